From an optimization exercise on the open Yosys and OpenROAD flow, aimed at small area, a short achievable clock period and few clock cycles per item; shortcuts taken in it are not production practice. Where RTL was checked, it was by simulation tests only, not by an equivalence proof against the original. The runs stand in the order in which they began. Some may have run side by side, so a run need not build on the results above it, and the first need not be the original design. The series may have gaps, and a smaller design here may also do less where the tests do not look. Function not checked in run 1: the RTL went through the layout flow alone. No activity file was given, so power comes from the tool's default toggle rates.

--- design.v ---
package cache_pkg;
  typedef logic [9-1:0]  addr_t;   
  typedef logic [8-1:0]  data_t;   
  typedef logic [2-1:0]   tag_t;    
  typedef logic [7-1:0] index_t;  
  typedef enum logic [2:0] {
    line_i = 3'b000,  
    line_s = 3'b001,  
    line_e = 3'b010,  
    line_o = 3'b011,  
    line_m = 3'b100   
  } moesi_e;
  typedef enum logic [2:0] {
    op_none      = 3'd0,
    op_cpu_read  = 3'd1,
    op_cpu_write = 3'd2,
    op_dir_inv   = 3'd3,  
    op_dir_gets  = 3'd4   
  } op_e;
endpackage
module moesi_cache_top
(
  input  logic  clk,
  input  logic  rst_n,
  input  logic  cpu_read_req,
  input  cache_pkg::addr_t cpu_read_addr,
  output logic  cpu_read_ack,
  output cache_pkg::data_t cpu_read_data,
  input  logic  cpu_write_req,
  input  cache_pkg::addr_t cpu_write_addr,
  input  cache_pkg::data_t cpu_write_data,
  output logic  cpu_write_ack,
  output logic  read_s,
  output logic  read_ex,
  output cache_pkg::addr_t cache_req_addr,
  output logic  write_back,
  output cache_pkg::tag_t  wb_tag,
  output cache_pkg::data_t wb_data,
  input  logic  read_s_ack,
  input  logic  read_ex_ack,
  input  cache_pkg::data_t mem_data,
  input  logic  shared,
  input  logic  inv_req,
  input  cache_pkg::addr_t inv_addr,
  output logic  inv_ack,
  input  logic  gets_req,
  input  cache_pkg::addr_t gets_addr,
  output logic  gets_ack,
  output cache_pkg::data_t owned_data
);
  localparam int N = 128;
  logic [N-1:0]       v_mem, d_mem, x_mem;
  cache_pkg::tag_t    tag_mem  [N];
  cache_pkg::data_t   data_mem [N];
  logic busy;       
  logic waiting;    
  logic op_rd, op_wr, op_inv, op_gets;
  cache_pkg::addr_t addr_q;
  cache_pkg::data_t wdata_q;
  logic l_v, l_d, l_x;
  cache_pkg::tag_t  l_tag;
  cache_pkg::data_t l_data;
  logic any_req;
  cache_pkg::addr_t sel_addr;
  assign any_req  = cpu_read_req | cpu_write_req | inv_req | gets_req;
  assign sel_addr = ({9{cpu_read_req}}  & cpu_read_addr)  |
                    ({9{cpu_write_req}} & cpu_write_addr) |
                    ({9{inv_req}}       & inv_addr)       |
                    ({9{gets_req}}      & gets_addr);
  cache_pkg::index_t sel_index;
  assign sel_index = sel_addr[7-1:0];
  always_ff @(posedge clk) begin
    if (!busy) begin
      op_rd   <= cpu_read_req;
      op_wr   <= cpu_write_req;
      op_inv  <= inv_req;
      op_gets <= gets_req;
      addr_q  <= sel_addr;
      wdata_q <= cpu_write_data;
      l_v     <= v_mem[sel_index];
      l_d     <= d_mem[sel_index];
      l_x     <= x_mem[sel_index];
      l_tag   <= tag_mem[sel_index];
      l_data  <= data_mem[sel_index];
    end
  end
  logic hit, look, need_dir, dir_ack, done;
  assign look     = busy & ~waiting;
  assign hit      = l_v & (l_tag == addr_q[8:7]);
  assign need_dir = (op_rd & ~hit) | (op_wr & ~(hit & l_x));
  assign dir_ack  = waiting & ((op_rd & read_s_ack) | (op_wr & read_ex_ack));
  assign done     = (look & ~need_dir) | dir_ack;
  always_ff @(posedge clk) begin
    if (!rst_n) begin
      busy    <= 1'b0;
      waiting <= 1'b0;
    end else if (!busy) begin
      busy    <= any_req;
    end else if (done) begin
      busy    <= 1'b0;
      waiting <= 1'b0;
    end else begin
      waiting <= 1'b1;
    end
  end
  logic st_we, td_we;
  logic v_n, d_n, x_n;
  cache_pkg::data_t data_n;
  assign st_we  = (look & hit & (op_inv | op_gets | (op_wr & l_x))) | dir_ack;
  assign td_we  = (look & hit & op_wr & l_x) | dir_ack;
  assign v_n    = ~op_inv;
  assign d_n    = op_wr | (op_gets & l_d);
  assign x_n    = op_wr | (op_rd & ~shared);
  assign data_n = op_wr ? wdata_q : mem_data;
  always_ff @(posedge clk) begin
    if (!rst_n) begin
      v_mem <= '0;
    end else if (st_we) begin
      v_mem[addr_q[6:0]] <= v_n;
    end
  end
  always_ff @(posedge clk) begin
    if (st_we) begin
      d_mem[addr_q[6:0]] <= d_n;
      x_mem[addr_q[6:0]] <= x_n;
    end
    if (td_we) begin
      tag_mem[addr_q[6:0]]  <= addr_q[8:7];
      data_mem[addr_q[6:0]] <= data_n;
    end
  end
  assign cpu_read_ack  = op_rd   & done;
  assign cpu_write_ack = op_wr   & done;
  assign inv_ack       = op_inv  & look;
  assign gets_ack      = op_gets & look;
  assign read_s         = busy & op_rd & need_dir;
  assign read_ex        = busy & op_wr & need_dir;
  assign write_back     = busy & (op_rd | op_wr) & l_v & ~hit;
  assign cache_req_addr = addr_q;
  assign wb_tag         = l_tag;
  assign cpu_read_data = waiting ? mem_data : l_data;
  assign owned_data    = (hit & l_d) ? l_data : '0;
  assign wb_data       = (op_inv & ~(hit & (l_d | l_x))) ? '0 : l_data;
endmodule
--- run.sh ---
#!/bin/bash
# synth_recipe.tcl (not shown) runs the flow's synth.tcl, then flattens the netlist and writes it again
# the make line also repeats each setting of config.mk as NAME=value (left out here)
make -C /OpenROAD-flow-scripts/flow DESIGN_CONFIG=/design/flow/config.mk WORK_HOME=/design/flow/orfs CLKGATE_MAP_FILE= SYNTH_SCRIPT=/design/flow/synth_recipe.tcl finish
--- config.mk ---
export PLATFORM = sky130hd
export DESIGN_NAME = moesi_cache_top
export DESIGN_NICKNAME = moesi_cache_top
export VERILOG_FILES = /design/flow/design.v
export SDC_FILE = /design/flow/constraint.sdc
export NUM_CORES = 4
export LEC_CHECK = 0
export CAP_MARGIN = 20
export CORE_MARGIN = 2
export CORE_UTILIZATION = 40
export SLEW_MARGIN = 20
--- constraint.sdc ---
create_clock -name core_clock -period 7.0 [get_ports {clk}]
set_input_delay 1.4000 -clock core_clock [delete_from_list [all_inputs] [get_ports {clk}]]
set_output_delay 1.4000 -clock core_clock [all_outputs]
set_load 0.01 [all_outputs]
==> run summary, run 1 <==
status no timing/DRC/antenna violations; worst-path fanout max 54; Mean Syn Cell Area 13.72 um^2; Root Buffer clkbuf_16; worst path arrival time 5.97 ns; TritonCTS clock tree built; Post-synth ARST share 0; Layout Cells excl Fill 7803; NumNets Final 5359; post-DP HPWL 136.0 mm; most frequent cells after synthesis 1570 x edfxtp_1, 618 x nand2_1, 422 x o21ai_0, 322 x mux2i_1, 302 x nor2_1; H-tree depth 4; # IOs 103; most frequent cell after synthesis edfxtp_1; cts hold-fix bufs 0; worst slew pin tran 1.305 ns; Core Util, Final 0.4561; post-synth design cell area 71900 um^2; latest clock arrival within the worst-skew pair 0.83 ns; post-synth net total 5304; Die Wd 428.0 um; yosys warns 1; Die Y-Extent 428.0 um; Final Cell Area 81470 um^2; Yosys reg bits 1700; post-CTS sizing 0; WHS 0.4717 ns; Via Count 47590; 1st-iter DRT viols 6402; cells along the critical path clkdlybuf4s50_1 -> a22o_4 -> nor2_4 -> inv_8 -> buf_4 -> buf_4 -> a211oi_1 -> a311o_1 -> a211oi_1 -> o41ai_1 -> nand4_1; initial core utilization 0.4025; IR drop worst, VDD 0.2658 mV; CTS Buf Count 176; Max-Cap Viols 0; Final Hold Viols 0; CP startpoint kind input port; row count 155; Final WS setup 1.490 ns; placed cells 7468; pre-CTS setup slack 0.7341 ns; CP Capture Type register; Port Buffers 102; core area 178600 um^2; LEAKAGE 25.74 nW; slew margin rel. 0.1233; Crit path max-delay family compound AO/OA/AOI/OAI gates; HP Class reg2reg; Peak Freq 181.5 MHz; CP bufs+invs 4; vias in the first global route 45100; Period Utilization, post-route 0.7872; clk slew on worst S/H paths 0.06 ns; Crit-path slowest cell o41ai_1; Seq/Total Area, Yosys 0.6919; WL per Instance 28.69 um; global-route wire length before repair 323.0 mm; area leader, netlist edfxtp_1; via-per-instance ratio 6.099; Bufs on Longest Clock Path 3; Post-Synthesis Cells 5240; fin crit period 5.510 ns; die area 183200 um^2; largest net degree at the start of global routing 146; Overall Global Routing Usage 0.2383; First-pass DRT Iterations 8; top cells by area, synth edfxtp_1 66%, mux2i_1 4.5%, dfxtp_1 3.6%, nand2_1 3.2%, o21ai_0 2.9%; DRC viols 0; GPL Wtd Cong 0.8908; Setup violations, final 0; initial antenna violation count 13; post-route ant nets 0; Crit Path Category in2reg; Synth top area share 0.6557; P&R area growth vs syn 13.31%; drt total wl 223.9 mm; fillers 15580; # clock sinks 1700; share of layout cells above drive strength 1 0.1228; Synth cell types 71; Synth Flop Type edfxtp_1; clk_skew 0.04341 ns; setup TNS 0 ns; Worst EP required 7.46 ns; grt ovf 0; RSZ-0062 raised after global routing false; Total Power 23.51 mW; Pins Over Slew Limit 0; PwrDens 288.5 nW/um^2; placed inst area 75730 um^2; Post-CTS Setup Bufs 0; slowest stage delay, CP 0.75 ns; EDFF count, synth 1570
==> cell usage in the layout (no fill, tap or decap), drive strengths merged, types with 9 or more instances in the layout <==
cell           synthesis  layout
edfxtp              1570    1570
nand2                618     618
o21ai                426     426
mux2i                322     322
nor2                 306     306
nand3                270     270
clkbuf               229     227
a21oi                199     199
buf                  165     169
dfxtp                130     130
and3                 103     103
clkdlybuf4s50          0     102
o22ai                102     102
nand4                 96      96
mux4                  83      83
a32oi                 81      81
mux2                  81      81
clkinv                 0      78
a311oi                69      69
a2111oi               46      46
a31oi                 33      33
a211oi                32      32
o41ai                 29      29
a22oi                 28      28
or4                   26      26
nor3                  23      23
inv                   12      22
a311o                 20      20
and2                  16      16
bufinv                 0      13
a22o                  13      13
a221o                 12      12
nand2b                12      12
nor2b                 10      10
o211ai                 9       9
==> cells by family (layout without fill, tap and decap cells) <==
group,after synthesis,in the layout,share of synthesized area
other,0,2,0
buffers and inverters,406,612,0.02711
AO/OA/AOI/OAI,1129,1129,0.1004
flip-flops,1700,1700,0.6919
XOR/XNOR,5,5,0.0006090
adder cells (fa/ha/maj),3,3,0.0005221
multiplexers,486,486,0.08351
AND/OR/NAND/NOR,1511,1511,0.09594
==> power breakdown <==
part	internal (mW)	total [mW]	switching [mW]	leakage, nW
clock	5.25	9.27	4.02	2.77
combinational	0.717	2.59	1.88	7.76
sequential	11.5	11.6	0.158	15.2
==> flip-flops by register name, indices dropped and copies added, names as in the netlist, 2 cells and up <==
signal    flops
wdata_q       8
addr_q        9
l_data        8
data_mem   1024
d_mem       128
l_tag         2
tag_mem     256
x_mem       128
v_mem       128
==> worst paths after layout <==
path                          startpoint                endpoint  slack [ns]  cells after the start
setup / recovery           cpu_write_req           l_v$_DFFE_PN_        1.49                     11
hold / removal    v_mem[37]$_SDFFE_PN0P_  v_mem[37]$_SDFFE_PN0P_        0.47                      2
setup reg to reg     addr_q[0]$_DFFE_PN_     d_mem[86]$_DFFE_PP_        2.56                      8
hold reg to reg   v_mem[37]$_SDFFE_PN0P_  v_mem[37]$_SDFFE_PN0P_        0.47                      2
==> worst register-to-register path: cells and delay by family (launching register included) <==
kind | cells | cell delay, ns
muxes | 1 | 0.35
DFF | 1 | 0.72
buffers and inverters | 1 | 0.20
and+or+nand+nor | 4 | 1.74
xor gates and xnor gates | 1 | 0.85
adders and majority gates | 1 | 0.33
==> area by class of cell <==
cell class / instances / area, um^2 / share of cell area
Timing Repair Buffer: 271 / 2519 / 0.03091
Inverter: 12 / 70.07 / 0.0008600
Sequential cell: 1700 / 49750 / 0.6106
Tap cell: 2355 / 2947 / 0.03617
Clock inverter: 102 / 985.9 / 0.01210
Antenna cell: 2 / 5.005 / 0.00006143
Multi-Input combinational cell: 3134 / 20510 / 0.2518
Clock buffer: 227 / 4688 / 0.05754
==> routing by layer <==
layer  wire (um)  GRT usage
met3       20680    0.04908
met4       11470     0.1154
met1       89710     0.3234
met5          23          0
met2      102000     0.3661
==> run 2: changes to the inputs <==
==> design.v (replaced) <==
package cache_pkg;
  typedef logic [9-1:0]  addr_t;   
  typedef logic [8-1:0]  data_t;   
  typedef logic [2-1:0]   tag_t;    
  typedef logic [7-1:0] index_t;  
  typedef enum logic [2:0] {
    line_i = 3'b000,  
    line_s = 3'b001,  
    line_e = 3'b010,  
    line_o = 3'b011,  
    line_m = 3'b100   
  } moesi_e;
  typedef enum logic [2:0] {
    op_none      = 3'd0,
    op_cpu_read  = 3'd1,
    op_cpu_write = 3'd2,
    op_dir_inv   = 3'd3,  
    op_dir_gets  = 3'd4   
  } op_e;
endpackage
module moesi_cache_top
(
  input  logic  clk,
  input  logic  rst_n,
  input  logic  cpu_read_req,
  input  cache_pkg::addr_t cpu_read_addr,
  output logic  cpu_read_ack,
  output cache_pkg::data_t cpu_read_data,
  input  logic  cpu_write_req,
  input  cache_pkg::addr_t cpu_write_addr,
  input  cache_pkg::data_t cpu_write_data,
  output logic  cpu_write_ack,
  output logic  read_s,
  output logic  read_ex,
  output cache_pkg::addr_t cache_req_addr,
  output logic  write_back,
  output cache_pkg::tag_t  wb_tag,
  output cache_pkg::data_t wb_data,
  input  logic  read_s_ack,
  input  logic  read_ex_ack,
  input  cache_pkg::data_t mem_data,
  input  logic  shared,
  input  logic  inv_req,
  input  cache_pkg::addr_t inv_addr,
  output logic  inv_ack,
  input  logic  gets_req,
  input  cache_pkg::addr_t gets_addr,
  output logic  gets_ack,
  output cache_pkg::data_t owned_data
);
  localparam int N = 128;
  logic [N-1:0]     v_mem, d_mem, x_mem;
  cache_pkg::tag_t  tag_mem  [N];
  cache_pkg::data_t data_mem [N];
  logic any_req;
  cache_pkg::addr_t sel_addr;
  assign any_req  = cpu_read_req | cpu_write_req | inv_req | gets_req;
  assign sel_addr = ({9{cpu_read_req}}  & cpu_read_addr)  |
                    ({9{cpu_write_req}} & cpu_write_addr) |
                    ({9{inv_req}}       & inv_addr)       |
                    ({9{gets_req}}      & gets_addr);
  logic [7:0]  rd_hi;
  logic [15:0] rd_lo;
  always_comb begin
    for (int j = 0; j < 8; j++)  rd_hi[j] = (sel_addr[6:4] == j[2:0]);
    for (int k = 0; k < 16; k++) rd_lo[k] = (sel_addr[3:0] == k[3:0]);
  end
  logic [12:0] rd_grp [8];
  logic [12:0] rd_line;
  always_comb begin
    rd_line = '0;
    for (int j = 0; j < 8; j++) begin
      rd_grp[j] = '0;
      for (int k = 0; k < 16; k++)
        rd_grp[j] = rd_grp[j] | ({13{rd_lo[k]}} &
                    {v_mem[16*j+k], d_mem[16*j+k], x_mem[16*j+k], tag_mem[16*j+k], data_mem[16*j+k]});
      rd_line = rd_line | ({13{rd_hi[j]}} & rd_grp[j]);
    end
  end
  logic busy, waiting;
  logic op_rd, op_wr, op_inv, op_gets;
  cache_pkg::addr_t addr_q;
  logic l_v, l_d, l_x;
  cache_pkg::tag_t  l_tag;
  cache_pkg::data_t l_data;
  always_ff @(posedge clk) begin
    if (!busy) begin
      op_rd   <= cpu_read_req;
      op_wr   <= cpu_write_req;
      op_inv  <= inv_req;
      op_gets <= gets_req;
      addr_q  <= sel_addr;
      l_v     <= rd_line[12];
      l_d     <= rd_line[11];
      l_x     <= rd_line[10];
      l_tag   <= rd_line[9:8];
      l_data  <= rd_line[7:0];
    end
  end
  logic look, hit, tagne, rd_miss, wr_dir, fill_s, fill_x;
  assign look    = busy & ~waiting;
  assign tagne   = l_tag != addr_q[8:7];
  assign hit     = l_v & ~tagne;
  assign rd_miss = op_rd & ~hit;
  assign wr_dir  = op_wr & ~(hit & l_x);      
  assign fill_s  = waiting & op_rd & read_s_ack;
  assign fill_x  = waiting & op_wr & read_ex_ack;
  always_ff @(posedge clk) begin
    if (!rst_n) begin
      busy    <= 1'b0;
      waiting <= 1'b0;
    end else if (!busy) begin
      busy    <= any_req;
    end else if (look) begin
      busy    <= rd_miss | wr_dir;
      waiting <= rd_miss | wr_dir;
    end else if (fill_s | fill_x) begin
      busy    <= 1'b0;
      waiting <= 1'b0;
    end
  end
  logic wr_hit, we_v, we_x, we_d;
  logic v_n, x_n;
  cache_pkg::data_t data_n;
  assign wr_hit = look & op_wr & hit & l_x;
  assign we_v   = (look & op_inv & hit) | fill_s | fill_x;
  assign we_x   = wr_hit | (look & op_gets & hit) | fill_s | fill_x;
  assign we_d   = wr_hit | fill_s | fill_x;         
  assign v_n    = ~op_inv;
  assign x_n    = op_wr | (op_rd & ~shared);
  assign data_n = op_rd ? mem_data : cpu_write_data;
  logic [7:0]  wr_hi;
  logic [15:0] wr_lo;
  logic [N-1:0] wr_row;
  always_comb begin
    for (int j = 0; j < 8; j++)  wr_hi[j] = (addr_q[6:4] == j[2:0]);
    for (int k = 0; k < 16; k++) wr_lo[k] = (addr_q[3:0] == k[3:0]);
    for (int i = 0; i < N; i++)  wr_row[i] = wr_hi[i/16] & wr_lo[i%16];
  end
  for (genvar i = 0; i < N; i++) begin : g_row
    always_ff @(posedge clk) begin
      if (!rst_n || (we_v && wr_row[i])) v_mem[i] <= rst_n & v_n;
      if (we_x && wr_row[i]) x_mem[i] <= x_n;
      if (we_d && wr_row[i]) begin
        d_mem[i]    <= op_wr;
        tag_mem[i]  <= addr_q[8:7];
        data_mem[i] <= data_n;
      end
    end
  end
  assign cpu_read_ack   = (look & op_rd & hit) | fill_s;
  assign cpu_write_ack  = wr_hit | fill_x;
  assign inv_ack        = look & op_inv;
  assign gets_ack       = look & op_gets;
  assign read_s         = busy & rd_miss;
  assign read_ex        = busy & wr_dir;
  assign write_back     = busy & (op_rd | op_wr) & l_v & tagne;
  assign cache_req_addr = addr_q;
  assign wb_tag         = l_tag;
  assign wb_data        = (op_inv & ~(hit & (l_d | l_x))) ? '0 : l_data;
  assign owned_data     = (hit & l_d) ? l_data : '0;
  assign cpu_read_data  = waiting ? mem_data : l_data;
endmodule
--- a/config.mk
+++ b/config.mk
@@ -7,5 +7,6 @@
 export LEC_CHECK = 0
 export CAP_MARGIN = 20
 export CORE_MARGIN = 2
-export CORE_UTILIZATION = 40
+export CORE_UTILIZATION = 60
+export SETUP_SLACK_MARGIN = 3.3
 export SLEW_MARGIN = 20
==> run summary, run 2 <==
CP Capture Type output pin; sw frac 0.2499; worst slew pin tran 1.265 ns; NumNets Final 4281; Mean Syn Cell Area 16.56 um^2; Die Wd 332.7 um; most frequent cells in the layout 1690 x edfxtp_1, 487 x a22oi_1, 222 x a22o_1; clk_skew 0.03950 ns; Post-Synthesis Cells 3914; met2 wire length 98.16 mm; worst path arrival time 2.57 ns; Crit Path Category reg2out; top cells by area, synth edfxtp_1 78%, a22oi_1 5.9%, a22o_1 3.0%, a222oi_1 1.6%, nor2_1 1.6%; row count 120; Peak Freq 251.9 MHz; PwrDens 290.8 nW/um^2; GPL Wtd Cong 0.9002; CTS Buf Count 163; clock network power share 0.377; yosys warns 4; grt ovf 0; share of layout cells above drive strength 1 0.2141; CP bufs+invs 3; WHS 0.5779 ns; max FFs per register 1024; Seq/Total Area, Yosys 0.7836; status no timing/DRC/antenna violations; LEAKAGE 24.33 nW; Seq pwr share 0.509; post-synth design cell area 64820 um^2; RSZ-0062 raised after global routing true; worst-path fanout max 4; most frequent cells after synthesis 1690 x edfxtp_1, 508 x a22oi_1, 275 x nor2_1, 225 x a22o_1, 196 x clkbuf_1; most frequent cell after synthesis edfxtp_1; Max-Cap Viols 0; First-pass DRT Iterations 7; clk slew on worst S/H paths 0.06 ns; slowest stage delay, CP 0.49 ns; Sw Pwr 5.651 mW; Synth cell types 60; Int Pwr 16.96 mW; Root Buffer clkbuf_16; uppermost routed layer met5; post-synth net total 3975; initial antenna violation count 19; IR drop worst, VDD 0.2259 mV; Final Hold Viols 0; slew margin rel. 0.1558; Pins Over Slew Limit 0; TritonCTS clock tree built; post-DP HPWL 116.9 mm; Crit path max-delay family simple AND/OR/NAND/NOR gates; initial core utilization 0.6055; largest net degree at the start of global routing 129; Via Count 42630; H-tree depth 4; DRC viols 0; post-route ant nets 0; WL per Instance 39.24 um; Setup violations, final 0; Yosys reg bits 1692; # IOs 103; vias in the first global route 39670; drt total wl 226.4 mm; Worst EP required 5.60 ns; Worst path most repeated cell buf_6; Post-synth ARST share 0; cts hold-fix bufs 0; die area 110700 um^2; area leader, netlist edfxtp_1; 1st-iter DRT viols 8370; Synth Flop Type edfxtp_1; fin crit period 3.970 ns; commonest non-fill, non-tap cell in the layout edfxtp_1; CP startpoint kind register; Total Power 22.61 mW; Post-Route M1 WL 80.03 mm; Overall Global Routing Usage 0.3962; EDFF count, synth 1690; Worst R2R Start l_tag[0]$_DFFE_PN_; setup TNS 0 ns; Worst Setup SP l_tag[0]$_DFFE_PN_; HP Class reg2reg; Die Y-Extent 332.7 um; via-per-instance ratio 7.391; core area 107100 um^2; Crit-path slowest cell edfxtp_1; P&R area growth vs syn 19.94%; Period Utilization, post-route 0.5672; combinational fraction of design power 0.114; Bufs on Longest Clock Path 3; latest clock arrival within the worst-skew pair 0.80 ns; Synth top area share 0.7829; cells along the critical path xor2_2 -> nor2_4 -> and2_4 -> o21ai_2 -> nand2_2 -> buf_6 -> buf_6 -> and2_4 -> buf_6; Port Buffers 102; # clock sinks 1692; Worst Hold Launch busy$_SDFF_PN0_; global-route wire length before repair 304.5 mm; Met3 Wirelength 37.09 mm
[run 2: final timing paths]
kind	end	slack, ns	cells past startpoint
max	wb_data[3]	3.03	9
min	waiting$_SDFFE_PN0P_	0.58	3
max reg2reg	tag_mem[8][0]$_DFFE_PP_	3.37	12
min reg2reg	waiting$_SDFFE_PN0P_	0.58	3
[run 2: cell type report]
class / instances / area (um^2)
timing repair buffer: 427 / 5169
sequential: 1692 / 50790
antenna: 11 / 27.53
multi-input combinational: 1927 / 14850
tap: 1403 / 1755
clock inverter: 87 / 708.2
clock buffer: 212 / 4390
inverter: 9 / 50.05
fill: 6588 / 29310
[run 2: power by group through the flow]
stage	Sequential (mW)	Clock (mW)	Combinational (mW)
6_report	11.5	8.53	2.57
5_1_grt	11.5	8.89	2.60
4_1_cts	11.5	8.52	2.30
3_5_place_dp	11.7	0	1.94
3_3_place_gp	11.7	0	1.90
2_1_floorplan	11.7	0	1.03
[run 2: repair_timing]
item / in CTS / in global routing
gates cloned: 39 / 16
resized for setup: 373 / 120
setup buffers: 103 / 76
pin swaps: 113 / 87
setup endpoints to repair: 229 / 299
[run 2: worst min-delay path: cells and delay by family (launching register included)]
family           cells  cell delay (ns)
AND/OR/NAND/NOR      3             0.20
flip-flops           1             0.34
[run 2: routing by layer]
layer  GRT usage  vias up
li1            -    16890
met5           0        -
met3      0.1314      525
met4      0.1802       18
met1      0.5575    21660
met2      0.5669     3540
[run 2: logic make-up (layout without fill, tap and decap cells)]
logic type	count (synthesis)	after routing	synth area share
flops	1692	1692	0.7836
mux	16	16	0.002780
compound gates	1246	1249	0.1455
simple gates	641	660	0.04710
other cells	0	11	0
buf+inv	317	735	0.02075
xor+xnor	2	2	0.0002703
[run 2: metrics by stage]
step	area (um^2)	std cells	worst slack, ns	util
after CTS	76230	5664	3.074	0.7121
final	77740	5768	3.030	0.7262
after global placement	68620	5223	1.463	0.6410
after floorplan	66090	3914	2.765	-
after detailed placement	68620	5223	1.394	0.6410
after global routing	77720	5758	3.020	0.7260
Testbench counts for the RTL of run 2, summed over its fixed seeds: cycles 84,376, items 24,000.
==> run 3: changes to the inputs <==
==> design.v (replaced) <==
package cache_pkg;
  typedef logic [9-1:0]  addr_t;   
  typedef logic [8-1:0]  data_t;   
  typedef logic [2-1:0]   tag_t;    
  typedef logic [7-1:0] index_t;  
  typedef enum logic [2:0] {
    line_i = 3'b000,  
    line_s = 3'b001,  
    line_e = 3'b010,  
    line_o = 3'b011,  
    line_m = 3'b100   
  } moesi_e;
  typedef enum logic [2:0] {
    op_none      = 3'd0,
    op_cpu_read  = 3'd1,
    op_cpu_write = 3'd2,
    op_dir_inv   = 3'd3,  
    op_dir_gets  = 3'd4   
  } op_e;
endpackage
module moesi_cache_top
(
  input  logic  clk,
  input  logic  rst_n,
  input  logic  cpu_read_req,
  input  cache_pkg::addr_t cpu_read_addr,
  output logic  cpu_read_ack,
  output cache_pkg::data_t cpu_read_data,
  input  logic  cpu_write_req,
  input  cache_pkg::addr_t cpu_write_addr,
  input  cache_pkg::data_t cpu_write_data,
  output logic  cpu_write_ack,
  output logic  read_s,
  output logic  read_ex,
  output cache_pkg::addr_t cache_req_addr,
  output logic  write_back,
  output cache_pkg::tag_t  wb_tag,
  output cache_pkg::data_t wb_data,
  input  logic  read_s_ack,
  input  logic  read_ex_ack,
  input  cache_pkg::data_t mem_data,
  input  logic  shared,
  input  logic  inv_req,
  input  cache_pkg::addr_t inv_addr,
  output logic  inv_ack,
  input  logic  gets_req,
  input  cache_pkg::addr_t gets_addr,
  output logic  gets_ack,
  output cache_pkg::data_t owned_data
);
  localparam int N = 128;
  logic [N-1:0]     v_mem, d_mem, x_mem;
  cache_pkg::tag_t  tag_mem  [N];
  cache_pkg::data_t data_mem [N];
  logic any_req;
  cache_pkg::addr_t sel_addr;
  assign any_req  = cpu_read_req | cpu_write_req | inv_req | gets_req;
  assign sel_addr = ({9{cpu_read_req}}  & cpu_read_addr)  |
                    ({9{cpu_write_req}} & cpu_write_addr) |
                    ({9{inv_req}}       & inv_addr)       |
                    ({9{gets_req}}      & gets_addr);
  logic [7:0]  rd_hi;
  logic [15:0] rd_lo;
  always_comb begin
    for (int j = 0; j < 8; j++)
      rd_hi[j] = (cpu_read_req  & (cpu_read_addr[6:4]  == j[2:0])) |
                 (cpu_write_req & (cpu_write_addr[6:4] == j[2:0])) |
                 (inv_req       & (inv_addr[6:4]       == j[2:0])) |
                 (gets_req      & (gets_addr[6:4]      == j[2:0]));
    for (int k = 0; k < 16; k++)
      rd_lo[k] = (cpu_read_req  & (cpu_read_addr[3:0]  == k[3:0])) |
                 (cpu_write_req & (cpu_write_addr[3:0] == k[3:0])) |
                 (inv_req       & (inv_addr[3:0]       == k[3:0])) |
                 (gets_req      & (gets_addr[3:0]      == k[3:0]));
  end
  logic [12:0] rd_grp [8];
  logic [12:0] rd_line;
  always_comb begin
    rd_line = '0;
    for (int j = 0; j < 8; j++) begin
      rd_grp[j] = '0;
      for (int k = 0; k < 16; k++)
        rd_grp[j] = rd_grp[j] | ({13{rd_lo[k]}} &
                    {v_mem[16*j+k], d_mem[16*j+k], x_mem[16*j+k], tag_mem[16*j+k], data_mem[16*j+k]});
      rd_line = rd_line | ({13{rd_hi[j]}} & rd_grp[j]);
    end
  end
  logic rd_v, rd_d, rd_x;
  assign rd_v = rd_line[12];
  assign rd_d = rd_line[11];
  assign rd_x = rd_line[10];
  logic busy;                             
  logic lk_rd, lk_wr, lk_inv, lk_gets;    
  logic w_rd, w_wr;                       
  cache_pkg::addr_t addr_q;
  cache_pkg::tag_t  l_tx;
  cache_pkg::data_t l_data;
  logic l_v, l_vd, l_vx, l_vdx;
  always_ff @(posedge clk) begin
    if (!busy) begin
      addr_q <= sel_addr;
      l_tx   <= rd_line[9:8] ^ sel_addr[8:7];
      l_data <= rd_line[7:0];
      l_v    <= rd_v;
      l_vd   <= rd_v & rd_d;
      l_vx   <= rd_v & rd_x;
      l_vdx  <= rd_v & (rd_d | rd_x);
    end
  end
  logic eq, hit, rd_miss, wr_dir, fill_s, fill_x;
  assign eq      = (l_tx == 2'b00);
  assign hit     = l_v & eq;
  assign rd_miss = ~hit;                   
  assign wr_dir  = ~(eq & l_vx);           
  assign fill_s  = w_rd & read_s_ack;
  assign fill_x  = w_wr & read_ex_ack;
  always_ff @(posedge clk) begin
    if (!rst_n) begin
      busy    <= 1'b0;
      lk_rd   <= 1'b0;
      lk_wr   <= 1'b0;
      lk_inv  <= 1'b0;
      lk_gets <= 1'b0;
      w_rd    <= 1'b0;
      w_wr    <= 1'b0;
    end else begin
      lk_rd   <= ~busy & cpu_read_req;
      lk_wr   <= ~busy & cpu_write_req;
      lk_inv  <= ~busy & inv_req;
      lk_gets <= ~busy & gets_req;
      w_rd    <= (lk_rd & rd_miss) | (w_rd & ~read_s_ack);
      w_wr    <= (lk_wr & wr_dir)  | (w_wr & ~read_ex_ack);
      busy    <= ~busy ? any_req :
                 ((lk_rd & rd_miss) | (w_rd & ~read_s_ack) |
                  (lk_wr & wr_dir)  | (w_wr & ~read_ex_ack));
    end
  end
  logic wr_hit, we;
  logic v_n, d_n, x_n;
  cache_pkg::data_t data_n;
  assign wr_hit = lk_wr & eq & l_vx;
  assign we     = ~rst_n | ((lk_inv | lk_gets) & hit) | wr_hit | fill_s | fill_x;
  assign v_n    = rst_n & ~lk_inv;
  assign d_n    = lk_gets ? l_vd : ~w_rd;
  assign x_n    = ~lk_gets & ~(w_rd & shared);
  assign data_n = w_rd ? mem_data : (lk_gets ? l_data : cpu_write_data);
  logic [7:0]   wr_hi;
  logic [15:0]  wr_lo;
  logic [N-1:0] wr_row;
  always_comb begin
    for (int j = 0; j < 8; j++)  wr_hi[j] = ~rst_n | (addr_q[6:4] == j[2:0]);
    for (int k = 0; k < 16; k++) wr_lo[k] = ~rst_n | (addr_q[3:0] == k[3:0]);
    for (int i = 0; i < N; i++)  wr_row[i] = wr_hi[i/16] & wr_lo[i%16];
  end
  for (genvar i = 0; i < N; i++) begin : g_row
    always_ff @(posedge clk) begin
      if (we && wr_row[i]) begin
        v_mem[i]    <= v_n;
        d_mem[i]    <= d_n;
        x_mem[i]    <= x_n;
        tag_mem[i]  <= addr_q[8:7];
        data_mem[i] <= data_n;
      end
    end
  end
  assign cpu_read_ack   = (lk_rd & hit) | fill_s;
  assign cpu_write_ack  = wr_hit | fill_x;
  assign inv_ack        = lk_inv;
  assign gets_ack       = lk_gets;
  assign read_s         = (lk_rd & rd_miss) | w_rd;
  assign read_ex        = (lk_wr & wr_dir) | w_wr;
  assign write_back     = (lk_rd | lk_wr | w_rd | w_wr) & l_v & ~eq;
  assign cache_req_addr = addr_q;
  assign wb_tag         = l_tx ^ addr_q[8:7];
  assign wb_data        = l_data & {8{~lk_inv | (eq & l_vdx)}};
  assign owned_data     = l_data & {8{eq & l_vd}};
  assign cpu_read_data  = w_rd ? mem_data : l_data;
endmodule
--- a/config.mk
+++ b/config.mk
@@ -8,5 +8,7 @@
 export CAP_MARGIN = 20
 export CORE_MARGIN = 2
 export CORE_UTILIZATION = 60
-export SETUP_SLACK_MARGIN = 3.3
+export CTS_CLUSTER_DIAMETER = 100
+export CTS_CLUSTER_SIZE = 20
+export SETUP_SLACK_MARGIN = 3.4
 export SLEW_MARGIN = 20
==> run summary, run 3 <==
NumNets Final 4345; Period Utilization, post-route 0.5587; clk slew on worst S/H paths 0.08 ns; area leader, netlist edfxtp_1; Synth Flop Type edfxtp_1; Die Wd 330.5 um; Peak Freq 255.7 MHz; most frequent cells after synthesis 1687 x edfxtp_1, 573 x o21ai_0, 278 x a22o_1, 258 x a221oi_1, 201 x nand4_1; P&R area growth vs syn 18.15%; Total Power 21.78 mW; CTS Buf Count 95; fin crit period 3.911 ns; LEAKAGE 24.61 nW; Die Y-Extent 330.5 um; vias in the first global route 40900; EDFF count, synth 1687; Overall Global Routing Usage 0.4589; Bufs on Longest Clock Path 3; commonest non-fill, non-tap cell in the layout edfxtp_1; row count 119; most frequent cell after synthesis edfxtp_1; worst path arrival time 4.40 ns; cts hold-fix bufs 0; post-synth net total 3865; die area 109200 um^2; # IOs 103; latest clock arrival within the worst-skew pair 0.76 ns; via-per-instance ratio 7.820; post-route ant nets 0; global-route wire length before repair 336.9 mm; Max-Cap Viols 0; most frequent cells in the layout 1687 x edfxtp_1, 544 x o21ai_0, 385 x buf_4; yosys warns 4; RSZ-0062 raised after global routing true; First-pass DRT Iterations 11; Final WS setup 3.089 ns; DRC viols 0; Synth top area share 0.7922; Final Hold Viols 0; IR drop worst, VDD 0.2615 mV; setup TNS 0 ns; Port Buffers 102; pre-CTS setup slack 0.8924 ns; drt total wl 251.9 mm; worst slew pin tran 1.162 ns; slew margin rel. 0.2253; initial antenna violation count 15; initial core utilization 0.6058; post-DP HPWL 132.1 mm; core area 105600 um^2; TritonCTS clock tree built; CP Capture Type register; max FFs per register 1024; Seq/Total Area, Yosys 0.7943; Mean Syn Cell Area 16.81 um^2; share of layout cells above drive strength 1 0.2232; top cells by area, synth edfxtp_1 79%, o21ai_0 4.5%, a22o_1 3.8%, a221oi_1 3.5%, nand4_1 2.0%; Yosys reg bits 1694; CP startpoint kind input port; H-tree depth 3; clk_skew 0.05003 ns; PwrDens 288.3 nW/um^2; Root Buffer clkbuf_16; Worst EP required 7.48 ns; # clock sinks 1694; Setup violations, final 0; Post-Synthesis Cells 3804; Post-synth ARST share 0; grt ovf 0; post-synth design cell area 63950 um^2; Pins Over Slew Limit 0; status no timing/DRC/antenna violations; GPL Wtd Cong 0.9548; HP Class reg2reg; worst-path fanout max 7; Synth cell types 52; Via Count 44590; largest net degree at the start of global routing 97; Crit Path Category in2reg; WL per Instance 44.17 um; 1st-iter DRT viols 9503
-- run 3: changes by cell type in the layout (fill, tap and decap cells not counted), moves of 86 or more --
cell / before / now
a22oi_1: 487 / 42
o21ai_0: 145 / 544
buf_4: 181 / 385
a221oi_1: 0 / 172
nor2_4: 132 / 4
nand2_1: 140 / 22
nand4_1: 91 / 201
a222oi_1: 104 / 0
a221oi_2: 1 / 87
-- run 3: critical path, cell delays in order --
cell,delay [ns]
buf_6,0.09
buf_8,0.13
nand3b_1,0.17
o22ai_4,0.12
buf_12,0.13
or2_4,0.33
buf_12,0.16
buf_8,0.11
a22o_4,0.26
a221oi_4,0.20
nand4_1,0.56
a22oi_2,0.58
nand4_1,0.13
-- run 3: layer usage --
layer / vias up / track usage / share of wire
met5: - / 0 / 0.00070
met4: 16 / 0.2527 / 0.072
met3: 913 / 0.1976 / 0.18
li1: 16760 / - / -
met2: 4578 / 0.6380 / 0.41
met1: 22330 / 0.6124 / 0.33
-- run 3: final cells by class --
cell class                 count  area, um^2
sequential                  1694       50800
timing repair buffer         609        6125
clock inverter                 6       111.4
timing repair inverter         1       7.507
multi-input combinational   1862       14180
clock buffer                 103        2471
inverter                      21       83.83
tap                         1391        1740
fill                        6592       30010
antenna                       15       37.54
-- run 3: logic make-up after synthesis --
family / count (synthesis) / share of synthesized area
DFF: 1694 / 0.7943
xor gates and xnor gates: 4 / 0.0005479
muxes: 8 / 0.001252
buffers and inverters: 273 / 0.01882
and+or+nand+nor: 532 / 0.04553
AOI/OAI and AO/OA: 1293 / 0.1395
-- run 3: per-stage QoR --
| step | std cells | util | cell area, um^2 | hold slack [ns] |
|---|---|---|---|---|
| 3_5_place_dp | 5317 | 0.6472 | 68320 | 0.4607 |
| 5_1_grt | 5687 | 0.7154 | 75520 | 0.4916 |
| 3_3_place_gp | 5315 | 0.6469 | 68290 | 0.4543 |
| 2_1_floorplan | 3804 | - | 64060 | 0.4310 |
| 4_1_cts | 5657 | 0.7083 | 74770 | 0.4731 |
| 6_report | 5702 | 0.7157 | 75560 | 0.4767 |
-- run 3: path summary, 6_finish.rpt --
check,to,startpoint,cells past startpoint,slack [ns]
min reg2reg,busy$_SDFF_PN0_,busy$_SDFF_PN0_,1,0.48
max reg2reg,data_mem[8][4]$_DFFE_PP_,l_tx[1]$_DFFE_PN_,7,3.75
min,busy$_SDFF_PN0_,busy$_SDFF_PN0_,1,0.48
max,l_data[7]$_DFFE_PN_,gets_req,13,3.09
-- run 3: repair_timing --
item | 4_1_cts | 5_1_grt
endpoints found under the setup margin | 1049 | 192
gates cloned | 33 | 2
pin swaps | 121 | 68
setup buffers | 198 | 27
gates resized for setup | 495 | 93
-- run 3: where the power goes --
part	switching (mW)	leakage (nW)	internal (mW)	total (mW)
clock	3.20	1.26	2.52	5.72
sequential	0.298	15.5	12.3	12.6
combinational	2.49	7.88	0.952	3.44
Testbench counts for the RTL of run 3, summed over its fixed seeds: cycles 84,376, items 24,000.
==> run 4: changes to the inputs <==
--- a/config.mk
+++ b/config.mk
@@ -10,5 +10,6 @@
 export CORE_UTILIZATION = 60
 export CTS_CLUSTER_DIAMETER = 100
 export CTS_CLUSTER_SIZE = 20
-export SETUP_SLACK_MARGIN = 3.4
+export SETUP_SLACK_MARGIN = 3.5
 export SLEW_MARGIN = 20
+export TNS_END_PERCENT = 10
==> run summary, run 4 <==
status no timing/DRC/antenna violations; Die Y-Extent 330.5 um; Peak Freq 244.3 MHz; clock network power share 0.260; post-synth net total 3865; Int Pwr 15.77 mW; Pins Over Slew Limit 0; Overall Global Routing Usage 0.4578; Crit-path slowest cell nand4_1; Synth Flop Type edfxtp_1; Worst EP required 7.45 ns; IR drop worst, VDD 0.2619 mV; DRC viols 0; share of layout cells above drive strength 1 0.2199; cts hold-fix bufs 0; NumNets Final 4380; row count 119; Root Buffer clkbuf_16; cells along the critical path buf_8 -> buf_8 -> or3b_4 -> o22ai_4 -> buf_6 -> or2_4 -> buf_4 -> a22o_1 -> a221oi_1 -> nand4_1 -> a22oi_2 -> nand4_1; XOR/XNOR Fraction of Synth Area 0.0005478; die area 109200 um^2; # IOs 103; Bufs on Longest Clock Path 3; most frequent cells in the layout 1687 x edfxtp_1, 547 x o21ai_0, 447 x buf_4; 1st-iter DRT viols 9258; Crit path max-delay family simple AND/OR/NAND/NOR gates; Layout Cells excl Fill 5729; RR Endpoint data_mem[72][2]$_DFFE_PP_; Synth top area share 0.7922; slew margin rel. 0.2605; Setup violations, final 0; Yosys reg bits 1694; First-pass DRT Iterations 8; post-DP HPWL 131.9 mm; EDFF count, synth 1687; initial core utilization 0.6058; Worst Hold End busy$_SDFF_PN0_; reg2reg path depth 5; area share of fa/ha/maj cells after synthesis 0; slowest stage delay, CP 0.50 ns; worst-path fanout max 5; worst path arrival time 4.54 ns; Synth cell types 52; fraction of the mapped netlist area in compound gates 0.1395; latest clock arrival within the worst-skew pair 0.74 ns; most frequent cells after synthesis 1687 x edfxtp_1, 573 x o21ai_0, 278 x a22o_1, 258 x a221oi_1, 201 x nand4_1; WL per Instance 43.87 um; P&R area growth vs syn 17.69%; Sw Pwr 5.900 mW; Port Buffers 102; most frequent cell after synthesis edfxtp_1; fin crit period 4.094 ns; Worst R2R Start lk_gets$_SDFF_PN0_; Post-synth ARST share 0; Via Count 44480; core area 105600 um^2; placed cells 5314; combinational fraction of design power 0.158; setup TNS 0 ns; simple-gate share of the synthesized area 0.04553; Die Wd 330.5 um; post-route ant nets 0; Worst R2R Setup Slack 3.32 ns; Max-Cap Viols 0; clk slew on worst S/H paths 0.08 ns; Crit Path Category in2reg; CP Capture Type register; H-tree depth 3; TritonCTS clock tree built; Worst Hold Launch busy$_SDFF_PN0_; GPL Wtd Cong 0.9643; Mean Syn Cell Area 16.81 um^2; max FFs per register 1024; # clock sinks 1694; Hold Crit Depth 1; CTS Buf Count 94; initial antenna violation count 22; RSZ-0062 raised after global routing true; worst slew pin tran 1.109 ns; Seq/Total Area, Yosys 0.7943; LEAKAGE 24.49 nW; vias in the first global route 40450; clk_skew 0.03459 ns; via-per-instance ratio 7.763; commonest non-fill, non-tap cell in the layout edfxtp_1; mux cell area share after synthesis 0.001252; sw frac 0.2723; yosys warns 4; Seq pwr share 0.582; Core Util, Final 0.7130; Total Power 21.67 mW; global-route wire length before repair 335.9 mm; Period Utilization, post-route 0.5849; Worst path depth 12; PwrDens 287.9 nW/um^2; area leader, netlist edfxtp_1; post-synth design cell area 63950 um^2; grt ovf 0; largest family of logic cells by synthesized area compound AO/OA/AOI/OAI gates; Post-Synthesis Cells 3804; top cells by area, synth edfxtp_1 79%, o21ai_0 4.5%, a22o_1 3.8%, a221oi_1 3.5%, nand4_1 2.0%; Final Hold Viols 0; CP startpoint kind input port; largest net degree at the start of global routing 130; HP Class reg2reg; drt total wl 251.3 mm; WHS 0.4817 ns; CP bufs+invs 4; fillers 6657
run 4: cell type report:
| type | count | area, um^2 | area share |
|---|---|---|---|
| antenna | 13 | 32.53 | 0.0004322 |
| clock buffer | 97 | 2427 | 0.03225 |
| clock inverter | 5 | 71.32 | 0.0009476 |
| inverter | 21 | 86.33 | 0.001147 |
| multi-input combinational | 1870 | 14120 | 0.1876 |
| sequential | 1694 | 50800 | 0.6749 |
| tap | 1391 | 1740 | 0.02312 |
| timing repair buffer | 637 | 5986 | 0.07953 |
| timing repair inverter | 1 | 5.005 | 0.00006650 |
run 4: worst max-delay path by stage:
stage,startpoint,endpoint,slack (ns)
after detailed placement,gets_req,l_data[4]$_DFFE_PN_,0.75
after floorplan,rst_n,v_mem[0]$_DFFE_PP_,2.45
after global placement,gets_req,l_data[4]$_DFFE_PN_,0.76
after CTS,rst_n,data_mem[7][2]$_DFFE_PP_,3.15
after global routing,cpu_read_req,l_data[6]$_DFFE_PN_,3.00
final,cpu_read_req,l_data[7]$_DFFE_PN_,2.91
run 4: kinds of logic after synthesis:
family	Yosys count
AO/OA/AOI/OAI	1293
XOR/XNOR	4
buffers and inverters	273
flip-flops	1694
multiplexers	8
AND/OR/NAND/NOR	532
run 4: repair_timing:
item                       4_1_cts  5_1_grt
pin swaps                      127       54
cloned                          38        3
resized for setup              454       63
setup buffers                  203       56
setup endpoints to repair      730      996
run 4: power groups by stage:
stage | clock (mW) | combinational, mW | sequential [mW]
floorplan | 0 | 1.25 | 12.7
global placement | 0 | 2.76 | 12.8
detailed placement | 0 | 2.81 | 12.8
CTS | 5.59 | 3.17 | 12.6
global route | 5.92 | 3.44 | 12.7
finish | 5.63 | 3.43 | 12.6
run 4: per-stage QoR:
step,instance area (um^2),setup WS (ns)
global placement,68400,0.7647
detailed placement,68410,0.7526
finish,75260,2.906
floorplan,64040,2.450
CTS,74310,3.147
global route,75230,3.001
run 4: worst reg2reg max path: stages, from the launching register on:
cell	delay, ns
dfxtp_1	0.83
nor2_1	0.09
o2111ai_1	0.85
nand2_1	0.68
nor2_1	0.52
buf_4	0.37
run 4: per-layer routing:
| layer | GRT usage | routed length, um | vias up |
|---|---|---|---|
| li1 | - | - | 16860 |
| met1 | 0.6131 | 84370 | 22110 |
| met2 | 0.6348 | 104800 | 4580 |
| met3 | 0.1960 | 45220 | 904 |
| met4 | 0.2522 | 16790 | 22 |
| met5 | 0.004348 | 160 | - |
==> run 5: changes to the inputs <==
--- a/design.v
+++ b/design.v
@@ -97,15 +97,13 @@
   cache_pkg::data_t l_data;
   logic l_v, l_vd, l_vx, l_vdx;
   always_ff @(posedge clk) begin
-    if (!busy) begin
-      addr_q <= sel_addr;
-      l_tx   <= rd_line[9:8] ^ sel_addr[8:7];
-      l_data <= rd_line[7:0];
-      l_v    <= rd_v;
-      l_vd   <= rd_v & rd_d;
-      l_vx   <= rd_v & rd_x;
-      l_vdx  <= rd_v & (rd_d | rd_x);
-    end
+    addr_q <= sel_addr;
+    l_tx   <= rd_line[9:8] ^ sel_addr[8:7];
+    l_data <= rd_line[7:0];
+    l_v    <= rd_v;
+    l_vd   <= rd_v & rd_d;
+    l_vx   <= rd_v & rd_x;
+    l_vdx  <= rd_v & (rd_d | rd_x);
   end
   logic eq, hit, rd_miss, wr_dir, fill_s, fill_x;
   assign eq      = (l_tx == 2'b00);
--- a/config.mk
+++ b/config.mk
@@ -10,6 +10,5 @@
 export CORE_UTILIZATION = 60
 export CTS_CLUSTER_DIAMETER = 100
 export CTS_CLUSTER_SIZE = 20
-export SETUP_SLACK_MARGIN = 3.5
+export SETUP_SLACK_MARGIN = 3.4
 export SLEW_MARGIN = 20
-export TNS_END_PERCENT = 10
==> run summary, run 5 <==
GR Util met2 0.6334; LEAKAGE 24.57 nW; H-tree depth 3; Worst Hold End busy$_SDFF_PN0_; PwrDens 292.7 nW/um^2; grt ovf 0; global-route wire length before repair 335.2 mm; fin crit period 3.918 ns; slew margin rel. 0.1979; drt total wl 251.4 mm; CTS Buf Count 94; sequential cell area 50590 um^2; clk_skew 0.03046 ns; Crit Path Category in2reg; vias in the first global route 40640; Worst EP required 7.66 ns; Die Y-Extent 330.3 um; Setup violations, final 0; Worst R2R Setup Slack 3.46 ns; commonest non-fill, non-tap cell in the layout edfxtp_1; core area 105400 um^2; First-pass DRT Iterations 23; area leader, netlist edfxtp_1; post-synth design cell area 63880 um^2; IR drop worst, VDD 0.2745 mV; DRC viols 0; Post-Synthesis Cells 3852; Peak Freq 255.2 MHz; worst slew pin tran 1.202 ns; top cells by area, synth edfxtp_1 78%, o21ai_0 4.5%, a22o_1 3.1%, a221oi_1 2.7%, a22oi_1 1.9%; Seq/Total Area, Yosys 0.7916; die area 109100 um^2; RR Endpoint data_mem[98][6]$_DFFE_PP_; Crit-path slowest cell a31oi_1; reg2reg path depth 7; initial core utilization 0.6060; # clock sinks 1694; Crit path max-delay family compound AO/OA/AOI/OAI gates; Pins Over Slew Limit 0; CP bufs+invs 4; Via Count 44300; met1 Use GR 0.6147; TritonCTS clock tree built; clk slew on worst S/H paths 0.09 ns; # IOs 103; Worst R2R Start l_tx[1]$_DFF_P_; NumNets Final 4365; most frequent cells after synthesis 1664 x edfxtp_1, 573 x o21ai_0, 224 x a22o_1, 200 x a221oi_1, 170 x nand4_1; post-route ant nets 0; worst path arrival time 4.58 ns; HP Class reg2reg; Post-synth ARST share 0; Synth cell types 56; cts hold-fix bufs 0; 1st-iter DRT viols 9511; yosys warns 4; CP Capture Type register; Max-Cap Viols 0; max FFs per register 1024; latest clock arrival within the worst-skew pair 0.73 ns; Yosys reg bits 1694; Total Power 22.07 mW; most frequent cell after synthesis edfxtp_1; status no timing/DRC/antenna violations; area taken by multi-input logic gates 14240 um^2; Bufs on Longest Clock Path 3; slowest stage delay, CP 0.72 ns; via-per-instance ratio 7.682; WL per Instance 43.59 um; Worst Hold Launch busy$_SDFF_PN0_; EDFF count, synth 1664; post-synth net total 3913; Final Hold Viols 0; met3 GRT Util 0.1771; Worst path most repeated cell buf_4; share of layout cells above drive strength 1 0.2127; Root Buffer clkbuf_16; Port Buffers 102; largest net degree at the start of global routing 129; Hold Crit Depth 1; GR peak layer met2; placed inst area 68040 um^2; Die Wd 330.3 um; GPL Wtd Cong 0.9622; post-DP HPWL 132.2 mm; Overall Global Routing Usage 0.4574; Mean Syn Cell Area 16.58 um^2; Period Utilization, post-route 0.5597; row count 119; worst-path fanout max 20; Final Cell Area 75400 um^2; CP startpoint kind input port; Core Util, Final 0.7153; P&R area growth vs syn 18.04%; Synth Flop Type edfxtp_1; setup TNS 0 ns; Synth top area share 0.7822; fillers 6666; most frequent cells in the layout 1664 x edfxtp_1, 552 x o21ai_0, 372 x buf_4; RSZ-0062 raised after global routing true; initial antenna violation count 13; cells along the critical path clkbuf_4 -> nand3b_1 -> buf_12 -> o22ai_4 -> buf_4 -> buf_4 -> o21ai_0 -> nand4_1 -> nor3_1 -> a31oi_1 -> a2111oi_4 -> a21oi_2
run 5: cell count changes in the layout (fill, tap and decap cells not counted), moves of 26 or more:
cell / delta
a22oi_1: +107
a221oi_1: -86
buf_4: -75
a22o_1: -58
nand2_1: +57
clkbuf_1: +52
nand4_1: -31
a221oi_2: +26
run 5: worst max path at each step:
stage                     start                 end  slack, ns  cells after the start
3_5_place_dp   cpu_read_addr[3]   l_data[4]$_DFF_P_       0.76                     10
6_report       cpu_read_addr[0]        l_vd$_DFF_P_       3.08                     12
4_1_cts                 inv_req   l_data[0]$_DFF_P_       3.24                     12
5_1_grt                 inv_req   l_data[1]$_DFF_P_       3.18                     13
3_3_place_gp   cpu_read_addr[3]       l_vdx$_DFF_P_       0.67                     12
2_1_floorplan             rst_n  v_mem[0]$_DFFE_PP_       2.96                      3
run 5: timing repair:
action / 4_1_cts / 5_1_grt
gates cloned: 35 / 2
resized for setup: 428 / 123
setup buffers: 180 / 39
hold endpoints to repair: 0 / 0
pin swaps: 101 / 68
endpoints found under the setup margin: 674 / 80
run 5: cell families (layout without fill, tap and decap cells):
family | Yosys count | after routing | synth area share
DFF | 1694 | 1694 | 0.7916
buffers and inverters | 270 | 760 | 0.01974
xor gates and xnor gates | 4 | 4 | 0.0005485
muxes | 8 | 8 | 0.001254
AOI/OAI and AO/OA | 1293 | 1295 | 0.1381
and+or+nand+nor | 583 | 601 | 0.04869
other | 0 | 14 | 0
run 5: layout make-up:
class	instances	share of cell area
flip-flops and latches	1694	0.6709
multi-input cells	1908	0.1889
inverters	19	0.0009458
clock buffers	148	0.03445
repair buffers	587	0.08001
clock inverters	6	0.001228
well taps	1391	0.02308
diodes	14	0.0004646
run 5: layer usage:
| layer | wire length (um) | vias up | part of all wire |
|---|---|---|---|
| li1 | - | 16830 | - |
| met1 | 84000 | 22060 | 0.33 |
| met2 | 103900 | 4448 | 0.41 |
| met3 | 43050 | 950 | 0.17 |
| met4 | 20230 | 10 | 0.080 |
| met5 | 206 | - | 0.00082 |
run 5: report_power, final:
part	switching [mW]	internal, mW
Combinational	2.54	1.01
Clock	3.20	2.57
Sequential	0.350	12.4
run 5: through the flow:
step	setup WS, ns	hold WS (ns)	cells
after floorplan	2.958	0.4314	3852
after global placement	0.6707	0.4546	5341
after detailed placement	0.7581	0.5202	5342
after CTS	3.237	0.5352	5711
after global routing	3.177	0.5487	5756
final	3.082	0.5345	5767
Testbench counts for the RTL of run 5, summed over its fixed seeds: cycles 84,376, items 24,000.
==> run 6: changes to the inputs <==
--- a/config.mk
+++ b/config.mk
@@ -10,5 +10,5 @@
 export CORE_UTILIZATION = 60
 export CTS_CLUSTER_DIAMETER = 100
 export CTS_CLUSTER_SIZE = 20
-export SETUP_SLACK_MARGIN = 3.4
+export SETUP_SLACK_MARGIN = 3.6
 export SLEW_MARGIN = 20
==> run summary, run 6 <==
Seq/Total Area, Yosys 0.7916; die area 109100 um^2; CTS Buf Count 94; yosys warns 4; placed inst area 68040 um^2; most frequent cell after synthesis edfxtp_1; Max-Cap Viols 0; Post-Synthesis Cells 3852; HP Class reg2reg; worst path arrival time 4.39 ns; Port Buffers 102; most frequent cells after synthesis 1664 x edfxtp_1, 573 x o21ai_0, 224 x a22o_1, 200 x a221oi_1, 170 x nand4_1; Overall Global Routing Usage 0.4604; Peak Freq 256.0 MHz; Final Cell Area 76020 um^2; setup TNS 0 ns; initial core utilization 0.6060; clk slew on worst S/H paths 0.08 ns; max FFs per register 1024; Worst R2R Setup Slack 3.88 ns; WL per Instance 43.66 um; post-DP HPWL 132.2 mm; Pins Over Slew Limit 0; # IOs 103; Post-synth ARST share 0; reg2reg path depth 7; share of layout cells above drive strength 1 0.2281; EDFF count, synth 1664; worst-path fanout max 7; via-per-instance ratio 7.660; grt ovf 0; fin crit period 3.906 ns; slew margin rel. 0.1736; top cells by area, synth edfxtp_1 78%, o21ai_0 4.5%, a22o_1 3.1%, a221oi_1 2.7%, a22oi_1 1.9%; status no timing/DRC/antenna violations; drt total wl 252.6 mm; PwrDens 291.4 nW/um^2; Mean Syn Cell Area 16.58 um^2; Setup violations, final 0; LEAKAGE 24.86 nW; First-pass DRT Iterations 21; latest clock arrival within the worst-skew pair 0.74 ns; Worst Setup SP gets_addr[0]; 1st-iter DRT viols 9165; Die Wd 330.3 um; core area 105400 um^2; clk_skew 0.03159 ns; P&R area growth vs syn 19.01%; TritonCTS clock tree built; Synth top area share 0.7822; most frequent cells in the layout 1664 x edfxtp_1, 547 x o21ai_0, 373 x buf_4; RR Endpoint data_mem[98][6]$_DFFE_PP_; largest net degree at the start of global routing 129; Root Buffer clkbuf_16; NumNets Final 4388; Worst R2R Start l_tx[1]$_DFF_P_; RSZ-0062 raised after global routing true; crit path to l_data[4]$_DFF_P_; # clock sinks 1694; Synth Flop Type edfxtp_1; CP Capture Type register; post-synth design cell area 63880 um^2; Synth cell types 56; row count 119; GPL Wtd Cong 0.9622; post-synth net total 3913; IR drop worst, VDD 0.2748 mV; DRC viols 0; Crit Path Category in2reg; H-tree depth 3; Via Count 44320; Period Utilization, post-route 0.5581; post-route ant nets 0; worst slew pin tran 1.240 ns; CP startpoint kind input port; initial antenna violation count 16; global-route wire length before repair 337.5 mm; Final Hold Viols 0; Worst EP required 7.48 ns; area leader, netlist edfxtp_1; fillers 6592; vias in the first global route 41080; cts hold-fix bufs 0; Yosys reg bits 1694; Bufs on Longest Clock Path 3; commonest non-fill, non-tap cell in the layout edfxtp_1; Die Y-Extent 330.3 um
run 6: cell counts after synthesis:
No cell type changed its count.
run 6: cells by family (layout without fill, tap and decap cells):
| family | Yosys count | in the layout | share of synthesized area |
|---|---|---|---|
| DFF | 1694 | 1694 | 0.7916 |
| AOI/OAI and AO/OA | 1293 | 1295 | 0.1381 |
| and+or+nand+nor | 583 | 602 | 0.04869 |
| buffers and inverters | 270 | 782 | 0.01974 |
| muxes | 8 | 8 | 0.001254 |
| xor gates and xnor gates | 4 | 4 | 0.0005485 |
| other | 0 | 9 | 0 |
run 6: area by class of cell:
class	count	area, um^2	area share
Inverter	19	73.82	0.0009710
Antenna cell	9	22.52	0.0002962
Tap cell	1391	1740	0.02289
Sequential cell	1694	50600	0.6655
Multi-Input combinational cell	1909	14590	0.1919
Clock buffer	148	2597	0.03417
Clock inverter	6	92.59	0.001218
Timing Repair Buffer	609	6312	0.08303
run 6: critical path: stages:
cell      delay, ns
buf_2          0.18
nand3b_1       0.30
o22ai_4        0.26
or2_4          0.41
a22o_1         0.23
a221oi_4       0.36
nand4b_1       0.38
a22oi_2        0.45
nand4_1        0.38
run 6: worst min-delay path by stage:
stage,slack [ns],to,cells past startpoint,startpoint
floorplan,0.43,busy$_SDFF_PN0_,1,busy$_SDFF_PN0_
detailed placement,0.52,busy$_SDFF_PN0_,1,busy$_SDFF_PN0_
global route,0.54,busy$_SDFF_PN0_,1,busy$_SDFF_PN0_
finish,0.52,busy$_SDFF_PN0_,1,busy$_SDFF_PN0_
global placement,0.45,busy$_SDFF_PN0_,1,busy$_SDFF_PN0_
CTS,0.54,busy$_SDFF_PN0_,1,busy$_SDFF_PN0_
run 6: through the flow:
stage               setup WS [ns]    util  cells  hold WS [ns]  power, mW
finish                      3.094  0.7212   5785        0.5227      22.15
global route                3.214  0.7211   5780        0.5376      22.54
CTS                         3.239  0.7107   5723        0.5360      21.79
detailed placement         0.7581  0.6455   5342        0.5202      15.82
global placement           0.6707  0.6452   5341        0.4546      15.74
floorplan                   2.958       -   3852        0.4314      14.12
run 6: repair_timing:
| action | 4_1_cts | 5_1_grt |
|---|---|---|
| cloned | 35 | 5 |
| endpoints found under the setup margin | 976 | 161 |
| setup buffers | 192 | 47 |
| gates resized for setup | 525 | 153 |
| pin swaps | 120 | 89 |
run 6: power by group:
group          leakage, nW  switching [mW]  internal (mW)  total (mW)
Clock                 1.29            3.20           2.57        5.77
Combinational         8.16            2.60           1.04        3.64
Sequential            15.4           0.343           12.4        12.7
run 6: layer usage:
layer / track usage / part of all wire / vias up / wire length [um]
met5: 0.01087 / 0.0011 / - / 280
met2: 0.6400 / 0.42 / 4461 / 105400
met1: 0.6142 / 0.33 / 22140 / 83500
met4: 0.2745 / 0.077 / 14 / 19390
li1: - / - / 16860 / -
met3: 0.1849 / 0.17 / 833 / 43980
==> run 7: changes to the inputs <==
--- a/config.mk
+++ b/config.mk
@@ -10,5 +10,5 @@
 export CORE_UTILIZATION = 60
 export CTS_CLUSTER_DIAMETER = 100
 export CTS_CLUSTER_SIZE = 20
-export SETUP_SLACK_MARGIN = 3.6
+export SETUP_SLACK_MARGIN = 3.0
 export SLEW_MARGIN = 20
==> run summary, run 7 <==
Via Count 43470; status no timing/DRC/antenna violations; yosys warns 4; Mean Syn Cell Area 16.58 um^2; CTS Buf Count 95; NumNets Final 4264; HP Class reg2reg; initial core utilization 0.6060; DRC viols 0; most frequent cells after synthesis 1664 x edfxtp_1, 573 x o21ai_0, 224 x a22o_1, 200 x a221oi_1, 170 x nand4_1; Bufs on Longest Clock Path 3; # clock sinks 1694; Final WS setup 2.878 ns; clk slew on worst S/H paths 0.08 ns; Port Buffers 102; Final Cell Area 73320 um^2; slowest stage delay, CP 0.53 ns; die area 109100 um^2; Overall Global Routing Usage 0.4448; Sw Pwr 5.905 mW; post-DP HPWL 125.7 mm; Total Power 21.78 mW; most frequent cell after synthesis edfxtp_1; Post-Synthesis Cells 3852; Root Buffer clkbuf_16; share of layout cells above drive strength 1 0.1626; initial antenna violation count 16; CP Capture Type register; placed inst area 68070 um^2; via-per-instance ratio 7.675; RSZ-0062 raised after global routing false; Core Util, Final 0.6955; combinational fraction of design power 0.153; First-pass DRT Iterations 25; IR drop worst, VDD 0.2421 mV; grt ovf 0; P&R area growth vs syn 14.77%; H-tree depth 3; PwrDens 297.0 nW/um^2; Yosys reg bits 1694; area leader, netlist edfxtp_1; Die Y-Extent 330.3 um; WHS 0.4828 ns; latest clock arrival within the worst-skew pair 0.72 ns; clk_skew 0.03622 ns; fillers 6894; most frequent cells in the layout 1664 x edfxtp_1, 563 x o21ai_0, 296 x buf_4; Synth top area share 0.7822; Crit Path Category in2reg; cts hold-fix bufs 0; worst slew pin tran 1.321 ns; worst-path fanout max 34; drt total wl 242.6 mm; Final Hold Viols 0; slew margin rel. 0.1196; fin crit period 4.122 ns; Seq pwr share 0.583; CP startpoint kind input port; Peak Freq 242.6 MHz; WL per Instance 42.83 um; worst path arrival time 4.70 ns; Setup violations, final 0; Worst path most repeated cell buf_4; Die Wd 330.3 um; post-synth design cell area 63880 um^2; LEAKAGE 23.58 nW; clock network power share 0.264; largest net degree at the start of global routing 129; Crit-path slowest cell o22ai_1; sw frac 0.2711; global-route wire length before repair 327.2 mm; top cells by area, synth edfxtp_1 78%, o21ai_0 4.5%, a22o_1 3.1%, a221oi_1 2.7%, a22oi_1 1.9%; Pins Over Slew Limit 0; EDFF count, synth 1664; post-route ant nets 0; setup TNS 0 ns; Worst EP required 7.58 ns; 1st-iter DRT viols 9101; Max-Cap Viols 0; cells along the critical path dlygate4sd2_1 -> or3b_4 -> buf_4 -> o22ai_4 -> buf_6 -> o21ai_0 -> nand4_1 -> nor4_2 -> o22ai_1 -> nor4_1 -> buf_4 -> xnor2_1; row count 119; core area 105400 um^2; placed cells 5341; commonest non-fill, non-tap cell in the layout edfxtp_1; post-synth net total 3913; max FFs per register 1024; Layout Cells excl Fill 5664; Int Pwr 15.87 mW; Period Utilization, post-route 0.5889; # IOs 103; Seq/Total Area, Yosys 0.7916; Synth cell types 56; Post-synth ARST share 0; vias in the first global route 40040; TritonCTS clock tree built; GPL Wtd Cong 0.9151; pre-CTS setup slack 1.292 ns; Synth Flop Type edfxtp_1
## run 7: changes by cell type in the layout (fill, tap and decap cells not counted), sizes merged
cell           previous run  this run
clkinv                    1         3
dlygate4sd2              11        21
o22ai                    60        58
dlymetal6s2s              9         2
inv                      23        21
buf                     519       370
or2                      39        49
bufbuf                   10         4
clkdlybuf4s50            42        72
clkinvlp                  1         0
clkbuf                  164       151
diode                     9        16
## run 7: path summary, 6_finish.rpt
path / startpoint / endpoint / slack [ns] / cells after the start
worst min register to register: busy$_SDFF_PN0_ / busy$_SDFF_PN0_ / 0.48 / 1
worst max register to register: lk_gets$_SDFF_PN0_ / data_mem[109][2]$_DFFE_PP_ / 3.27 / 5
worst min-delay path: busy$_SDFF_PN0_ / busy$_SDFF_PN0_ / 0.48 / 1
worst max-delay path: cpu_read_addr[2] / l_tx[0]$_DFF_P_ / 2.88 / 12
## run 7: cell type report
class	count	area, um^2	share of cell area
diodes	16	40.04	0.0005461
flip-flops and latches	1694	50580	0.6899
repair buffers	476	4641	0.06330
inverters	19	71.32	0.0009727
well taps	1391	1740	0.02374
multi-input cells	1917	13560	0.1850
clock inverters	5	73.82	0.001007
clock buffers	146	2611	0.03562
## run 7: critical path: cells and delay by family
| family | cells | cell delay (ns) |
|---|---|---|
| AOI/OAI and AO/OA | 3 | 1.12 |
| xor gates and xnor gates | 1 | 0.13 |
| buffers and inverters | 4 | 1.10 |
| and+or+nand+nor | 4 | 0.90 |
## run 7: power groups by stage
stage | clock network (mW) | registers [mW] | logic, mW
floorplan | 0 | 12.8 | 1.30
finish | 5.76 | 12.7 | 3.33
global route | 6.06 | 12.8 | 3.36
global placement | 0 | 12.9 | 2.84
detailed placement | 0 | 12.9 | 2.89
CTS | 5.74 | 12.7 | 3.15
## run 7: repair_timing
action | 4_1_cts | 5_1_grt
endpoints found under the setup margin | 24 | 16
setup buffers | 101 | 21
pin swaps | 49 | 25
resized for setup | 213 | 34
cloned | 32 | 2
## run 7: kinds of logic after synthesis
group,after synthesis,share of synthesized area
flip-flops,1694,0.7916
AO/OA/AOI/OAI,1293,0.1381
AND/OR/NAND/NOR,583,0.04869
buffers and inverters,270,0.01974
multiplexers,8,0.001254
XOR/XNOR,4,0.0005485
## run 7: layer usage
| metal | global-route usage | part of all wire |
|---|---|---|
| met1 | 0.6055 | 0.33 |
| met2 | 0.6193 | 0.42 |
| met3 | 0.1676 | 0.17 |
| met4 | 0.2559 | 0.069 |
| met5 | 0 | 0.00017 |
==> run 8: changes to the inputs <==
--- a/config.mk
+++ b/config.mk
@@ -10,5 +10,5 @@
 export CORE_UTILIZATION = 60
 export CTS_CLUSTER_DIAMETER = 100
 export CTS_CLUSTER_SIZE = 20
-export SETUP_SLACK_MARGIN = 3.0
+export SETUP_SLACK_MARGIN = 3.8
 export SLEW_MARGIN = 20
==> run summary, run 8 <==
WL per Instance 43.63 um; largest net degree at the start of global routing 129; Crit Path Category in2reg; area leader, netlist edfxtp_1; Final Cell Area 77910 um^2; # clock sinks 1694; 1st-iter DRT viols 9670; Int Pwr 16.13 mW; Die Wd 330.3 um; post-DP HPWL 127.3 mm; Pins Over Slew Limit 0; Final WS setup 3.290 ns; most frequent cells in the layout 1664 x edfxtp_1, 512 x o21ai_0, 419 x buf_4; share of layout cells above drive strength 1 0.2691; fin crit period 3.710 ns; Core Util, Final 0.7391; setup TNS 0 ns; First-pass DRT Iterations 19; Post-Synthesis Cells 3852; via-per-instance ratio 7.725; die area 109100 um^2; P&R area growth vs syn 21.96%; post-synth design cell area 63880 um^2; most frequent cell after synthesis edfxtp_1; CTS Buf Count 94; NumNets Final 4505; clk_skew 0.02870 ns; clk slew on worst S/H paths 0.09 ns; LEAKAGE 25.57 nW; Die Y-Extent 330.3 um; H-tree depth 3; Via Count 45520; CP Capture Type register; Seq pwr share 0.568; max FFs per register 1024; DRC viols 0; vias in the first global route 41780; cts hold-fix bufs 0; HP Class reg2reg; Synth Flop Type edfxtp_1; Synth cell types 56; worst path arrival time 4.33 ns; # IOs 103; Mean Syn Cell Area 16.58 um^2; drt total wl 257.1 mm; status no timing/DRC/antenna violations; global-route wire length before repair 343.1 mm; most frequent cells after synthesis 1664 x edfxtp_1, 573 x o21ai_0, 224 x a22o_1, 200 x a221oi_1, 170 x nand4_1; IR drop worst, VDD 0.2810 mV; Seq/Total Area, Yosys 0.7916; Overall Global Routing Usage 0.4678; post-route ant nets 0; row count 119; Final Hold Viols 0; initial antenna violation count 22; Sw Pwr 6.232 mW; Post-synth ARST share 0; Period Utilization, post-route 0.5300; post-synth net total 3913; Yosys reg bits 1694; top cells by area, synth edfxtp_1 78%, o21ai_0 4.5%, a22o_1 3.1%, a221oi_1 2.7%, a22oi_1 1.9%; Worst EP required 7.62 ns; Max-Cap Viols 0; Total Power 22.36 mW; commonest non-fill, non-tap cell in the layout edfxtp_1; Port Buffers 102; pre-CTS setup slack 1.019 ns; sw frac 0.2787; clock network power share 0.257; TritonCTS clock tree built; PwrDens 287.0 nW/um^2; GPL Wtd Cong 0.9753; worst-path fanout max 6; combinational fraction of design power 0.175; core area 105400 um^2; initial core utilization 0.6060; Peak Freq 269.6 MHz; worst slew pin tran 1.169 ns; CP startpoint kind input port; slew margin rel. 0.2208; yosys warns 4; EDFF count, synth 1664; grt ovf 0; Bufs on Longest Clock Path 3; RSZ-0062 raised after global routing true; Synth top area share 0.7822; placed inst area 68060 um^2; Setup violations, final 0; latest clock arrival within the worst-skew pair 0.74 ns; Root Buffer clkbuf_16
## run 8: final timing paths
path	cells past startpoint	startpoint	slack (ns)	endpoint
setup / recovery	12	inv_req	3.29	l_data[0]$_DFF_P_
hold / removal	1	busy$_SDFF_PN0_	0.51	busy$_SDFF_PN0_
setup reg to reg	11	l_tx[1]$_DFF_P_	4.01	data_mem[1][7]$_DFFE_PP_
hold reg to reg	1	busy$_SDFF_PN0_	0.51	busy$_SDFF_PN0_
## run 8: repair_timing
| action | in CTS | in global routing |
|---|---|---|
| gates resized for setup | 767 | 175 |
| gates cloned | 47 | 5 |
| endpoints found under the setup margin | 1570 | 267 |
| pin swaps | 208 | 98 |
| setup buffers | 281 | 61 |
## run 8: kinds of logic (layout without fill, tap and decap cells)
group,after synthesis,count (layout),share of synthesized area
DFF,1694,1694,0.7916
AOI/OAI and AO/OA,1293,1295,0.1381
and+or+nand+nor,583,613,0.04869
buffers and inverters,270,871,0.01974
muxes,8,8,0.001254
xor gates and xnor gates,4,4,0.0005485
other,0,17,0
## run 8: worst max-delay path: stages
cell and delay, ns:
buf_6 0.10, buf_12 0.12, or3b_4 0.33, o32ai_4 0.12, or2_4 0.33, buf_12 0.18
buf_12 0.14, a22o_1 0.18, a221oi_2 0.18, nand4b_1 0.23, a2111o_1 0.56, or4_4 0.45
## run 8: power groups by stage
stage / clock network (mW) / registers (mW) / logic (mW)
4_1_cts: 5.69 / 12.7 / 3.53
2_1_floorplan: 0 / 12.8 / 1.30
3_3_place_gp: 0 / 12.9 / 2.84
5_1_grt: 6.04 / 12.8 / 3.92
6_report: 5.74 / 12.7 / 3.92
3_5_place_dp: 0 / 12.9 / 2.89
## run 8: cell type report
cell class	count	area (um^2)
well taps	1391	1740
flip-flops and latches	1694	50610
inverters	19	83.83
repair buffers	715	7689
diodes	17	42.54
clock inverters	7	103.9
fillers	6334	27510
clock buffers	130	2530
multi-input cells	1920	15110
## run 8: per-stage QoR
stage,instances,hold WS [ns]
after floorplan,3852,0.4314
after global placement,5345,0.4480
after detailed placement,5345,0.4825
after CTS,5810,0.4961
after global routing,5878,0.5630
final,5893,0.5143
## run 8: layer usage
metal	share of wire	GRT usage
met2	0.41	0.6442
met1	0.33	0.6175
met3	0.18	0.2003
met4	0.079	0.2881
met5	0.0020	0.004783
==> run 9: changes to the inputs <==
--- a/design.v
+++ b/design.v
@@ -95,21 +95,20 @@
   cache_pkg::addr_t addr_q;
   cache_pkg::tag_t  l_tx;
   cache_pkg::data_t l_data;
-  logic l_v, l_vd, l_vx, l_vdx;
+  logic l_v, l_d, l_x;
   always_ff @(posedge clk) begin
     addr_q <= sel_addr;
     l_tx   <= rd_line[9:8] ^ sel_addr[8:7];
     l_data <= rd_line[7:0];
     l_v    <= rd_v;
-    l_vd   <= rd_v & rd_d;
-    l_vx   <= rd_v & rd_x;
-    l_vdx  <= rd_v & (rd_d | rd_x);
+    l_d    <= rd_d;
+    l_x    <= rd_x;
   end
   logic eq, hit, rd_miss, wr_dir, fill_s, fill_x;
   assign eq      = (l_tx == 2'b00);
   assign hit     = l_v & eq;
   assign rd_miss = ~hit;                   
-  assign wr_dir  = ~(eq & l_vx);           
+  assign wr_dir  = ~(hit & l_x);           
   assign fill_s  = w_rd & read_s_ack;
   assign fill_x  = w_wr & read_ex_ack;
   always_ff @(posedge clk) begin
@@ -136,10 +135,10 @@
   logic wr_hit, we;
   logic v_n, d_n, x_n;
   cache_pkg::data_t data_n;
-  assign wr_hit = lk_wr & eq & l_vx;
+  assign wr_hit = lk_wr & hit & l_x;
   assign we     = ~rst_n | ((lk_inv | lk_gets) & hit) | wr_hit | fill_s | fill_x;
   assign v_n    = rst_n & ~lk_inv;
-  assign d_n    = lk_gets ? l_vd : ~w_rd;
+  assign d_n    = lk_gets ? l_d : ~w_rd;
   assign x_n    = ~lk_gets & ~(w_rd & shared);
   assign data_n = w_rd ? mem_data : (lk_gets ? l_data : cpu_write_data);
   logic [7:0]   wr_hi;
@@ -170,7 +169,7 @@
   assign write_back     = (lk_rd | lk_wr | w_rd | w_wr) & l_v & ~eq;
   assign cache_req_addr = addr_q;
   assign wb_tag         = l_tx ^ addr_q[8:7];
-  assign wb_data        = l_data & {8{~lk_inv | (eq & l_vdx)}};
-  assign owned_data     = l_data & {8{eq & l_vd}};
+  assign wb_data        = l_data & {8{~lk_inv | (hit & (l_d | l_x))}};
+  assign owned_data     = l_data & {8{hit & l_d}};
   assign cpu_read_data  = w_rd ? mem_data : l_data;
 endmodule
--- a/config.mk
+++ b/config.mk
@@ -10,5 +10,5 @@
 export CORE_UTILIZATION = 60
 export CTS_CLUSTER_DIAMETER = 100
 export CTS_CLUSTER_SIZE = 20
-export SETUP_SLACK_MARGIN = 3.8
+export SETUP_SLACK_MARGIN = 3.6
 export SLEW_MARGIN = 20
==> run summary, run 9 <==
status no timing/DRC/antenna violations; largest net degree at the start of global routing 105; RSZ-0062 raised after global routing true; Synth Flop Type edfxtp_1; Worst path depth 12; HP Class reg2reg; worst-path fanout max 7; Post-Synthesis Cells 3528; top cells by area, synth edfxtp_1 79%, a22o_1 5.2%, a221oi_1 4.8%, o21ai_0 2.2%, nand4_1 1.1%; fin crit period 4.043 ns; DRC viols 0; simple-gate share of the synthesized area 0.04091; largest family of logic cells by synthesized area compound AO/OA/AOI/OAI gates; Total Power 21.91 mW; post-DP HPWL 120.5 mm; Post-synth ARST share 0; yosys warns 4; First-pass DRT Iterations 9; PwrDens 295.2 nW/um^2; Crit Path Category in2reg; Via Count 41420; CP startpoint kind input port; fraction of the mapped netlist area in compound gates 0.1378; area share of fa/ha/maj cells after synthesis 0; # IOs 103; Seq/Total Area, Yosys 0.8001; Die Wd 328.5 um; post-route ant nets 0; core area 104800 um^2; Peak Freq 247.3 MHz; Period Utilization, post-route 0.5776; EDFF count, synth 1664; H-tree depth 3; Worst R2R Setup Slack 3.82 ns; post-synth net total 3589; 1st-iter DRT viols 8070; fillers 6680; global-route wire length before repair 312.1 mm; # clock sinks 1693; Port Buffers 102; NumNets Final 4085; Final WS setup 2.957 ns; IR drop worst, VDD 0.2571 mV; GPL Wtd Cong 0.9742; clk_skew 0.04515 ns; row count 119; initial core utilization 0.6028; Die Y-Extent 328.5 um; cts hold-fix bufs 0; LEAKAGE 24.23 nW; CP bufs+invs 4; Pins Over Slew Limit 0; Final Hold Viols 0; Crit path max-delay family simple AND/OR/NAND/NOR gates; CP Capture Type register; grt ovf 0; Mean Syn Cell Area 17.91 um^2; XOR/XNOR Fraction of Synth Area 0.0005545; Worst R2R Start l_tx[1]$_DFF_P_; setup TNS 0 ns; cells along the critical path buf_6 -> buf_8 -> or3b_4 -> o22ai_4 -> buf_8 -> buf_4 -> or2_4 -> a22o_1 -> a221oi_2 -> nand4_1 -> a22o_1 -> or4_1; Worst EP required 7.57 ns; Synth top area share 0.7909; TritonCTS clock tree built; commonest non-fill, non-tap cell in the layout edfxtp_1; CTS Buf Count 94; Setup violations, final 0; WL per Instance 42.35 um; Bufs on Longest Clock Path 3; most frequent cells after synthesis 1664 x edfxtp_1, 374 x a22o_1, 343 x a221oi_1, 280 x o21ai_0, 141 x nor2_1; slew margin rel. 0.2058; slowest stage delay, CP 0.61 ns; P&R area growth vs syn 17.49%; Yosys reg bits 1693; worst slew pin tran 1.191 ns; die area 107900 um^2; post-synth design cell area 63180 um^2; max FFs per register 1024; clk slew on worst S/H paths 0.08 ns; Overall Global Routing Usage 0.4256; initial antenna violation count 11; drt total wl 232.3 mm; Root Buffer clkbuf_16; RR Endpoint data_mem[116][1]$_DFFE_PP_; Worst Setup SP gets_req; most frequent cells in the layout 1664 x edfxtp_1, 367 x a22o_1, 362 x buf_4; latest clock arrival within the worst-skew pair 0.72 ns; Synth cell types 45; reg2reg path depth 10; area leader, netlist edfxtp_1; mux cell area share after synthesis 0.001267; crit path to l_data[2]$_DFF_P_; Crit-path slowest cell nand4_1; pre-CTS setup slack 0.3651 ns; vias in the first global route 38130; most frequent cell after synthesis edfxtp_1; Max-Cap Viols 0; worst path arrival time 4.62 ns; via-per-instance ratio 7.552; share of layout cells above drive strength 1 0.2318
-- run 9: cell count changes in the layout (fill, tap and decap cells not counted), sizes merged, moves of 24 or more --
cell,change
nand2,-54
and4,+34
clkbuf,+24
nor4,-30
buf,-140
nand4,-61
o21ai,-293
a221oi,+153
a22oi,-148
a22o,+150
-- run 9: kinds of logic (layout without fill, tap and decap cells) --
logic type      count (synthesis)  count (layout)
mux                             8               8
other cells                     0               8
buf+inv                       238             768
xor+xnor                        4               4
simple gates                  460             488
compound gates               1125            1125
flops                        1693            1693
-- run 9: area by class of cell --
class                      instances  area (um^2)  share of cell area
timing repair buffer             591         5859             0.07893
clock inverter                     4        57.56           0.0007754
multi-input combinational       1625        13290              0.1790
clock buffer                     154         2599             0.03501
tap                             1391         1740             0.02345
antenna                            8        20.02           0.0002697
sequential                      1693        50590              0.6815
inverter                          18        75.07            0.001011
timing repair inverter             1        7.507           0.0001011
-- run 9: power breakdown --
part | switching (mW) | total [mW] | leakage [nW] | internal [mW]
clock network | 3.17 | 5.72 | 1.27 | 2.56
logic | 2.43 | 3.46 | 7.56 | 1.03
registers | 0.333 | 12.7 | 15.4 | 12.4
-- run 9: timing repair --
| item | in CTS | in global routing |
|---|---|---|
| resized for setup | 522 | 133 |
| gates cloned | 36 | 4 |
| endpoints found under the setup margin | 435 | 429 |
| setup buffers | 189 | 35 |
| pin swaps | 101 | 70 |
-- run 9: routing by layer --
| layer | share of wire | vias to the layer above | wire length, um | track usage |
|---|---|---|---|---|
| met4 | 0.065 | 14 | 15030 | 0.2194 |
| met5 | 0.00084 | - | 194 | 0 |
| met3 | 0.15 | 713 | 33890 | 0.1275 |
| met2 | 0.44 | 3601 | 102700 | 0.6331 |
| met1 | 0.35 | 21150 | 80470 | 0.5751 |
| li1 | - | 15940 | - | - |
-- run 9: worst min path at each step --
stage / depth (start not counted) / from / slack [ns] / endpoint
floorplan: 1 / busy$_SDFF_PN0_ / 0.42 / busy$_SDFF_PN0_
global placement: 1 / busy$_SDFF_PN0_ / 0.44 / busy$_SDFF_PN0_
detailed placement: 1 / busy$_SDFF_PN0_ / 0.44 / busy$_SDFF_PN0_
CTS: 1 / busy$_SDFF_PN0_ / 0.46 / busy$_SDFF_PN0_
global route: 1 / busy$_SDFF_PN0_ / 0.47 / busy$_SDFF_PN0_
finish: 1 / busy$_SDFF_PN0_ / 0.46 / busy$_SDFF_PN0_
-- run 9: through the flow --
step / std cells / cell area, um^2 / hold WS [ns] / util
final: 5485 / 74230 / 0.4632 / 0.7082
after global routing: 5479 / 74220 / 0.4723 / 0.7080
after CTS: 5438 / 73290 / 0.4571 / 0.6992
after global placement: 5053 / 67150 / 0.4431 / 0.6406
after detailed placement: 5055 / 67180 / 0.4424 / 0.6409
after floorplan: 3528 / 63290 / 0.4224 / -
Testbench counts for the RTL of run 9, summed over its fixed seeds: cycles 84,376, items 24,000.
==> run 10: changes to the inputs <==
--- a/design.v
+++ b/design.v
@@ -75,14 +75,19 @@
   end
   logic [12:0] rd_grp [8];
   logic [12:0] rd_line;
+  logic [7:0]  rd_data_a, rd_data_b;
   always_comb begin
-    rd_line = '0;
+    rd_line   = '0;
+    rd_data_a = '0;
+    rd_data_b = '0;
     for (int j = 0; j < 8; j++) begin
       rd_grp[j] = '0;
       for (int k = 0; k < 16; k++)
         rd_grp[j] = rd_grp[j] | ({13{rd_lo[k]}} &
                     {v_mem[16*j+k], d_mem[16*j+k], x_mem[16*j+k], tag_mem[16*j+k], data_mem[16*j+k]});
       rd_line = rd_line | ({13{rd_hi[j]}} & rd_grp[j]);
+      if (j < 4) rd_data_a = rd_data_a | ({8{rd_hi[j]}} & rd_grp[j][7:0]);
+      else       rd_data_b = rd_data_b | ({8{rd_hi[j]}} & rd_grp[j][7:0]);
     end
   end
   logic rd_v, rd_d, rd_x;
@@ -94,12 +99,14 @@
   logic w_rd, w_wr;                       
   cache_pkg::addr_t addr_q;
   cache_pkg::tag_t  l_tx;
-  cache_pkg::data_t l_data;
+  cache_pkg::data_t l_data_a, l_data_b, l_data;
+  assign l_data = l_data_a | l_data_b;
   logic l_v, l_d, l_x;
   always_ff @(posedge clk) begin
     addr_q <= sel_addr;
     l_tx   <= rd_line[9:8] ^ sel_addr[8:7];
-    l_data <= rd_line[7:0];
+    l_data_a <= rd_data_a;
+    l_data_b <= rd_data_b;
     l_v    <= rd_v;
     l_d    <= rd_d;
     l_x    <= rd_x;
==> run summary, run 10 <==
slew margin rel. 0.2594; Seq/Total Area, Yosys 0.8026; initial core utilization 0.6028; largest net degree at the start of global routing 81; Final WS setup 3.180 ns; cts hold-fix bufs 0; most frequent cells in the layout 1664 x edfxtp_1, 331 x buf_4, 303 x a22o_1; max FFs per register 1024; RSZ-0062 raised after global routing true; HP Class reg2reg; GPL Wtd Cong 0.9261; Synth Flop Type edfxtp_1; TritonCTS clock tree built; # IOs 103; post-DP HPWL 122.1 mm; 1st-iter DRT viols 7738; Worst R2R Setup Slack 3.79 ns; top cells by area, synth edfxtp_1 79%, a22o_1 4.3%, a221oi_1 4.2%, o21ai_0 2.2%, a22oi_1 1.3%; latest clock arrival within the worst-skew pair 0.72 ns; status no timing/DRC/antenna violations; initial antenna violation count 10; CP Capture Type register; most frequent cells after synthesis 1664 x edfxtp_1, 310 x a22o_1, 303 x a221oi_1, 280 x o21ai_0, 173 x nor2_1; Root Buffer clkbuf_16; post-route ant nets 0; fillers 6485; Via Count 41150; Setup violations, final 0; H-tree depth 3; yosys warns 4; die area 107900 um^2; Peak Freq 261.8 MHz; Crit Path Category in2reg; most frequent cell after synthesis edfxtp_1; Max-Cap Viols 0; NumNets Final 4113; Post-Synthesis Cells 3576; Worst Hold End busy$_SDFF_PN0_; Yosys reg bits 1701; commonest non-fill, non-tap cell in the layout edfxtp_1; Post-synth ARST share 0; P&R area growth vs syn 19.33%; First-pass DRT Iterations 8; Mean Syn Cell Area 17.67 um^2; DRC viols 0; CP startpoint kind input port; Synth top area share 0.7909; via-per-instance ratio 7.462; Worst Hold Launch busy$_SDFF_PN0_; Pins Over Slew Limit 0; clk slew on worst S/H paths 0.09 ns; post-synth design cell area 63180 um^2; Bufs on Longest Clock Path 3; pre-CTS setup slack 0.7221 ns; CTS Buf Count 95; global-route wire length before repair 309.3 mm; vias in the first global route 38390; Hold Crit Depth 1; reg2reg path depth 9; worst path arrival time 4.41 ns; worst slew pin tran 1.110 ns; row count 119; setup TNS 0 ns; LEAKAGE 24.29 nW; WL per Instance 41.46 um; RR Endpoint data_mem[50][7]$_DFFE_PP_; share of layout cells above drive strength 1 0.2492; # clock sinks 1701; worst-path fanout max 5; clk_skew 0.03027 ns; post-synth net total 3637; grt ovf 0; drt total wl 228.7 mm; core area 104800 um^2; fin crit period 3.820 ns; Port Buffers 102; Worst EP required 7.59 ns; area leader, netlist edfxtp_1; IR drop worst, VDD 0.2592 mV; Synth cell types 50; PwrDens 291.9 nW/um^2; Die Wd 328.5 um; EDFF count, synth 1664; Die Y-Extent 328.5 um; Final Hold Viols 0; WHS 0.4615 ns; Overall Global Routing Usage 0.4213; Worst R2R Start l_tx[0]$_DFF_P_; Period Utilization, post-route 0.5457
-- run 10: critical path, cell delays in order --
cell,delay (ns)
buf_8,0.10
buf_6,0.12
nand3b_1,0.17
buf_4,0.16
o22ai_4,0.09
buf_12,0.16
or2_4,0.32
buf_8,0.18
a22o_1,0.19
a221oi_2,0.19
nand4_1,0.42
a22o_1,0.35
or4_1,0.53
-- run 10: timing repair --
action	in CTS	in global routing
setup buffers	185	20
endpoints found under the setup margin	391	628
pin swaps	150	92
resized for setup	627	150
cloned	34	2
-- run 10: final cells by class --
| type | count | area [um^2] | share of cell area |
|---|---|---|---|
| multi-input cells | 1666 | 14150 | 0.1876 |
| flip-flops and latches | 1701 | 50730 | 0.6729 |
| clock buffers | 162 | 2714 | 0.03600 |
| well taps | 1391 | 1740 | 0.02308 |
| repair buffers | 579 | 5956 | 0.07899 |
| inverters | 9 | 45.04 | 0.0005974 |
| clock inverters | 5 | 53.80 | 0.0007136 |
| diodes | 2 | 5.005 | 0.00006638 |
-- run 10: cells by family after synthesis --
| family | share of synthesized area |
|---|---|
| compound gates | 0.1398 |
| xor+xnor | 0.0005546 |
| buf+inv | 0.01743 |
| flops | 0.8026 |
| simple gates | 0.03969 |
-- run 10: per-layer routing --
metal	up-vias	track usage	routed length (um)	share of wire
li1	16020	-	-	-
met1	20910	0.5877	80080	0.35
met2	3625	0.6096	99910	0.44
met3	594	0.1452	37460	0.16
met4	8	0.1810	11170	0.049
met5	-	0	57	0.00025
-- run 10: where the power goes --
part	internal (mW)	switching, mW	leakage, nW
clock	2.66	3.19	1.32
sequential	12.4	0.333	15.4
combinational	1.01	2.41	7.52
total	16.1	5.92	24.3
-- run 10: per-stage QoR --
stage          instances    util  power, mW  area [um^2]
4_1_cts             5491  0.7110      21.76        74530
2_1_floorplan       3576       -      14.13        63300
3_5_place_dp        5105  0.6428      15.71        67380
6_report            5515  0.7193      22.01        75390
5_1_grt             5513  0.7192      22.47        75390
3_3_place_gp        5104  0.6424      15.62        67330
-- run 10: how the worst max path moves through the flow --
stage	start	to	slack, ns	cells past startpoint
2_1_floorplan	rst_n	v_mem[0]$_DFFE_PP_	2.73	4
3_3_place_gp	gets_req	l_v$_DFF_P_	0.82	10
3_5_place_dp	gets_req	l_v$_DFF_P_	0.72	10
4_1_cts	cpu_write_req	l_x$_DFF_P_	3.33	12
5_1_grt	cpu_write_req	l_data_b[2]$_DFF_P_	3.19	12
6_report	cpu_write_req	l_x$_DFF_P_	3.18	13
Testbench counts for the RTL of run 10, summed over its fixed seeds: cycles 84,376, items 24,000.
==> run 11: changes to the inputs <==
--- a/design.v
+++ b/design.v
@@ -59,34 +59,34 @@
                     ({9{cpu_write_req}} & cpu_write_addr) |
                     ({9{inv_req}}       & inv_addr)       |
                     ({9{gets_req}}      & gets_addr);
-  logic [7:0]  rd_hi;
-  logic [15:0] rd_lo;
+  logic [3:0]  rd_hi;
+  logic [31:0] rd_lo;
   always_comb begin
-    for (int j = 0; j < 8; j++)
-      rd_hi[j] = (cpu_read_req  & (cpu_read_addr[6:4]  == j[2:0])) |
-                 (cpu_write_req & (cpu_write_addr[6:4] == j[2:0])) |
-                 (inv_req       & (inv_addr[6:4]       == j[2:0])) |
-                 (gets_req      & (gets_addr[6:4]      == j[2:0]));
-    for (int k = 0; k < 16; k++)
-      rd_lo[k] = (cpu_read_req  & (cpu_read_addr[3:0]  == k[3:0])) |
-                 (cpu_write_req & (cpu_write_addr[3:0] == k[3:0])) |
-                 (inv_req       & (inv_addr[3:0]       == k[3:0])) |
-                 (gets_req      & (gets_addr[3:0]      == k[3:0]));
+    for (int j = 0; j < 4; j++)
+      rd_hi[j] = (cpu_read_req  & (cpu_read_addr[6:5]  == j[1:0])) |
+                 (cpu_write_req & (cpu_write_addr[6:5] == j[1:0])) |
+                 (inv_req       & (inv_addr[6:5]       == j[1:0])) |
+                 (gets_req      & (gets_addr[6:5]      == j[1:0]));
+    for (int k = 0; k < 32; k++)
+      rd_lo[k] = (cpu_read_req  & (cpu_read_addr[4:0]  == k[4:0])) |
+                 (cpu_write_req & (cpu_write_addr[4:0] == k[4:0])) |
+                 (inv_req       & (inv_addr[4:0]       == k[4:0])) |
+                 (gets_req      & (gets_addr[4:0]      == k[4:0]));
   end
-  logic [12:0] rd_grp [8];
+  logic [12:0] rd_grp [4];
   logic [12:0] rd_line;
   logic [7:0]  rd_data_a, rd_data_b;
   always_comb begin
     rd_line   = '0;
     rd_data_a = '0;
     rd_data_b = '0;
-    for (int j = 0; j < 8; j++) begin
+    for (int j = 0; j < 4; j++) begin
       rd_grp[j] = '0;
-      for (int k = 0; k < 16; k++)
+      for (int k = 0; k < 32; k++)
         rd_grp[j] = rd_grp[j] | ({13{rd_lo[k]}} &
-                    {v_mem[16*j+k], d_mem[16*j+k], x_mem[16*j+k], tag_mem[16*j+k], data_mem[16*j+k]});
+                    {v_mem[32*j+k], d_mem[32*j+k], x_mem[32*j+k], tag_mem[32*j+k], data_mem[32*j+k]});
       rd_line = rd_line | ({13{rd_hi[j]}} & rd_grp[j]);
-      if (j < 4) rd_data_a = rd_data_a | ({8{rd_hi[j]}} & rd_grp[j][7:0]);
+      if (j < 2) rd_data_a = rd_data_a | ({8{rd_hi[j]}} & rd_grp[j][7:0]);
       else       rd_data_b = rd_data_b | ({8{rd_hi[j]}} & rd_grp[j][7:0]);
     end
   end
==> run summary, run 11 <==
worst-path fanout max 12; GR Util met2 0.6778; cells along the critical path buf_4 -> or2b_4 -> o22ai_1 -> buf_6 -> or2_4 -> buf_6 -> a22o_1 -> a221oi_2 -> nand4_1 -> o21ai_4 -> o2111ai_1; CTS Buf Count 95; RSZ-0062 raised after global routing true; WL per Instance 46.23 um; simple-gate share of the synthesized area 0.04450; post-synth design cell area 62890 um^2; fraction of the mapped netlist area in compound gates 0.1328; yosys warns 4; Worst path most repeated cell buf_6; Yosys reg bits 1701; Bufs on Longest Clock Path 3; post-synth net total 3564; PwrDens 290.3 nW/um^2; P&R area growth vs syn 17.95%; slew margin rel. 0.3305; Overall Global Routing Usage 0.4670; H-tree depth 3; cts hold-fix bufs 0; most frequent cells after synthesis 1664 x edfxtp_1, 292 x a22oi_1, 279 x a22o_1, 239 x a221oi_1, 179 x nor2_1; top cells by area, synth edfxtp_1 79%, a22o_1 3.9%, a22oi_1 3.5%, a221oi_1 3.3%, nand4_1 1.3%; HP Class reg2reg; commonest non-fill, non-tap cell in the layout edfxtp_1; GR peak layer met2; Peak Freq 275.0 MHz; fin crit period 3.637 ns; Hold Crit Depth 1; mux cell area share after synthesis 0.0001790; Final Hold Viols 0; worst slew pin tran 1.004 ns; First-pass DRT Iterations 9; Worst R2R Setup Slack 3.92 ns; most frequent cell after synthesis edfxtp_1; row count 118; grt ovf 0; via-per-instance ratio 7.801; met3 GRT Util 0.1701; IR drop worst, VDD 0.2494 mV; Mean Syn Cell Area 17.95 um^2; placed inst area 67120 um^2; Die Y-Extent 327.8 um; XOR/XNOR Fraction of Synth Area 0.0005570; Final Cell Area 74180 um^2; DRC viols 0; Post-Synthesis Cells 3503; Port Buffers 102; Crit Path Category in2reg; Synth cell types 59; Die Wd 327.8 um; CP startpoint kind input port; Post-synth ARST share 0; latest clock arrival within the worst-skew pair 0.72 ns; RR Endpoint data_mem[63][5]$_DFFE_PP_; reg2reg path depth 6; 1st-iter DRT viols 8793; Worst R2R Start l_data_a[5]$_DFF_P_; global-route wire length before repair 334.4 mm; initial antenna violation count 13; Setup violations, final 0; GPL Wtd Cong 0.9369; largest family of logic cells by synthesized area compound AO/OA/AOI/OAI gates; Via Count 42290; slowest stage delay, CP 0.45 ns; # IOs 103; max FFs per register 1024; worst path arrival time 4.22 ns; area leader, netlist edfxtp_1; Root Buffer clkbuf_16; largest net degree at the start of global routing 113; die area 107400 um^2; NumNets Final 4043; setup TNS 0 ns; Max-Cap Viols 0; # clock sinks 1701; Synth Flop Type edfxtp_1; Seq/Total Area, Yosys 0.8063; post-DP HPWL 133.3 mm; initial core utilization 0.6060; post-route ant nets 0; EDFF count, synth 1664; Crit-path slowest cell o21ai_4; clk slew on worst S/H paths 0.09 ns; Synth top area share 0.7945; Pins Over Slew Limit 0; Crit path max-delay family compound AO/OA/AOI/OAI gates; core area 103800 um^2; LEAKAGE 23.75 nW; most frequent cells in the layout 1664 x edfxtp_1, 360 x buf_4, 278 x a22oi_1; vias in the first global route 39130; CP bufs+invs 3; Worst Hold End busy$_SDFF_PN0_; status no timing/DRC/antenna violations; Worst EP required 7.58 ns; TritonCTS clock tree built; drt total wl 250.6 mm; area share of fa/ha/maj cells after synthesis 0; Worst Hold Launch busy$_SDFF_PN0_; Period Utilization, post-route 0.5195; clk_skew 0.03631 ns; fillers 6444; share of layout cells above drive strength 1 0.2273; CP Capture Type register; met1 Use GR 0.6052
==> run 11: layer usage <==
| metal | vias up | part of all wire |
|---|---|---|
| met3 | 965 | 0.17 |
| met4 | 16 | 0.080 |
| li1 | 15770 | - |
| met2 | 4422 | 0.43 |
| met5 | - | 0.00042 |
| met1 | 21120 | 0.32 |
==> run 11: logic make-up (layout without fill, tap and decap cells) <==
family	count (synthesis)	after routing
AO/OA/AOI/OAI	1062	1062
XOR/XNOR	4	4
buffers and inverters	207	732
flip-flops	1701	1701
multiplexers	1	1
other	0	6
AND/OR/NAND/NOR	528	535
==> run 11: area by class of cell <==
type / count / area (um^2) / share of cell area
inverters: 7 / 35.03 / 0.0004723
diodes: 6 / 15.01 / 0.0002024
repair buffers: 574 / 5891 / 0.07941
well taps: 1380 / 1727 / 0.02328
clock inverters: 5 / 57.56 / 0.0007759
repair inverters: 1 / 7.507 / 0.0001012
flip-flops and latches: 1701 / 50740 / 0.6840
multi-input cells: 1602 / 13100 / 0.1766
clock buffers: 145 / 2608 / 0.03515
==> run 11: metrics by stage <==
step | power [mW] | utilization | hold slack, ns | setup slack, ns | cells
2_1_floorplan | 13.92 | - | 0.4224 | 3.068 | 3503
3_3_place_gp | 15.40 | 0.6466 | 0.4409 | 0.6708 | 5027
3_5_place_dp | 15.48 | 0.6467 | 0.4512 | 0.9361 | 5027
4_1_cts | 21.27 | 0.7070 | 0.4607 | 3.541 | 5371
5_1_grt | 21.87 | 0.7146 | 0.4894 | 3.372 | 5415
6_report | 21.53 | 0.7147 | 0.4609 | 3.363 | 5421
==> run 11: worst max path at each step <==
stage	slack, ns	from	cells past startpoint	to
after global routing	3.37	inv_req	14	l_x$_DFF_P_
after CTS	3.54	inv_req	13	l_data_a[7]$_DFF_P_
final	3.36	cpu_read_addr[2]	11	l_x$_DFF_P_
after detailed placement	0.94	gets_req	9	l_data_b[6]$_DFF_P_
after global placement	0.67	gets_req	10	l_data_a[6]$_DFF_P_
after floorplan	3.07	shared	1	x_mem[0]$_DFFE_PP_
==> run 11: power breakdown <==
part           leakage [nW]  switching (mW)  internal [mW]  total, mW
logic                  7.08            2.28          0.767       3.04
registers              15.4           0.328           12.4       12.7
clock network          1.28            3.18           2.58       5.76
total                  23.8            5.79           15.7       21.5
==> run 11: timing repair <==
| action | CTS | global route |
|---|---|---|
| pin swaps | 90 | 66 |
| gates resized for setup | 502 | 147 |
| setup buffers | 165 | 42 |
| gates cloned | 29 | 2 |
| endpoints found under the setup margin | 1633 | 144 |
Testbench counts for the RTL of run 11, summed over its fixed seeds: cycles 84,376, items 24,000.
==> run 12: changes to the inputs <==
--- a/config.mk
+++ b/config.mk
@@ -10,5 +10,5 @@
 export CORE_UTILIZATION = 60
 export CTS_CLUSTER_DIAMETER = 100
 export CTS_CLUSTER_SIZE = 20
-export SETUP_SLACK_MARGIN = 3.6
+export SETUP_SLACK_MARGIN = 3.8
 export SLEW_MARGIN = 20
==> run summary, run 12 <==
setup TNS 0 ns; share of layout cells above drive strength 1 0.2886; Setup violations, final 0; LEAKAGE 25.26 nW; TritonCTS clock tree built; initial core utilization 0.6060; Root Buffer clkbuf_16; via-per-instance ratio 7.627; post-route ant nets 0; 1st-iter DRT viols 8886; clk_skew 0.02876 ns; Total Power 21.87 mW; latest clock arrival within the worst-skew pair 0.73 ns; top cells by area, synth edfxtp_1 79%, a22o_1 3.9%, a22oi_1 3.5%, a221oi_1 3.3%, nand4_1 1.3%; Peak Freq 277.6 MHz; most frequent cell after synthesis edfxtp_1; P&R area growth vs syn 22.97%; grt ovf 0; yosys warns 4; IR drop worst, VDD 0.2412 mV; fin crit period 3.602 ns; max FFs per register 1024; Synth top area share 0.7945; Bufs on Longest Clock Path 3; worst path arrival time 4.18 ns; die area 107400 um^2; worst-path fanout max 6; # IOs 103; Synth cell types 59; GPL Wtd Cong 0.9529; Crit Path Category in2reg; CTS Buf Count 96; Pins Over Slew Limit 0; largest net degree at the start of global routing 120; Max-Cap Viols 0; Period Utilization, post-route 0.5146; First-pass DRT Iterations 9; row count 118; Worst EP required 7.57 ns; most frequent cells after synthesis 1664 x edfxtp_1, 292 x a22oi_1, 279 x a22o_1, 239 x a221oi_1, 179 x nor2_1; PwrDens 282.8 nW/um^2; Die Wd 327.8 um; Via Count 42980; initial antenna violation count 8; commonest non-fill, non-tap cell in the layout edfxtp_1; worst slew pin tran 1.051 ns; H-tree depth 3; cts hold-fix bufs 0; post-synth design cell area 62890 um^2; status no timing/DRC/antenna violations; RSZ-0062 raised after global routing true; Port Buffers 102; Mean Syn Cell Area 17.95 um^2; CP Capture Type register; WL per Instance 44.55 um; Post-synth ARST share 0; vias in the first global route 39710; DRC viols 0; global-route wire length before repair 329.8 mm; post-synth net total 3564; slew margin rel. 0.2996; Overall Global Routing Usage 0.4588; drt total wl 251.0 mm; most frequent cells in the layout 1664 x edfxtp_1, 450 x buf_4, 270 x a22o_1; # clock sinks 1701; HP Class reg2reg; Post-Synthesis Cells 3503; EDFF count, synth 1664; Die Y-Extent 327.8 um; core area 103800 um^2; Synth Flop Type edfxtp_1; NumNets Final 4230; area leader, netlist edfxtp_1; CP startpoint kind input port; clk slew on worst S/H paths 0.08 ns; Seq/Total Area, Yosys 0.8063; post-DP HPWL 136.0 mm; Yosys reg bits 1701; Final Hold Viols 0
## run 12: cell type report
type | instances | area (um^2)
inverter | 7 | 41.29
sequential | 1701 | 50770
fill | 6131 | 26450
clock buffer | 176 | 2788
multi-input combinational | 1602 | 13810
tap | 1380 | 1727
clock inverter | 5 | 70.07
timing repair buffer | 761 | 8124
antenna | 3 | 7.507
## run 12: logic make-up (layout without fill, tap and decap cells)
logic type | after synthesis | after routing | share of synthesized area
other | 0 | 3 | 0
flip-flops | 1701 | 1701 | 0.8063
multiplexers | 1 | 1 | 0.0001790
AND/OR/NAND/NOR | 528 | 535 | 0.04450
XOR/XNOR | 4 | 4 | 0.0005571
buffers and inverters | 207 | 949 | 0.01568
AO/OA/AOI/OAI | 1062 | 1062 | 0.1328
## run 12: worst paths after layout
| kind | from | end | slack (ns) | cells after the start |
|---|---|---|---|---|
| setup / recovery | cpu_read_addr[0] | l_v$_DFF_P_ | 3.40 | 11 |
| hold reg to reg | busy$_SDFF_PN0_ | busy$_SDFF_PN0_ | 0.46 | 1 |
| hold / removal | busy$_SDFF_PN0_ | busy$_SDFF_PN0_ | 0.46 | 1 |
| setup reg to reg | l_v$_DFF_P_ | data_mem[81][5]$_DFFE_PP_ | 3.89 | 8 |
## run 12: report_power, final
part / switching (mW) / total (mW) / internal, mW
Combinational: 2.31 / 3.20 / 0.891
Sequential: 0.341 / 12.7 / 12.4
Clock: 3.22 / 5.93 / 2.72
## run 12: metal layers
layer / global-route usage / wire length [um] / up-vias
met3: 0.1475 / 39980 / 947
met4: 0.2856 / 20490 / 8
li1: - / - / 16180
met2: 0.6718 / 108800 / 4270
met5: 0 / 55 / -
met1: 0.6026 / 81740 / 21570
## run 12: what timing repair did
| action | CTS | global route |
|---|---|---|
| setup buffers | 251 | 101 |
| gates resized for setup | 795 | 227 |
| gates cloned | 23 | 11 |
| endpoints found under the setup margin | 1721 | 469 |
| pin swaps | 172 | 137 |
## run 12: stage by stage
| step | hold WS (ns) | instances | util | worst slack [ns] | instance area [um^2] |
|---|---|---|---|---|---|
| 4_1_cts | 0.4600 | 5519 | 0.7229 | 3.615 | 75030 |
| 3_5_place_dp | 0.4454 | 5064 | 0.6495 | 0.9303 | 67410 |
| 6_report | 0.4556 | 5635 | 0.7451 | 3.398 | 77340 |
| 5_1_grt | 0.5108 | 5632 | 0.7451 | 3.403 | 77330 |
| 3_3_place_gp | 0.4427 | 5061 | 0.6484 | 0.9599 | 67300 |
| 2_1_floorplan | 0.4224 | 3503 | - | 3.368 | 63020 |
## run 12: worst max-delay path, stage by stage
cell and delay [ns]:
clkbuf_16 0.13, and4bb_4 0.24, a22oi_2 0.26, o221ai_4 0.31, buf_12 0.23, buf_12 0.13, a22o_1 0.21, a221oi_2 0.23
nand4_1 0.47, o21ai_2 0.37, o2111ai_1 0.16
==> run 13: changes to the inputs <==
--- a/config.mk
+++ b/config.mk
@@ -9,6 +9,6 @@
 export CORE_MARGIN = 2
 export CORE_UTILIZATION = 60
 export CTS_CLUSTER_DIAMETER = 100
-export CTS_CLUSTER_SIZE = 20
-export SETUP_SLACK_MARGIN = 3.8
+export CTS_CLUSTER_SIZE = 24
+export SETUP_SLACK_MARGIN = 3.7
 export SLEW_MARGIN = 20
==> run summary, run 13 <==
TritonCTS clock tree built; Worst Hold Launch busy$_SDFF_PN0_; RR Endpoint data_mem[79][2]$_DFFE_PP_; LEAKAGE 23.97 nW; H-tree depth 3; Synth cell types 59; grt ovf 0; # IOs 103; via-per-instance ratio 7.717; Worst Setup SP cpu_write_addr[2]; top cells by area, synth edfxtp_1 79%, a22o_1 3.9%, a22oi_1 3.5%, a221oi_1 3.3%, nand4_1 1.3%; PwrDens 283.2 nW/um^2; placed inst area 67210 um^2; cells along the critical path buf_4 -> nor2b_1 -> a22o_2 -> buf_4 -> o21ai_2 -> nand4_1 -> nor3_2 -> a41oi_4 -> a2111oi_4 -> xnor2_1; initial core utilization 0.6060; most frequent cells in the layout 1664 x edfxtp_1, 372 x buf_4, 275 x a22o_1; Bufs on Longest Clock Path 3; setup TNS 0 ns; Pins Over Slew Limit 0; Final Cell Area 74770 um^2; core area 103800 um^2; global-route wire length before repair 325.4 mm; Peak Freq 262.9 MHz; Synth Flop Type edfxtp_1; worst path arrival time 4.43 ns; slew margin rel. 0.2632; most frequent cells after synthesis 1664 x edfxtp_1, 292 x a22oi_1, 279 x a22o_1, 239 x a221oi_1, 179 x nor2_1; CTS Buf Count 81; worst-path fanout max 9; HP Class reg2reg; EDFF count, synth 1664; post-DP HPWL 132.5 mm; status no timing/DRC/antenna violations; Port Buffers 102; CP startpoint kind input port; Setup violations, final 0; slowest stage delay, CP 0.67 ns; Overall Global Routing Usage 0.4539; worst slew pin tran 1.105 ns; Synth top area share 0.7945; Mean Syn Cell Area 17.95 um^2; Worst R2R Setup Slack 3.91 ns; GPL Wtd Cong 0.9359; vias in the first global route 38690; Worst EP required 7.63 ns; post-synth net total 3564; initial antenna violation count 9; Hold Crit Depth 1; latest clock arrival within the worst-skew pair 0.72 ns; clk_skew 0.03305 ns; # clock sinks 1701; Die Wd 327.8 um; Worst path most repeated cell buf_4; Post-Synthesis Cells 3503; drt total wl 245.7 mm; Worst R2R Start l_tx[0]$_DFF_P_; Core Util, Final 0.7204; row count 118; most frequent cell after synthesis edfxtp_1; Max-Cap Viols 0; post-synth design cell area 62890 um^2; Die Y-Extent 327.8 um; reg2reg path depth 12; commonest non-fill, non-tap cell in the layout edfxtp_1; P&R area growth vs syn 18.89%; Final Hold Viols 0; Post-synth ARST share 0; RSZ-0062 raised after global routing true; Root Buffer clkbuf_16; die area 107400 um^2; Yosys reg bits 1701; First-pass DRT Iterations 8; NumNets Final 4075; largest net degree at the start of global routing 129; CP Capture Type register; Via Count 42050; Crit-path slowest cell nand4_1; IR drop worst, VDD 0.2446 mV; Seq/Total Area, Yosys 0.8063; fin crit period 3.804 ns; area leader, netlist edfxtp_1; clk slew on worst S/H paths 0.10 ns; 1st-iter DRT viols 8317; DRC viols 0; Period Utilization, post-route 0.5434; post-route ant nets 0; yosys warns 4; Worst Hold End busy$_SDFF_PN0_; max FFs per register 1024; Crit Path Category in2reg; share of layout cells above drive strength 1 0.2493; WL per Instance 45.09 um
run 13: final cells by class:
class                           instances  area, um^2
Sequential cell                      1701       50750
Timing Repair inverter                  1       7.507
Timing Repair Buffer                  622        6372
Clock inverter                          5       80.08
Fill cell                            6374       29020
Tap cell                             1380        1727
Clock buffer                          128        2267
Antenna cell                            5       12.51
Inverter                                7       42.54
Multi-Input combinational cell       1600       13510
run 13: worst max-delay path by stage:
| stage | end | slack [ns] | cells past startpoint |
|---|---|---|---|
| 3_3_place_gp | l_d$_DFF_P_ | 1.26 | 10 |
| 5_1_grt | l_tx[1]$_DFF_P_ | 3.32 | 11 |
| 2_1_floorplan | wb_tag[0] | 3.37 | 1 |
| 4_1_cts | data_mem[121][2]$_DFFE_PP_ | 3.49 | 6 |
| 6_report | l_tx[1]$_DFF_P_ | 3.20 | 10 |
| 3_5_place_dp | l_data_a[5]$_DFF_P_ | 1.17 | 9 |
run 13: cell families (layout without fill, tap and decap cells):
group	after synthesis	in the layout	share of synthesized area
simple gates	528	531	0.04450
flops	1701	1701	0.8063
mux	1	1	0.0001790
xor+xnor	4	4	0.0005571
compound gates	1062	1064	0.1328
other cells	0	5	0
buf+inv	207	763	0.01568
run 13: power breakdown:
group	leakage [nW]	internal [mW]	total, mW	switching [mW]
sequential	15.4	12.4	12.7	0.330
clock	1.13	2.30	5.36	3.06
combinational	7.44	0.810	3.08	2.27
total	24.0	15.5	21.2	5.67
run 13: per-stage QoR:
step | hold slack (ns) | cells | setup slack (ns) | power (mW)
detailed placement | 0.4485 | 5041 | 1.171 | 15.47
CTS | 0.4702 | 5397 | 3.492 | 20.90
global placement | 0.4402 | 5041 | 1.263 | 15.39
floorplan | 0.4224 | 3503 | 3.368 | 13.91
global route | 0.4897 | 5444 | 3.316 | 21.54
finish | 0.4707 | 5449 | 3.196 | 21.17
run 13: worst max-delay path, delay by kind of cell:
family                    cells  cell delay, ns
and+or+nand+nor               3            1.35
xor gates and xnor gates      1            0.17
AOI/OAI and AO/OA             4            1.15
buffers and inverters         2            0.34
run 13: routing by layer:
metal | routed length [um] | GRT usage | part of all wire | up-vias
met3 | 38400 | 0.1373 | 0.16 | 877
met5 | 34 | 0 | 0.00014 | -
li1 | - | - | - | 15850
met2 | 106300 | 0.6653 | 0.43 | 4093
met4 | 20230 | 0.2966 | 0.082 | 4
met1 | 80720 | 0.5955 | 0.33 | 21230
run 13: what timing repair did:
action	CTS	global route
resized for setup	634	178
hold buffers	0	0
hold endpoints to repair	0	0
setup buffers	198	42
pin swaps	116	118
setup endpoints to repair	993	786
cloned	25	4
==> run 14: changes to the inputs <==
--- a/config.mk
+++ b/config.mk
@@ -9,6 +9,6 @@
 export CORE_MARGIN = 2
 export CORE_UTILIZATION = 60
 export CTS_CLUSTER_DIAMETER = 100
-export CTS_CLUSTER_SIZE = 24
-export SETUP_SLACK_MARGIN = 3.7
+export CTS_CLUSTER_SIZE = 20
+export SETUP_SLACK_MARGIN = 3.5
 export SLEW_MARGIN = 20
==> run summary, run 14 <==
Int Pwr 15.71 mW; slowest stage delay, CP 0.66 ns; clk slew on worst S/H paths 0.08 ns; Via Count 41910; sw frac 0.2677; EDFF count, synth 1664; Peak Freq 278.7 MHz; fraction of the mapped netlist area in compound gates 0.1328; worst path arrival time 4.19 ns; Port Buffers 102; Root Buffer clkbuf_16; fin crit period 3.588 ns; H-tree depth 3; Worst R2R Setup Slack 3.95 ns; max FFs per register 1024; Die Y-Extent 327.8 um; TritonCTS clock tree built; drt total wl 246.3 mm; NumNets Final 4000; Layout Cells excl Fill 5378; core area 103800 um^2; Total Power 21.46 mW; clk_skew 0.03754 ns; Final Hold Viols 0; Yosys reg bits 1701; most frequent cell after synthesis edfxtp_1; post-synth design cell area 62890 um^2; CP Capture Type register; status no timing/DRC/antenna violations; vias in the first global route 38850; cells along the critical path buf_4 -> or4bb_4 -> o221ai_4 -> buf_12 -> a22oi_1 -> and4_1 -> a41oi_4 -> a2111oi_4 -> xnor2_1; Mean Syn Cell Area 17.95 um^2; worst slew pin tran 0.9981 ns; largest family of logic cells by synthesized area compound AO/OA/AOI/OAI gates; CTS Buf Count 95; Period Utilization, post-route 0.5125; post-synth net total 3564; post-DP HPWL 133.3 mm; largest net degree at the start of global routing 113; Die Wd 327.8 um; Worst EP required 7.60 ns; Synth top area share 0.7945; top cells by area, synth edfxtp_1 79%, a22o_1 3.9%, a22oi_1 3.5%, a221oi_1 3.3%, nand4_1 1.3%; via-per-instance ratio 7.793; slew margin rel. 0.3346; Synth cell types 59; Crit-path slowest cell or4bb_4; die area 107400 um^2; HP Class reg2reg; Crit Path Category in2reg; Setup violations, final 0; yosys warns 4; share of layout cells above drive strength 1 0.2102; PwrDens 292.4 nW/um^2; DRC viols 0; setup TNS 0 ns; area share of fa/ha/maj cells after synthesis 0; commonest non-fill, non-tap cell in the layout edfxtp_1; post-route ant nets 0; # IOs 103; IR drop worst, VDD 0.2485 mV; First-pass DRT Iterations 8; # clock sinks 1701; grt ovf 0; WHS 0.4616 ns; Post-Synthesis Cells 3503; latest clock arrival within the worst-skew pair 0.73 ns; simple-gate share of the synthesized area 0.04450; initial antenna violation count 12; Seq/Total Area, Yosys 0.8063; most frequent cells in the layout 1664 x edfxtp_1, 341 x buf_4, 278 x a22oi_1; cts hold-fix bufs 0; WL per Instance 45.80 um; initial core utilization 0.6060; Seq pwr share 0.593; mux cell area share after synthesis 0.0001790; Overall Global Routing Usage 0.4602; CP startpoint kind input port; most frequent cells after synthesis 1664 x edfxtp_1, 292 x a22oi_1, 279 x a22o_1, 239 x a221oi_1, 179 x nor2_1; worst-path fanout max 40; pre-CTS setup slack 0.9361 ns; GPL Wtd Cong 0.9369; Post-synth ARST share 0; XOR/XNOR Fraction of Synth Area 0.0005570; RSZ-0062 raised after global routing true; P&R area growth vs syn 16.71%; Max-Cap Viols 0; Synth Flop Type edfxtp_1; LEAKAGE 23.44 nW; Final WS setup 3.412 ns; 1st-iter DRT viols 8840; area leader, netlist edfxtp_1; Sw Pwr 5.745 mW; global-route wire length before repair 330.0 mm; Pins Over Slew Limit 0; Crit path max-delay family simple AND/OR/NAND/NOR gates; row count 118; placed cells 5027; clock network power share 0.268; CP bufs+invs 2; Bufs on Longest Clock Path 3; combinational fraction of design power 0.138
==> run 14: cell counts after synthesis <==
No cell type changed its count.
==> run 14: path summary, 6_finish.rpt <==
kind / start / end / depth (start not counted)
setup / recovery: gets_req / l_tx[1]$_DFF_P_ / 9
hold / removal: busy$_SDFF_PN0_ / busy$_SDFF_PN0_ / 1
setup reg to reg: l_data_a[5]$_DFF_P_ / data_mem[44][5]$_DFFE_PP_ / 6
hold reg to reg: busy$_SDFF_PN0_ / busy$_SDFF_PN0_ / 1
==> run 14: per-layer routing <==
metal,wire length (um),share of wire,global-route usage,up-vias
met5,46,0.00019,0,-
met4,19150,0.078,0.2877,6
met2,106500,0.43,0.6657,4264
met1,80550,0.33,0.6062,21040
met3,40020,0.16,0.1555,896
li1,-,-,-,15710
==> run 14: area by class of cell <==
class,instances,area [um^2]
Sequential cell,1701,50740
Fill cell,6531,30390
Multi-Input combinational cell,1602,12960
Timing Repair Buffer,531,5260
Clock buffer,145,2608
Tap cell,1380,1727
Clock inverter,5,57.56
Inverter,7,35.03
Antenna cell,6,15.01
Timing Repair inverter,1,7.507
==> run 14: logic make-up (layout without fill, tap and decap cells) <==
family	after synthesis	count (layout)
buf+inv	207	689
compound gates	1062	1062
simple gates	528	535
other cells	0	6
mux	1	1
flops	1701	1701
xor+xnor	4	4
==> run 14: power groups by stage <==
stage               sequential [mW]  clock [mW]  combinational, mW
finish                         12.7        5.76               2.97
global route                   12.8        6.05               2.97
CTS                            12.7        5.72               2.78
global placement               12.9           0               2.51
floorplan                      12.8           0               1.09
detailed placement             12.9           0               2.56
==> run 14: metrics by stage <==
step / util / cell area, um^2
global placement: 0.6466 / 67110
CTS: 0.6994 / 72600
floorplan: - / 62930
finish: 0.7072 / 73400
detailed placement: 0.6467 / 67120
global route: 0.7071 / 73390
==> run 14: repair_timing <==
| item | 4_1_cts | 5_1_grt |
|---|---|---|
| resized for setup | 426 | 133 |
| gates cloned | 25 | 0 |
| setup buffers | 122 | 48 |
| setup endpoints to repair | 1059 | 420 |
| pin swaps | 64 | 53 |

-- re-timing with driven ports --
Ports are ideal in the flow. The routed layouts listed here were re-timed in OpenROAD. Step 1 (the two cells are an assumption about what drives the block):
set clk [get_ports {clk}]
set_driving_cell -lib_cell sky130_fd_sc_hd__clkbuf_16 $clk
set_driving_cell -lib_cell sky130_fd_sc_hd__buf_2 [delete_from_list [all_inputs] $clk]
Step 2 moves the port delays by t, midway between the first and last clock arrival at a register: inputs arrive t later, outputs are due t later. That takes back most of the time a late clock gives input paths. Slacks: ideal / step 1 / step 2; pairs: ideal / step 1.
run	shift t [ns]	slack for setup (ns)	hold slack, ns	pins driven straight from the clock port
run 1	0.889	1.490 / 1.552 / 0.663	0.472 / 0.472 / 0.472	1
run 2	0.854	3.030 / 2.954 / 2.344	0.578 / 0.578 / 0.578	1
run 3	0.810	3.089 / 3.125 / 2.315	0.477 / 0.477 / 0.477	1
run 4	0.792	2.906 / 2.938 / 2.147	0.482 / 0.482 / 0.482	1
run 5	0.786	3.082 / 3.119 / 2.334	0.535 / 0.535 / 0.535	1
run 6	0.798	3.094 / 3.126 / 2.328	0.523 / 0.523 / 0.523	1
run 7	0.772	2.878 / 2.924 / 2.153	0.483 / 0.483 / 0.483	1
run 8	0.807	3.290 / 3.320 / 2.513	0.514 / 0.514 / 0.514	1
run 9	0.772	2.957 / 2.972 / 2.201	0.463 / 0.463 / 0.463	1
run 10	0.782	3.180 / 3.211 / 2.430	0.461 / 0.461 / 0.461	1
run 11	0.774	3.363 / 3.405 / 2.631	0.461 / 0.461 / 0.461	1
run 12	0.790	3.398 / 3.355 / 2.565	0.456 / 0.456 / 0.456	1
run 13	0.774	3.196 / 3.236 / 2.463	0.471 / 0.471 / 0.471	1
run 14	0.779	3.412 / 3.425 / 2.673	0.462 / 0.462 / 0.462	1
After both steps setup and hold are still met in every run listed. For run 12, which loses most, drivers alone change the setup slack by -0.043 ns; drivers and shift together by -0.833 ns.
